This is an optimization exercise on Yosys and OpenROAD, whose aim is small area, a short achievable clock period and few clock cycles per item, not a production implementation. The RTL was checked by simulation tests, not by an equivalence proof against the original design. Order is by start time. A run may have started before the one above it ended, and the first run may already hold edits. The series may have gaps, and a smaller design here may also do less where the tests do not look. Power and IR drop assume default switching activity.

### config.mk
export PLATFORM = sky130hd
export DESIGN_NAME = enigma_top
export DESIGN_NICKNAME = enigma_top
export VERILOG_FILES = /design/flow/design.v
export SDC_FILE = /design/flow/constraint.sdc
export NUM_CORES = 4
export LEC_CHECK = 0
export CAP_MARGIN = 20
export CORE_MARGIN = 2
export CORE_UTILIZATION = 40
export SLEW_MARGIN = 20
### run.sh
#!/bin/bash
# synth_recipe.tcl (not shown) runs the flow's synth.tcl, then flattens the netlist and writes it again
# the make line also repeats each setting of config.mk as NAME=value (left out here)
make -C /OpenROAD-flow-scripts/flow DESIGN_CONFIG=/design/flow/config.mk WORK_HOME=/design/flow/orfs CLKGATE_MAP_FILE= SYNTH_SCRIPT=/design/flow/synth_recipe.tcl finish
### design.v
`default_nettype none
package enigma_sym_pkg;
    parameter int SYM_W       = 6;
    parameter int TABLE_DEPTH = 64;
    parameter int REFLECT_MAX = 63;
    typedef logic [SYM_W-1:0] sym_t;
    typedef logic [1:0] step_t;
endpackage
`default_nettype wire
`default_nettype none
package enigma_ctrl_pkg;
    typedef enum logic [1:0] {
        ST_IDLE  = 2'd0,
        ST_LOAD  = 2'd1,
        ST_READY = 2'd2
    } ctrl_state_t;
    typedef enum logic [1:0] {
        SEL_NONE    = 2'd0,
        SEL_ROTOR_A = 2'd1,
        SEL_ROTOR_B = 2'd2
    } table_sel_t;
    typedef enum logic {
        MODE_ENCRYPT = 1'b0,
        MODE_DECRYPT = 1'b1
    } crypt_mode_t;
endpackage
`default_nettype wire
`timescale 1ns/1ns
`default_nettype none
module enigma_ctrl (
    input  logic                        clk,
    input  logic                        srst_n,
    input  logic                        load_i,
    input  logic                        encrypt_i,
    input  enigma_ctrl_pkg::table_sel_t table_sel_i,
    output logic                        wr_en_a_o,
    output logic                        wr_en_b_o,
    output enigma_sym_pkg::sym_t        wr_addr_o,
    output logic                        accept_o
);
    localparam enigma_sym_pkg::sym_t LAST_IDX =
        enigma_sym_pkg::sym_t'(enigma_sym_pkg::TABLE_DEPTH - 1);
    enigma_ctrl_pkg::ctrl_state_t state_q;
    enigma_ctrl_pkg::ctrl_state_t state_d;
    enigma_sym_pkg::sym_t         wr_ptr_q;
    logic                         load_en;
    always_comb begin
        state_d = state_q;
        case (state_q)
            enigma_ctrl_pkg::ST_IDLE: begin
                if (load_i) begin
                    state_d = enigma_ctrl_pkg::ST_LOAD;
                end
            end
            enigma_ctrl_pkg::ST_LOAD: begin
                if (!load_i) begin
                    state_d = enigma_ctrl_pkg::ST_READY;
                end
            end
            default: state_d = state_q;
        endcase
    end
    always_ff @(posedge clk) begin
        if (!srst_n) begin
            state_q <= enigma_ctrl_pkg::ST_IDLE;
        end else begin
            state_q <= state_d;
        end
    end
    assign load_en   = load_i && (state_q != enigma_ctrl_pkg::ST_READY);
    assign wr_en_a_o = load_en && (table_sel_i == enigma_ctrl_pkg::SEL_ROTOR_A);
    assign wr_en_b_o = load_en && (table_sel_i == enigma_ctrl_pkg::SEL_ROTOR_B);
    assign wr_addr_o = wr_ptr_q;
    always_ff @(posedge clk) begin
        if (!srst_n) begin
            wr_ptr_q <= '0;
        end else if (wr_en_a_o || wr_en_b_o) begin
            if (wr_ptr_q == LAST_IDX) begin
                wr_ptr_q <= '0;
            end else begin
                wr_ptr_q <= wr_ptr_q + 1'b1;
            end
        end
    end
    always_ff @(posedge clk) begin
        if (!srst_n) begin
            accept_o <= 1'b0;
        end else begin
            accept_o <= encrypt_i && (state_q == enigma_ctrl_pkg::ST_READY);
        end
    end
endmodule
`default_nettype wire
`timescale 1ns/1ns
`default_nettype none
module rotor_table #(
    parameter int SYM_W = enigma_sym_pkg::SYM_W
) (
    input  logic                 clk,
    input  logic                 srst_n,
    input  logic                 wr_en_i,
    input  enigma_sym_pkg::sym_t wr_addr_i,
    input  enigma_sym_pkg::sym_t wr_data_i,
    input  enigma_sym_pkg::sym_t fwd_idx_i,
    output enigma_sym_pkg::sym_t fwd_o,
    input  enigma_sym_pkg::sym_t inv_val_i,
    output enigma_sym_pkg::sym_t inv_o
);
    localparam int DEPTH = 2 ** SYM_W;
    enigma_sym_pkg::sym_t mem_q [DEPTH];
    always_ff @(posedge clk) begin
        if (!srst_n) begin
            for (int i = 0; i < DEPTH; i++) begin
                mem_q[i] <= '0;
            end
        end else if (wr_en_i) begin
            mem_q[wr_addr_i] <= wr_data_i;
        end
    end
    assign fwd_o = mem_q[fwd_idx_i];
    always_comb begin
        inv_o = '0;
        for (int i = 0; i < DEPTH; i++) begin
            if (mem_q[i] == inv_val_i) begin
                inv_o = enigma_sym_pkg::sym_t'(i);
            end
        end
    end
endmodule
`default_nettype wire
`timescale 1ns/1ns
`default_nettype none
module scramble_path #(
    parameter int SYM_W = enigma_sym_pkg::SYM_W
) (
    input  logic                         clk,
    input  logic                         srst_n,
    input  logic                         accept_i,
    input  enigma_sym_pkg::sym_t         code_i,
    input  enigma_ctrl_pkg::crypt_mode_t crypt_mode_i,
    input  logic                         wr_en_a_i,
    input  logic                         wr_en_b_i,
    input  enigma_sym_pkg::sym_t         wr_addr_i,
    output enigma_sym_pkg::sym_t         code_o,
    output logic                         code_valid_o
);
    localparam enigma_sym_pkg::sym_t REFLECT =
        enigma_sym_pkg::sym_t'(enigma_sym_pkg::REFLECT_MAX);
    enigma_sym_pkg::sym_t         in_sym_q;
    enigma_ctrl_pkg::crypt_mode_t in_mode_q;
    enigma_sym_pkg::sym_t         sym_q;
    enigma_ctrl_pkg::crypt_mode_t mode_q;
    logic                         vld_q;
    enigma_sym_pkg::sym_t         offset_q;
    enigma_sym_pkg::sym_t a_idx;
    enigma_sym_pkg::sym_t a_fwd;
    enigma_sym_pkg::sym_t b_fwd;
    enigma_sym_pkg::sym_t refl;
    enigma_sym_pkg::sym_t b_inv;
    enigma_sym_pkg::sym_t a_inv;
    enigma_sym_pkg::sym_t result;
    enigma_sym_pkg::step_t step;
    always_ff @(posedge clk) begin
        in_sym_q  <= code_i;
        in_mode_q <= crypt_mode_i;
    end
    always_ff @(posedge clk) begin
        if (accept_i) begin
            sym_q  <= in_sym_q;
            mode_q <= in_mode_q;
        end
    end
    always_ff @(posedge clk) begin
        if (!srst_n) begin
            vld_q <= 1'b0;
        end else begin
            vld_q <= accept_i;
        end
    end
    rotor_table #(
        .SYM_W (SYM_W)
    ) rotor_a_i (
        .clk       (clk),
        .srst_n    (srst_n),
        .wr_en_i   (wr_en_a_i),
        .wr_addr_i (wr_addr_i),
        .wr_data_i (code_i),
        .fwd_idx_i (a_idx),
        .fwd_o     (a_fwd),
        .inv_val_i (b_inv),
        .inv_o     (a_inv)
    );
    rotor_table #(
        .SYM_W (SYM_W)
    ) rotor_b_i (
        .clk       (clk),
        .srst_n    (srst_n),
        .wr_en_i   (wr_en_b_i),
        .wr_addr_i (wr_addr_i),
        .wr_data_i (code_i),
        .fwd_idx_i (a_fwd),
        .fwd_o     (b_fwd),
        .inv_val_i (refl),
        .inv_o     (b_inv)
    );
    assign a_idx  = sym_q - offset_q;
    assign refl   = REFLECT - b_fwd;
    assign result = a_inv + offset_q;
    assign step = (mode_q == enigma_ctrl_pkg::MODE_DECRYPT) ? b_inv[1:0] : a_fwd[1:0];
    always_ff @(posedge clk) begin
        if (!srst_n) begin
            offset_q     <= '0;
            code_o       <= '0;
            code_valid_o <= 1'b0;
        end else begin
            code_valid_o <= vld_q;
            if (vld_q) begin
                offset_q <= offset_q + enigma_sym_pkg::sym_t'(step);
                code_o   <= result;
            end
        end
    end
endmodule
`default_nettype wire
`timescale 1ns/1ns
`default_nettype none
module enigma_top #(
    parameter int SYM_W = enigma_sym_pkg::SYM_W
) (
    input  logic                         clk,
    input  logic                         srst_n,
    input  logic                         load_i,
    input  logic                         encrypt_i,
    input  enigma_ctrl_pkg::crypt_mode_t crypt_mode_i,
    input  enigma_ctrl_pkg::table_sel_t  table_sel_i,
    input  enigma_sym_pkg::sym_t         code_i,
    output enigma_sym_pkg::sym_t         code_o,
    output logic                         code_valid_o
);
    logic                 wr_en_a;
    logic                 wr_en_b;
    enigma_sym_pkg::sym_t wr_addr;
    logic                 accept;
    enigma_ctrl ctrl_i (
        .clk         (clk),
        .srst_n      (srst_n),
        .load_i      (load_i),
        .encrypt_i   (encrypt_i),
        .table_sel_i (table_sel_i),
        .wr_en_a_o   (wr_en_a),
        .wr_en_b_o   (wr_en_b),
        .wr_addr_o   (wr_addr),
        .accept_o    (accept)
    );
    scramble_path #(
        .SYM_W (SYM_W)
    ) path_i (
        .clk          (clk),
        .srst_n       (srst_n),
        .accept_i     (accept),
        .code_i       (code_i),
        .crypt_mode_i (crypt_mode_i),
        .wr_en_a_i    (wr_en_a),
        .wr_en_b_i    (wr_en_b),
        .wr_addr_i    (wr_addr),
        .code_o       (code_o),
        .code_valid_o (code_valid_o)
    );
endmodule
`default_nettype wire
### constraint.sdc
create_clock -name core_clock -period 15.0 [get_ports {clk}]
set_input_delay 3.0000 -clock core_clock [delete_from_list [all_inputs] [get_ports {clk}]]
set_output_delay 3.0000 -clock core_clock [all_outputs]
set_load 0.01 [all_outputs]
==> summary.md, run 1 <==
| Metric | Value |
|---|---|
| Placed cell area | 0.05801 mm^2 |
| CTS tree | done |
| H-tree Lvls | 3 |
| EDFF count, synth | 775 |
| GP Congestion | 0.9970 |
| I/O Buffers | 19 |
| Max IR drop VDD | 0.1177 mV |
| Area grow syn2layout | 8.985% |
| Status | finished clean |
| Worst-margin pin slew | 1185 ps |
| Mapped cell area | 0.05625 mm^2 |
| Crit path time final | 13680 ps |
| CTS Hold Buffers Added | 0 |
| PwrDens | between 100 and 150 mW/mm^2 |
| Syn nets | approximately 5.6k |
| Worst-path clk slew | ~60 ps |
| CP peak stage delay | 890 ps |
| Crit Path Class | reg -> reg |
| First-pass GRT wire length | 314.4 mm |
| RSZ-0062 raised after global routing | no |
| IO Pins | 20 |
| Cts repair resizes | 0 |
| X dimension of the die | around 380 um |
| Cell Rows | 137 |
| Worst path slowest cell | fa_4 |
| Final hold vios | 0 |
| Worst path most repeated cell | buf_4 |
| Total of max-cap violations | 0 |
| DR iter-0 viols | 6304 |
| DIE AREA | approximately 0.14 mm^2 |
| Most frequent cells in the layout | 814 x and2_1, 775 x edfxtp_1, 387 x o21ai_0 |
| CP Capture Type | flip-flop |
| Mapped Cells | between 5k and 6k |
| Design area | 0.06130 mm^2 |
| Most common cell after layout, fill and taps aside | and2_1 |
| Worst hold path class | reg -> reg |
| Max Freq | 73.09 MHz |
| Nets | 5343 |
| Slew HR | approximately a fifth |
| Critical path data required time | 15620 ps |
| Period utilization | 91.21% |
| #FFs+latches synth | about 800 |
| CTS buffer count | 89 |
| Setup violators final | 0 |
| Post-synthesis cell type count | 103 |
| Setup bufs post-CTS | 0 |
| # diodes | 0 |
| Share of cells above drive strength 1 | 10.10% |
| Syn avg cell area | 10.05 um^2 |
| CTS max path bufs | 3 |
| Crit-path max FO | 49 |
| Register area share after synthesis | a little over two fifths |
| Largest net degree at the start of global routing | 161 |
| Overflow left after global routing | 0 |
| Initial antenna violation count | 6 |
| Core Area | 0.1395 mm^2 |
| Post-route setup TNS | 0 ps |
| Max Transition Viols Final | 0 |
| DRT Pass-1 Iters | 8 |
| Root Driver | clkbuf_16 |
| Pleak | 20.70 nW |
| DR DRC count | 0 |
| Critical Path AT | 14310 ps |
| CTS Sinks | 805 |
| Clock latency at the later pin of the worst-skew pair | 740 ps |
| Dpl hpwl | 143.5 mm |
| Vias post-DR | 47.74k |
| Antenna Nets Post-Route | 0 |
| Vias per cell | 6.573 |
| Async SR Flop Fraction | 0% |
| Ys Warns | 3 |
| Die height | 379.0 um |
| Initial Util | 40.31% |
| Clock skew | ~33 ps |
| Top_reg_cell synth | edfxtp_1 |
| DR WL/cell | roughly 30 um |
| Post-Route WL | 218.3 mm |
| Startpoint class of the critical path | flip-flop |
| Vias in the first global route | 44.96k |
| Total global routing track utilization | between 20% and 30% |
power breakdown:
part / internal (W) / total (W) / leakage (nW) / switching, W
clock: 0.00148 / 0.00249 / 1.58 / 0.00101
combinational: 0.00138 / 0.00389 / 11.3 / 0.00251
sequential: 0.00256 / 0.00268 / 7.82 / 0.000120
cell type report:
cell class / instances / area [um^2]
Fill cell: 13212 / 78230
Multi-Input combinational cell: 4229 / 30310
Sequential cell: 805 / 23870
Tap cell: 1876 / 2347
Clock buffer: 102 / 2276
Timing Repair Buffer: 167 / 1396
Clock inverter: 63 / 1013
Inverter: 22 / 82.58
routing by layer:
metal	wire (um)	vias to the layer above	track usage, %
li1	-	20566	-
met1	85040	23418	38.79
met2	97220	3062	46.38
met3	21670	698	5.618
met4	14400	0	17.06
met5	0	-	0
sequential cells by signal (all words and copies together), names as in the netlist, 2 cells and up:
register and count:
ctrl_i.state_q 2, ctrl_i.wr_ptr_q 6, path_i.code_o 6, path_i.in_sym_q 6
path_i.offset_q 6, path_i.rotor_a_i.mem_q 384, path_i.rotor_b_i.mem_q 384, path_i.sym_q 6
critical path, delay by kind of cell (launching register included):
kind / cells / cell delay (ps)
compound gates: 16 / 5850
simple gates: 9 / 2190
buf+inv: 6 / 2630
fa+ha+maj: 3 / 1370
xor+xnor: 3 / 460
mux: 2 / 450
flops: 1 / 380
worst paths after layout:
| path | start | end | slack (ps) | cells past startpoint |
|---|---|---|---|---|
| worst min register to register | path_i.in_sym_q[0] | path_i.sym_q[0] | 400 | 0 |
| worst max-delay path | path_i.offset_q[0] | path_i.code_o[5] | 1320 | 39 |
| worst max register to register | path_i.offset_q[0] | path_i.code_o[5] | 1320 | 39 |
| worst min-delay path | path_i.in_sym_q[0] | path_i.sym_q[0] | 400 | 0 |
cells by family after synthesis:
family	Yosys count	synth area share, %
AOI/OAI and AO/OA	1124	13.70
xor gates and xnor gates	461	7.250
adders and majority gates	16	0.3960
buffers and inverters	561	4.373
DFF	805	42.44
muxes	309	8.002
and+or+nand+nor	2319	23.84
cell usage after synthesis, drive strengths merged (8+ instances only):
| cell type | number | share of area, % |
|---|---|---|
| mux2 | 39 | 0.78 |
| ha | 13 | 0.29 |
| nor3 | 62 | 0.58 |
| xor2 | 212 | 3.3 |
| a32o | 11 | 0.20 |
| and2 | 815 | 9.1 |
| o211ai | 194 | 2.6 |
| o311ai | 12 | 0.19 |
| o41ai | 34 | 0.62 |
| o21a | 20 | 0.27 |
| a21oi | 47 | 0.44 |
| o2111ai | 65 | 1.0 |
| nor3b | 10 | 0.13 |
| inv | 22 | 0.15 |
| nor2b | 22 | 0.24 |
| and3 | 39 | 0.43 |
| clkbuf | 362 | 2.4 |
| nand3b | 18 | 0.24 |
| nand2b | 54 | 0.60 |
| xnor2 | 248 | 3.9 |
| dfxtp | 30 | 1.1 |
| a22oi | 92 | 1.2 |
| o22ai | 22 | 0.24 |
| a21boi | 9 | 0.12 |
| mux4 | 108 | 4.3 |
| and4 | 22 | 0.34 |
| or4 | 195 | 2.6 |
| a22o | 12 | 0.19 |
| nor4 | 61 | 0.73 |
| a31oi | 31 | 0.34 |
| a211oi | 29 | 0.39 |
| nor2 | 212 | 1.5 |
| a2111oi | 39 | 0.67 |
| a31o | 10 | 0.16 |
| nand2 | 293 | 2.0 |
| nand4 | 156 | 1.7 |
| edfxtp | 775 | 41 |
| o21ai | 417 | 3.7 |
| or2 | 8 | 0.089 |
| buf | 177 | 1.8 |
| nand3 | 191 | 1.7 |
| mux2i | 162 | 2.9 |
| or3 | 142 | 1.6 |
| o22a | 11 | 0.17 |
metrics by stage:
step / hold slack, ps / cells / power, W / utilization (%) / worst slack, ps
2_1_floorplan: 385.5 / 5595 / 0.005307 / - / 5463
3_3_place_gp: 388.9 / 7099 / 0.006483 / 41.57 / 1728
3_5_place_dp: 388.7 / 7099 / 0.006514 / 41.57 / 1557
4_1_cts: 403.3 / 7264 / 0.008992 / 43.93 / 1506
5_1_grt: 409.4 / 7264 / 0.009397 / 43.93 / 918.9
6_report: 403.1 / 7264 / 0.009065 / 43.93 / 1319
Testbench counts, summed over its fixed seeds: cycles 7,248, symbols 7,200.
==> run 2: changes to the inputs <==
--- a/design.v
+++ b/design.v
@@ -40,4 +40,2 @@
 );
-    localparam enigma_sym_pkg::sym_t LAST_IDX =
-        enigma_sym_pkg::sym_t'(enigma_sym_pkg::TABLE_DEPTH - 1);
     enigma_ctrl_pkg::ctrl_state_t state_q;
@@ -69,6 +67,12 @@
     end
-    assign load_en   = load_i && (state_q != enigma_ctrl_pkg::ST_READY);
-    assign wr_en_a_o = load_en && (table_sel_i == enigma_ctrl_pkg::SEL_ROTOR_A);
-    assign wr_en_b_o = load_en && (table_sel_i == enigma_ctrl_pkg::SEL_ROTOR_B);
-    assign wr_addr_o = wr_ptr_q;
+    assign load_en = load_i && (state_q != enigma_ctrl_pkg::ST_READY);
+    always_ff @(posedge clk) begin
+        if (!srst_n) begin
+            wr_en_a_o <= 1'b0;
+            wr_en_b_o <= 1'b0;
+        end else begin
+            wr_en_a_o <= load_en && (table_sel_i == enigma_ctrl_pkg::SEL_ROTOR_A);
+            wr_en_b_o <= load_en && (table_sel_i == enigma_ctrl_pkg::SEL_ROTOR_B);
+        end
+    end
     always_ff @(posedge clk) begin
@@ -77,9 +81,6 @@
         end else if (wr_en_a_o || wr_en_b_o) begin
-            if (wr_ptr_q == LAST_IDX) begin
-                wr_ptr_q <= '0;
-            end else begin
-                wr_ptr_q <= wr_ptr_q + 1'b1;
-            end
-        end
-    end
+            wr_ptr_q <= wr_ptr_q + 1'b1;
+        end
+    end
+    assign wr_addr_o = wr_ptr_q;
     always_ff @(posedge clk) begin
@@ -98,29 +99,13 @@
 ) (
-    input  logic                 clk,
-    input  logic                 srst_n,
-    input  logic                 wr_en_i,
-    input  enigma_sym_pkg::sym_t wr_addr_i,
-    input  enigma_sym_pkg::sym_t wr_data_i,
-    input  enigma_sym_pkg::sym_t fwd_idx_i,
-    output enigma_sym_pkg::sym_t fwd_o,
-    input  enigma_sym_pkg::sym_t inv_val_i,
-    output enigma_sym_pkg::sym_t inv_o
+    input  logic                            clk,
+    input  logic                            wr_en_i,
+    input  enigma_sym_pkg::sym_t            wr_addr_i,
+    input  enigma_sym_pkg::sym_t            wr_data_i,
+    output logic [2**SYM_W-1:0][SYM_W-1:0]  mem_o
 );
     localparam int DEPTH = 2 ** SYM_W;
-    enigma_sym_pkg::sym_t mem_q [DEPTH];
-    always_ff @(posedge clk) begin
-        if (!srst_n) begin
-            for (int i = 0; i < DEPTH; i++) begin
-                mem_q[i] <= '0;
-            end
-        end else if (wr_en_i) begin
-            mem_q[wr_addr_i] <= wr_data_i;
-        end
-    end
-    assign fwd_o = mem_q[fwd_idx_i];
-    always_comb begin
-        inv_o = '0;
+    always_ff @(posedge clk) begin
         for (int i = 0; i < DEPTH; i++) begin
-            if (mem_q[i] == inv_val_i) begin
-                inv_o = enigma_sym_pkg::sym_t'(i);
+            if (wr_en_i && (wr_addr_i == SYM_W'(i))) begin
+                mem_o[i] <= wr_data_i;
             end
@@ -146,18 +131,17 @@
 );
-    localparam enigma_sym_pkg::sym_t REFLECT =
-        enigma_sym_pkg::sym_t'(enigma_sym_pkg::REFLECT_MAX);
-    enigma_sym_pkg::sym_t         in_sym_q;
+    localparam int DEPTH = 2 ** SYM_W;
+    typedef logic [SYM_W-1:0] sym_t;
+    logic [DEPTH-1:0][SYM_W-1:0] tab_a;
+    logic [DEPTH-1:0][SYM_W-1:0] tab_b;
+    sym_t                         in_sym_q;
     enigma_ctrl_pkg::crypt_mode_t in_mode_q;
-    enigma_sym_pkg::sym_t         sym_q;
+    sym_t                         col_q [4];
+    logic [1:0]                   low_q;
     enigma_ctrl_pkg::crypt_mode_t mode_q;
-    logic                         vld_q;
-    enigma_sym_pkg::sym_t         offset_q;
-    enigma_sym_pkg::sym_t a_idx;
-    enigma_sym_pkg::sym_t a_fwd;
-    enigma_sym_pkg::sym_t b_fwd;
-    enigma_sym_pkg::sym_t refl;
-    enigma_sym_pkg::sym_t b_inv;
-    enigma_sym_pkg::sym_t a_inv;
-    enigma_sym_pkg::sym_t result;
-    enigma_sym_pkg::step_t step;
+    logic                         vld1_q;
+    sym_t                         off_base_q;
+    logic [1:0]                   step_q;
+    sym_t                         bb_q;
+    sym_t                         off2_q;
+    logic                         vld2_q;
     always_ff @(posedge clk) begin
@@ -165,15 +149,2 @@
         in_mode_q <= crypt_mode_i;
-    end
-    always_ff @(posedge clk) begin
-        if (accept_i) begin
-            sym_q  <= in_sym_q;
-            mode_q <= in_mode_q;
-        end
-    end
-    always_ff @(posedge clk) begin
-        if (!srst_n) begin
-            vld_q <= 1'b0;
-        end else begin
-            vld_q <= accept_i;
-        end
     end
@@ -183,10 +154,6 @@
         .clk       (clk),
-        .srst_n    (srst_n),
         .wr_en_i   (wr_en_a_i),
         .wr_addr_i (wr_addr_i),
-        .wr_data_i (code_i),
-        .fwd_idx_i (a_idx),
-        .fwd_o     (a_fwd),
-        .inv_val_i (b_inv),
-        .inv_o     (a_inv)
+        .wr_data_i (in_sym_q),
+        .mem_o     (tab_a)
     );
@@ -196,14 +163,48 @@
         .clk       (clk),
-        .srst_n    (srst_n),
         .wr_en_i   (wr_en_b_i),
         .wr_addr_i (wr_addr_i),
-        .wr_data_i (code_i),
-        .fwd_idx_i (a_fwd),
-        .fwd_o     (b_fwd),
-        .inv_val_i (refl),
-        .inv_o     (b_inv)
-    );
-    assign a_idx  = sym_q - offset_q;
-    assign refl   = REFLECT - b_fwd;
-    assign result = a_inv + offset_q;
+        .wr_data_i (in_sym_q),
+        .mem_o     (tab_b)
+    );
+    sym_t       off_cur;
+    sym_t       u_idx;
+    logic [3:0] grp;
+    logic [3:0] grp_m1;
+    sym_t       col_d [4];
+    assign off_cur = off_base_q + sym_t'(step_q);
+    assign u_idx   = in_sym_q - off_cur;
+    assign grp     = u_idx[SYM_W-1:2];
+    assign grp_m1  = grp - 4'd1;
+    always_comb begin
+        for (int c = 0; c < 4; c++) begin
+            if (c <= u_idx[1:0]) begin
+                col_d[c] = tab_a[{grp, 2'(c)}];
+            end else begin
+                col_d[c] = tab_a[{grp_m1, 2'(c)}];
+            end
+        end
+    end
+    always_ff @(posedge clk) begin
+        for (int c = 0; c < 4; c++) begin
+            col_q[c] <= col_d[c];
+        end
+        low_q  <= u_idx[1:0];
+        mode_q <= in_mode_q;
+    end
+    logic [1:0] a_col;
+    sym_t       a_fwd;
+    sym_t       b_fwd;
+    sym_t       refl;
+    sym_t       b_inv;
+    logic [1:0] step;
+    assign a_col = low_q - step_q;
+    assign a_fwd = col_q[a_col];
+    assign b_fwd = tab_b[a_fwd];
+    assign refl  = ~b_fwd;
+    always_comb begin
+        b_inv = '0;
+        for (int j = 0; j < DEPTH; j++) begin
+            b_inv = b_inv | ({SYM_W{tab_b[j] == refl}} & sym_t'(j));
+        end
+    end
     assign step = (mode_q == enigma_ctrl_pkg::MODE_DECRYPT) ? b_inv[1:0] : a_fwd[1:0];
@@ -211,11 +212,32 @@
         if (!srst_n) begin
-            offset_q     <= '0;
-            code_o       <= '0;
+            off_base_q <= '0;
+            step_q     <= '0;
+        end else begin
+            off_base_q <= off_cur;
+            step_q     <= vld1_q ? step : 2'd0;
+        end
+    end
+    always_ff @(posedge clk) begin
+        bb_q   <= b_inv;
+        off2_q <= off_cur;
+    end
+    sym_t a_inv;
+    always_comb begin
+        a_inv = '0;
+        for (int i = 0; i < DEPTH; i++) begin
+            a_inv = a_inv | ({SYM_W{tab_a[i] == bb_q}} & sym_t'(i));
+        end
+    end
+    always_ff @(posedge clk) begin
+        code_o <= a_inv + off2_q;
+    end
+    always_ff @(posedge clk) begin
+        if (!srst_n) begin
+            vld1_q       <= 1'b0;
+            vld2_q       <= 1'b0;
             code_valid_o <= 1'b0;
         end else begin
-            code_valid_o <= vld_q;
-            if (vld_q) begin
-                offset_q <= offset_q + enigma_sym_pkg::sym_t'(step);
-                code_o   <= result;
-            end
+            vld1_q       <= accept_i;
+            vld2_q       <= vld1_q;
+            code_valid_o <= vld2_q;
         end
==> summary.md, run 2 <==
| Metric | Value |
|---|---|
| Status | finished clean |
| Dpl hpwl | 102.4 mm (-29%) |
| CTS tree | done |
| Cts repair resizes | 0 (unchanged) |
| Area leader, netlist | edfxtp_1 |
| Critical Path AT | 7690 ps (-6620 ps) |
| CTS buffer count | 91 (+2.2%) |
| First-pass GRT wire length | 222.6 mm (-29%) |
| Worst-path clk slew | 70 ps (about the same) |
| Total of max-cap violations | 0 (unchanged) |
| Most common cell after layout, fill and taps aside | edfxtp_1 |
| RSZ-0062 raised after global routing | no |
| Vias post-DR | 30.86k (-35%) |
| Final hold slack | 330.2 ps (-72.91 ps) |
| Clock share of power | 23.4% (-4.1 points) |
| Crit Path Class | reg -> reg |
| Commonest cells post-synth | 768 x edfxtp_1, 473 x xnor2_1, 426 x xor2_1 |
| Reg2reg setup slack | 7860 ps (+6550 ps) |
| Startpoint class of the critical path | flip-flop |
| IO Pins | 20 (unchanged) |
| Overflow left after global routing | 0 (unchanged) |
| Cell Rows | 123 (-10%) |
| Slew HR | 11.03% (-9.6 points) |
| Worst hold path class | reg -> reg |
| Initial antenna violation count | 3 (-3) |
| Worst-margin pin slew | 1322 ps (+137.7 ps) |
| Antenna Nets Post-Route | 0 (unchanged) |
| Register area share after synthesis | 54.21% (+12 points) |
| Internal power | 0.005747 W (+5.8%) |
| Mapped cell area | 0.04527 mm^2 (-20%) |
| Initial Util | 40.30% (about the same) |
| Async SR Flop Fraction | 0% (unchanged) |
| DR WL/cell | 30.25 um (+0.64%) |
| Combinational Power Share | 48.9% (+5.9 points) |
| DR DRC count | 0 (unchanged) |
| EDFF count, synth | 768 (-0.90%) |
| Critical path data required time | 15550 ps (-70 ps) |
| Vias in the first global route | 30.63k (-32%) |
| Mapped Cells | 3580 (-36%) |
| DRT Pass-1 Iters | 6 (-2) |
| DR iter-0 viols | 3949 (-37%) |
| Switch Pwr | 0.004374 W (+20%) |
| X dimension of the die | 340.4 um (-10%) |
| Clock skew | 30.66 ps (-2.035 ps) |
| Period utilization | 47.57% (-44 points) |
| Max IR drop VDD | 0.1793 mV (+52%) |
| Final hold vios | 0 (unchanged) |
| Setup violators final | 0 (unchanged) |
| H-tree Lvls | 3 (unchanged) |
| CTS Hold Buffers Added | 0 (unchanged) |
| CTS Sinks | 842 (+4.6%) |
| DIE AREA | 0.1159 mm^2 (-19%) |
| Post-Route WL | 155.1 mm (-29%) |
| Share of cells above drive strength 1 | 11.67% (+1.6 points) |
| PwrDens | 201.5 mW/mm^2 (+36%) |
| Area grow syn2layout | 10.93% |
| Post-synthesis cell type count | 97 (-5.8%) |
| Top-area cell type share of the netlist area | 50.94% (+9.6 points) |
| Top cells by area, synth | edfxtp_1 51%, xnor2_1 9.2%, xor2_1 8.2%, mux4_2 5.4%, dfxtp_1 3.3% |
| Ys Warns | 5 (+2) |
| Die height | 340.4 um (-10%) |
| Syn avg cell area | 12.65 um^2 (+26%) |
| I/O Buffers | 19 (unchanged) |
| Core Area | 0.1123 mm^2 (-19%) |
| Most frequent cell after synthesis | edfxtp_1 |
| Crit-path max FO | 26 (-47%) |
| Flop pwr share | 27.7% (-1.9 points) |
| Crit path time final | 7136 ps (-6546 ps) |
| Vias per cell | 6.019 (-8.4%) |
| Syn nets | 3614 (-36%) |
| CP Capture Type | flip-flop |
| Total global routing track utilization | 26.31% (-3.5 points) |
| Max Freq | 140.1 MHz (+92%) |
| Max Transition Viols Final | 0 (unchanged) |
| Post-route setup TNS | 0 ps (unchanged) |
| Top_reg_cell synth | edfxtp_1 |
| Root Driver | clkbuf_16 |
| Switching power share of the total | 43.22% (+3.1 points) |
| Nets | 3585 (-33%) |
| #FFs+latches synth | 842 (+4.6%) |
| Most frequent cells in the layout | 768 x edfxtp_1, 470 x xnor2_1, 423 x xor2_1 |
| Clock latency at the later pin of the worst-skew pair | 690 ps (-50 ps) |
| GP Congestion | 0.9986 (+0.16%) |
| Largest net degree at the start of global routing | 128 (-20%) |
| Setup bufs post-CTS | 0 (unchanged) |
| CTS max path bufs | 3 (unchanged) |
| Largest registers | path_i.rotor_a_i.mem_o (384), path_i.rotor_b_i.mem_o (384), path_i.col_q (24) |
| Pleak | 16.47 nW (-20%) |
## run 2: logic make-up after synthesis
group           after synthesis  synth area share [%]
simple gates                878                 9.317
fa+ha+maj                    21                0.6302
xor+xnor                    901                 17.49
compound gates              411                 6.487
mux                         278                 9.203
buf+inv                     249                 2.653
flops                       842                 54.21
## run 2: final cells by class
type	count	area (um^2)
inverters	39	146.4
flip-flops and latches	842	24590
clock buffers	118	2579
fillers	10261	62130
diodes	2	5.005
multi-input cells	2489	19700
repair buffers	88	760.7
well taps	1500	1877
clock inverters	50	561.8
## run 2: worst paths after layout
kind,cells after the start,startpoint,end
worst max-delay path,15,path_i.step_q[0],path_i.bb_q[3]
worst min-delay path,0,path_i.in_mode_q,path_i.mode_q
worst max register to register,15,path_i.step_q[0],path_i.bb_q[3]
worst min register to register,0,path_i.in_mode_q,path_i.mode_q
## run 2: stage by stage
step	setup slack (ps)	cells	utilization [%]	total power (W)	area [um^2]
6_report	7864	5128	44.70	0.01012	50220
5_1_grt	7697	5126	44.70	0.01047	50210
4_1_cts	8035	5125	44.67	0.01002	50190
3_5_place_dp	8078	4957	41.88	0.007655	47050
3_3_place_gp	8042	4956	41.85	0.007638	47020
2_1_floorplan	8918	3580	-	0.006247	45270
## run 2: power groups by stage
| stage | clock [W] | combinational (W) | sequential [W] |
|---|---|---|---|
| floorplan | 0 | 0.00356 | 0.00269 |
| global placement | 0 | 0.00478 | 0.00285 |
| detailed placement | 0 | 0.00480 | 0.00285 |
| CTS | 0.00239 | 0.00483 | 0.00281 |
| global route | 0.00248 | 0.00518 | 0.00281 |
| finish | 0.00237 | 0.00495 | 0.00280 |
## run 2: worst max-delay path, stage by stage (launching register included)
cell	delay, ps
dfxtp_1	330
ha_1	230
xor3_1	540
mux4_2	890
nor2_1	870
o211ai_1	190
a41oi_1	540
a21oi_1	300
nand2_2	320
buf_4	590
xnor2_1	190
or4_1	330
o31a_1	330
nand4_1	190
or4_1	580
or4b_1	550
## run 2: per-layer routing
metal | GRT usage, % | share of wire (%) | vias to the layer above
met1 | 34.99 | 41 | 15568
li1 | - | - | 13163
met4 | 13.11 | 5.6 | 0
met3 | 4.519 | 8.2 | 407
met5 | 0 | 0 | -
met2 | 41.60 | 46 | 1725
Testbench counts for the RTL of run 2, summed over its fixed seeds: cycles 7,272, symbols 7,200.
==> run 3: changes to the inputs <==
--- a/design.v
+++ b/design.v
@@ -137,4 +137,7 @@
     enigma_ctrl_pkg::crypt_mode_t in_mode_q;
-    sym_t                         col_q [4];
-    logic [1:0]                   low_q;
+    sym_t                         wr_data_q;
+    sym_t                         w_q;
+    enigma_ctrl_pkg::crypt_mode_t w_mode_q;
+    logic                         vld0_q;
+    sym_t                         cand_q [4];
     enigma_ctrl_pkg::crypt_mode_t mode_q;
@@ -149,2 +152,3 @@
         in_mode_q <= crypt_mode_i;
+        wr_data_q <= code_i;
     end
@@ -156,3 +160,3 @@
         .wr_addr_i (wr_addr_i),
-        .wr_data_i (in_sym_q),
+        .wr_data_i (wr_data_q),
         .mem_o     (tab_a)
@@ -165,6 +169,11 @@
         .wr_addr_i (wr_addr_i),
-        .wr_data_i (in_sym_q),
+        .wr_data_i (wr_data_q),
         .mem_o     (tab_b)
     );
-    sym_t       off_cur;
+    sym_t off_cur;
+    assign off_cur = off_base_q + sym_t'(step_q);
+    always_ff @(posedge clk) begin
+        w_q      <= in_sym_q - off_cur;
+        w_mode_q <= in_mode_q;
+    end
     sym_t       u_idx;
@@ -172,13 +181,14 @@
     logic [3:0] grp_m1;
+    logic [3:0] col_grp [4];
     sym_t       col_d [4];
-    assign off_cur = off_base_q + sym_t'(step_q);
-    assign u_idx   = in_sym_q - off_cur;
-    assign grp     = u_idx[SYM_W-1:2];
-    assign grp_m1  = grp - 4'd1;
+    sym_t       cand_d [4];
+    assign u_idx  = w_q - sym_t'(step_q);
+    assign grp    = u_idx[SYM_W-1:2];
+    assign grp_m1 = grp - 4'd1;
     always_comb begin
         for (int c = 0; c < 4; c++) begin
-            if (c <= u_idx[1:0]) begin
-                col_d[c] = tab_a[{grp, 2'(c)}];
-            end else begin
-                col_d[c] = tab_a[{grp_m1, 2'(c)}];
+            col_grp[c] = (c <= u_idx[1:0]) ? grp : grp_m1;
+            col_d[c]   = '0;
+            for (int g = 0; g < DEPTH / 4; g++) begin
+                col_d[c] = col_d[c] | ({SYM_W{col_grp[c] == 4'(g)}} & tab_a[4 * g + c]);
             end
@@ -186,10 +196,18 @@
     end
+    always_comb begin
+        for (int t = 0; t < 4; t++) begin
+            cand_d[t] = col_d[2'(u_idx[1:0] - 2'(t))];
+        end
+    end
     always_ff @(posedge clk) begin
-        for (int c = 0; c < 4; c++) begin
-            col_q[c] <= col_d[c];
+        for (int t = 0; t < 4; t++) begin
+            cand_q[t] <= cand_d[t];
         end
-        low_q  <= u_idx[1:0];
-        mode_q <= in_mode_q;
+        mode_q <= w_mode_q;
     end
-    logic [1:0] a_col;
+    logic [7:0] lo_hot_c [4];
+    logic [7:0] hi_hot_c [4];
+    logic [7:0] lo_hot;
+    logic [7:0] hi_hot;
+    sym_t       b_row [8];
     sym_t       a_fwd;
@@ -199,6 +217,24 @@
     logic [1:0] step;
-    assign a_col = low_q - step_q;
-    assign a_fwd = col_q[a_col];
-    assign b_fwd = tab_b[a_fwd];
-    assign refl  = ~b_fwd;
+    always_comb begin
+        for (int t = 0; t < 4; t++) begin
+            for (int k = 0; k < 8; k++) begin
+                lo_hot_c[t][k] = (cand_q[t][2:0] == 3'(k));
+                hi_hot_c[t][k] = (cand_q[t][5:3] == 3'(k));
+            end
+        end
+    end
+    assign a_fwd  = cand_q[step_q];
+    assign lo_hot = lo_hot_c[step_q];
+    assign hi_hot = hi_hot_c[step_q];
+    always_comb begin
+        b_fwd = '0;
+        for (int g = 0; g < 8; g++) begin
+            b_row[g] = '0;
+            for (int k = 0; k < 8; k++) begin
+                b_row[g] = b_row[g] | ({SYM_W{lo_hot[k]}} & tab_b[8 * g + k]);
+            end
+            b_fwd = b_fwd | ({SYM_W{hi_hot[g]}} & b_row[g]);
+        end
+    end
+    assign refl = ~b_fwd;
     always_comb begin
@@ -235,2 +271,3 @@
         if (!srst_n) begin
+            vld0_q       <= 1'b0;
             vld1_q       <= 1'b0;
@@ -239,3 +276,4 @@
         end else begin
-            vld1_q       <= accept_i;
+            vld0_q       <= accept_i;
+            vld1_q       <= vld0_q;
             vld2_q       <= vld1_q;
==> flow/run.sh (new file) <==
#!/bin/bash
set -euo pipefail
MARGIN=10.8
sed -e "s/SETUP_SLACK_MARGIN=5 /SETUP_SLACK_MARGIN=${MARGIN} /" standard.sh > standard_margin.sh
grep -q "SETUP_SLACK_MARGIN=${MARGIN} " standard_margin.sh
bash standard_margin.sh > layout.log 2>&1
==> standard.sh (new file) <==
#!/bin/bash
# synth_recipe.tcl (not shown) runs the flow's synth.tcl, then flattens the netlist and writes it again
# the make line also repeats each setting of config.mk as NAME=value (left out here)
make -C /OpenROAD-flow-scripts/flow DESIGN_CONFIG=/design/flow/config.mk WORK_HOME=/design/flow/orfs CLKGATE_MAP_FILE= SYNTH_SCRIPT=/design/flow/synth_recipe.tcl "${@:-finish}"
--- a/config.mk
+++ b/config.mk
@@ -10,2 +10,3 @@
 export CORE_UTILIZATION = 40
+export SETUP_SLACK_MARGIN = 5
 export SLEW_MARGIN = 20
removed: run.sh
==> summary.md, run 3 <==
| Metric | Value |
|---|---|
| Worst hold path class | reg -> reg |
| Clock latency at the later pin of the worst-skew pair | 690 ps (about the same) |
| Most frequent cell after synthesis | edfxtp_1 |
| Async SR Flop Fraction | 0% (unchanged) |
| Post-Route WL | 155.1 mm (about the same) |
| Worst-margin pin slew | 1252 ps (-70.35 ps) |
| #FFs+latches synth | 848 (+0.71%) |
| Final hold vios | 0 (unchanged) |
| Commonest cells post-synth | 768 x edfxtp_1, 471 x xnor2_1, 309 x xor2_1 |
| CP Capture Type | flip-flop |
| Nets | 3545 (-1.1%) |
| CTS buffer count | 91 (unchanged) |
| I/O Buffers | 19 (unchanged) |
| Antenna Nets Post-Route | 0 (unchanged) |
| Core Area | 0.1056 mm^2 (-6.0%) |
| Crit path time final | 5092 ps (-2044 ps) |
| Most common cell after layout, fill and taps aside | edfxtp_1 |
| Total of max-cap violations | 0 (unchanged) |
| Initial antenna violation count | 1 (-2) |
| Largest net degree at the start of global routing | 80 (-38%) |
| Critical Path AT | 5650 ps (-2040 ps) |
| Crit-path max FO | 11 (-58%) |
| Register area share after synthesis | 57.78% (+3.6 points) |
| H-tree Lvls | 3 (unchanged) |
| Share of cells above drive strength 1 | 18.39% (+6.7 points) |
| DIE AREA | 0.1093 mm^2 (-5.6%) |
| Max IR drop VDD | 0.2361 mV (+32%) |
| CTS max path bufs | 3 (unchanged) |
| Post-route setup TNS | 0 ps (unchanged) |
| Vias post-DR | 31.28k (+1.4%) |
| Mapped Cells | 3343 (-6.6%) |
| RSZ-0062 raised after global routing | yes |
| Vias per cell | 6.289 (+4.5%) |
| X dimension of the die | 330.7 um (-2.9%) |
| Vias in the first global route | 29.70k (-3.0%) |
| Layout Cells excl Fill | 4974 (-3.0%) |
| Critical path data required time | 15560 ps (about the same) |
| Area grow syn2layout | 19.76% |
| Status | finished clean |
| Setup violators final | 0 (unchanged) |
| Mapped cell area | 0.04269 mm^2 (-5.7%) |
| Overflow left after global routing | 0 (unchanged) |
| Max Freq | 196.4 MHz (+40%) |
| IO Pins | 20 (unchanged) |
| Root Driver | clkbuf_16 |
| Total global routing track utilization | 27.72% (+1.4 points) |
| Period utilization | 33.95% (-14 points) |
| Die height | 330.7 um (-2.9%) |
| DRT Pass-1 Iters | 9 (+3) |
| Top cells by area, synth | edfxtp_1 54%, xnor2_1 9.7%, xor2_1 6.3%, dfxtp_1 3.8%, mux2i_1 3.0% |
| Slew HR | 15.89% (+4.9 points) |
| Syn nets | 3383 (-6.4%) |
| Most frequent cells in the layout | 768 x edfxtp_1, 460 x xnor2_1, 305 x xor2_1 |
| Syn avg cell area | 12.77 um^2 (+0.97%) |
| Top_reg_cell synth | edfxtp_1 |
| Startpoint class of the critical path | flip-flop |
| Area leader, netlist | edfxtp_1 |
| CTS tree | done |
| Setup ws final | 9908 ps (+2044 ps) |
| Pre-CTS setup slack | 7915 ps (-162.7 ps) |
| GP Congestion | 0.9467 (-5.2%) |
| Max Transition Viols Final | 0 (unchanged) |
| Post-synthesis cell type count | 80 (-18%) |
| CTS Sinks | 848 (+0.71%) |
| Top-area cell type share of the netlist area | 54.03% (+3.1 points) |
| DR iter-0 viols | 4890 (+24%) |
| PwrDens | 218.3 mW/mm^2 (+8.3%) |
| Cell Rows | 119 (-3.3%) |
| Placed Cells incl. Taps | 4631 (-6.6%) |
| Final hold slack | 328.9 ps (-1.376 ps) |
| DR DRC count | 0 (unchanged) |
| Worst-path clk slew | 60 ps (about the same) |
| Largest registers | path_i.rotor_a_i.mem_o (384), path_i.rotor_b_i.mem_o (384), path_i.cand_q (24) |
| Initial Util | 40.44% (+0.14 points) |
| Dpl hpwl | 95.76 mm (-6.5%) |
| Ys Warns | 10 (+5) |
| Crit Path Class | reg -> reg |
| First-pass GRT wire length | 218.2 mm (-2.0%) |
| EDFF count, synth | 768 (unchanged) |
| # diodes | 0 (-2) |
| DR WL/cell | 31.17 um (+3.1%) |
| Fillcell total | 9090 (-11%) |
| Pleak | 16.81 nW (+2.1%) |
| Clock skew | 37.41 ps (+6.751 ps) |
| Fin util | 48.43% (+3.7 points) |
==> run 3: cell types whose count changed in the layout (fill, tap and decap cells not counted), moves of 40 or more <==
cell	previous run	this run
mux4_2	107	8
o21ai_0	80	24
a22oi_1	11	90
buf_4	66	132
xor2_1	423	305
a22o_1	1	41
buf_12	1	41
nand2_1	303	125
==> run 3: area by class of cell <==
cell class | count | area [um^2] | share of cell area (%)
inverters | 52 | 205.2 | 0.4014
multi-input cells | 2272 | 18640 | 36.47
clock inverters | 56 | 513.0 | 1.003
flip-flops and latches | 848 | 24720 | 48.35
well taps | 1391 | 1740 | 3.404
repair buffers | 240 | 2863 | 5.600
clock buffers | 115 | 2440 | 4.773
==> run 3: final timing paths <==
check | slack [ps] | cells after the start | endpoint | startpoint
worst max-delay path | 9910 | 19 | path_i.bb_q[4] | path_i.step_q[1]
worst min register to register | 330 | 0 | path_i.w_mode_q | path_i.in_mode_q
worst min-delay path | 330 | 0 | path_i.w_mode_q | path_i.in_mode_q
worst max register to register | 9910 | 19 | path_i.bb_q[4] | path_i.step_q[1]
==> run 3: metal layers <==
layer / global-route usage, % / share of wire (%) / vias to the layer above
met5: 0 / 0.011 / -
met1: 39.38 / 41 / 15709
met4: 10.56 / 4.3 / 2
met2: 40.54 / 43 / 2180
li1: - / - / 12954
met3: 7.210 / 12 / 435
==> run 3: report_power, final <==
part	switching, W	internal, W	leakage, nW
clock network	0.000982	0.00128	1.43
registers	0.000106	0.00264	7.57
logic	0.00351	0.00264	7.81
total	0.00460	0.00656	16.8
==> run 3: critical path, cell delays in order (launching register included) <==
cell       delay (ps)
dfxtp_4           400
mux4_4            690
buf_12            180
buf_12            140
nor2b_4           180
buf_12            160
buf_16            160
a221oi_2          480
o22ai_2           170
nor4_2            230
buf_4             200
buf_12            110
bufbuf_16         290
xnor2_1            90
nand4_1           220
nor3_4             80
nor4_2            280
buf_4             170
nand4b_1          160
or4_1             550
==> run 3: what timing repair did <==
item	4_1_cts	5_1_grt
hold buffers	0	0
setup buffers	115	36
endpoints found under the hold margin	0	0
setup endpoints to repair	46	35
cloned	19	2
pin swaps	75	44
resized for setup	292	127
==> run 3: through the flow <==
stage	total power [W]	instance area, um^2
floorplan	0.006059	42800
global placement	0.007098	44320
detailed placement	0.007104	44320
CTS	0.01054	50030
global route	0.01146	51120
finish	0.01116	51120
==> run 3: cell families after synthesis <==
logic type	Yosys count	synth area share [%]
muxes	169	4.306
DFF	848	57.78
buffers and inverters	229	2.694
adders and majority gates	27	0.8618
and+or+nand+nor	763	8.975
AOI/OAI and AO/OA	527	9.380
xor gates and xnor gates	780	16.00
Testbench counts for the RTL of run 3, summed over its fixed seeds: cycles 7,296, symbols 7,200.
==> run 4: changes to the inputs <==
--- a/design.v
+++ b/design.v
@@ -141,3 +141,2 @@
     logic                         vld0_q;
-    sym_t                         cand_q [4];
     enigma_ctrl_pkg::crypt_mode_t mode_q;
@@ -178,5 +177,5 @@
     end
-    sym_t       u_idx;
-    logic [3:0] grp;
-    logic [3:0] grp_m1;
+    logic [3:0] grp_k [3];
+    logic [1:0] u_lo;
+    logic [2:0] grp_back [4];
     logic [3:0] col_grp [4];
@@ -184,9 +183,12 @@
     sym_t       cand_d [4];
-    assign u_idx  = w_q - sym_t'(step_q);
-    assign grp    = u_idx[SYM_W-1:2];
-    assign grp_m1 = grp - 4'd1;
+    assign grp_k[0] = w_q[SYM_W-1:2];
+    assign grp_k[1] = w_q[SYM_W-1:2] - 4'd1;
+    assign grp_k[2] = w_q[SYM_W-1:2] - 4'd2;
+    assign u_lo     = w_q[1:0] - step_q;
     always_comb begin
         for (int c = 0; c < 4; c++) begin
-            col_grp[c] = (c <= u_idx[1:0]) ? grp : grp_m1;
-            col_d[c]   = '0;
+            grp_back[c] = 3'(w_q[1:0] < step_q) + 3'(2'(c) > u_lo);
+            col_grp[c] = (grp_back[c] == 3'd0) ? grp_k[0] :
+                         (grp_back[c] == 3'd1) ? grp_k[1] : grp_k[2];
+            col_d[c] = '0;
             for (int g = 0; g < DEPTH / 4; g++) begin
@@ -198,8 +200,13 @@
         for (int t = 0; t < 4; t++) begin
-            cand_d[t] = col_d[2'(u_idx[1:0] - 2'(t))];
+            cand_d[t] = col_d[2'(u_lo - 2'(t))];
         end
     end
+    logic [7:0] cand_lo_q [4];
+    logic [2:0] cand_hi_q [4];
     always_ff @(posedge clk) begin
         for (int t = 0; t < 4; t++) begin
-            cand_q[t] <= cand_d[t];
+            for (int k = 0; k < 8; k++) begin
+                cand_lo_q[t][k] <= (cand_d[t][2:0] == 3'(k));
+            end
+            cand_hi_q[t] <= cand_d[t][5:3];
         end
@@ -207,8 +214,6 @@
     end
-    logic [7:0] lo_hot_c [4];
-    logic [7:0] hi_hot_c [4];
     logic [7:0] lo_hot;
-    logic [7:0] hi_hot;
+    logic [2:0] hi_idx;
     sym_t       b_row [8];
-    sym_t       a_fwd;
+    logic [1:0] a_lo;
     sym_t       b_fwd;
@@ -217,13 +222,6 @@
     logic [1:0] step;
-    always_comb begin
-        for (int t = 0; t < 4; t++) begin
-            for (int k = 0; k < 8; k++) begin
-                lo_hot_c[t][k] = (cand_q[t][2:0] == 3'(k));
-                hi_hot_c[t][k] = (cand_q[t][5:3] == 3'(k));
-            end
-        end
-    end
-    assign a_fwd  = cand_q[step_q];
-    assign lo_hot = lo_hot_c[step_q];
-    assign hi_hot = hi_hot_c[step_q];
+    assign lo_hot = cand_lo_q[step_q];
+    assign hi_idx = cand_hi_q[step_q];
+    assign a_lo   = {lo_hot[2] | lo_hot[3] | lo_hot[6] | lo_hot[7],
+                     lo_hot[1] | lo_hot[3] | lo_hot[5] | lo_hot[7]};
     always_comb begin
@@ -235,3 +233,3 @@
             end
-            b_fwd = b_fwd | ({SYM_W{hi_hot[g]}} & b_row[g]);
+            b_fwd = b_fwd | ({SYM_W{hi_idx == 3'(g)}} & b_row[g]);
         end
@@ -245,3 +243,3 @@
     end
-    assign step = (mode_q == enigma_ctrl_pkg::MODE_DECRYPT) ? b_inv[1:0] : a_fwd[1:0];
+    assign step = (mode_q == enigma_ctrl_pkg::MODE_DECRYPT) ? b_inv[1:0] : a_lo;
     always_ff @(posedge clk) begin
--- a/config.mk
+++ b/config.mk
@@ -9,3 +9,5 @@
 export CORE_MARGIN = 2
-export CORE_UTILIZATION = 40
+export CORE_UTILIZATION = 65
+export CTS_CLUSTER_DIAMETER = 80
+export CTS_CLUSTER_SIZE = 24
 export SETUP_SLACK_MARGIN = 5
==> summary.md, run 4 <==
| Metric | Value |
|---|---|
| X dimension of the die | 261.5 um (-21%) |
| Worst-path clk slew | 90 ps (+30 ps) |
| Post-Route WL | 163.8 mm (+5.6%) |
| Register area share after synthesis | 58.14% (+0.36 points) |
| DR iter-0 viols | 6390 (+31%) |
| Vias post-DR | 33.70k (+7.7%) |
| Final Total Pwr | 0.009997 W (-10%) |
| Syn avg cell area | 12.81 um^2 (+0.33%) |
| Area grow syn2layout | 15.96% |
| DR DRC count | 0 (unchanged) |
| Fillcell total | 4024 (-56%) |
| RSZ-0062 raised after global routing | yes |
| First-pass GRT wire length | 223.9 mm (+2.6%) |
| Total of max-cap violations | 0 (unchanged) |
| Status | finished clean |
| Max Transition Viols Final | 0 (unchanged) |
| DR WL/cell | 37.34 um (+20%) |
| Vias in the first global route | 31.87k (+7.3%) |
| Startpoint class of the critical path | flip-flop |
| Vias per cell | 7.682 (+22%) |
| CTS buffer count | 46 (-49%) |
| Most frequent cell after synthesis | edfxtp_1 |
| Post-synthesis simple-gate area fraction | 10.60% (+1.6 points) |
| Share of cells above drive strength 1 | 18.75% (+0.36 points) |
| H-tree Lvls | 2 (-1) |
| PwrDens | 200.0 mW/mm^2 (-8.4%) |
| Async SR Flop Fraction | 0% (unchanged) |
| Max Freq | 197.1 MHz (+0.38%) |
| Mux cell area share after synthesis | 2.186% (-2.1 points) |
| Placed cell area | 0.04410 mm^2 (-0.50%) |
| Worst hold path class | reg -> reg |
| Antenna Nets Post-Route | 0 (unchanged) |
| Period utilization | 33.82% (-0.13 points) |
| Crit path time final | 5073 ps (-19.48 ps) |
| Nets | 3517 (-0.79%) |
| Most frequent cells in the layout | 768 x edfxtp_1, 388 x xnor2_1, 380 x xor2_1 |
| I/O Buffers | 19 (unchanged) |
| DRT Pass-1 Iters | 14 (+5) |
| Crit-path max FO | 31 (+20) |
| CTS tree | done |
| Setup violators final | 0 (unchanged) |
| Dpl hpwl | 100.1 mm (+4.5%) |
| Critical Path AT | 5620 ps (-30 ps) |
| EDFF count, synth | 768 (unchanged) |
| Top_reg_cell synth | edfxtp_1 |
| CTS Sinks | 868 (+2.4%) |
| Design area | 0.04999 mm^2 (-2.2%) |
| Die height | 261.5 um (-21%) |
| CTS Hold Buffers Added | 0 (unchanged) |
| Adder-cell share of the synthesized area | 0.8533% (-0.0084 points) |
| Top cells by area, synth | edfxtp_1 53%, xnor2_1 8.0%, xor2_1 7.8%, dfxtp_1 4.6%, a221oi_1 3.6% |
| Final hold vios | 0 (unchanged) |
| Post-route setup TNS | 0 ps (unchanged) |
| Largest net degree at the start of global routing | 73 (-8.8%) |
| Top-area cell type share of the netlist area | 53.50% (-0.53 points) |
| Area leader, netlist | edfxtp_1 |
| DIE AREA | 0.06840 mm^2 (-37%) |
| Clock latency at the later pin of the worst-skew pair | 640 ps (-50 ps) |
| Post-synthesis compound-gate area fraction | 10.12% (+0.74 points) |
| CP Capture Type | flip-flop |
| Largest family of logic cells by synthesized area | XOR/XNOR gates |
| IO Pins | 20 (unchanged) |
| Cell Rows | 94 (-21%) |
| Mapped Cells | 3365 (+0.66%) |
| GP Congestion | 1.125 (+19%) |
| Clock skew | 27.05 ps (-10.37 ps) |
| Ys Warns | 11 (+1) |
| Initial Util | 65.57% (+25 points) |
| Total global routing track utilization | 46.08% (+18 points) |
| Commonest cells post-synth | 768 x edfxtp_1, 394 x xnor2_1, 384 x xor2_1 |
| Overflow left after global routing | 0 (unchanged) |
| Core Area | 0.06575 mm^2 (-38%) |
| Most common cell after layout, fill and taps aside | edfxtp_1 |
| Mapped cell area | 0.04311 mm^2 (+0.99%) |
| Initial antenna violation count | 5 (+4) |
| Xor/xnor share of the synthesized area | 15.81% (-0.20 points) |
| Pre-CTS setup slack | 8577 ps (+661.4 ps) |
| Root Driver | clkbuf_16 |
| Largest registers | path_i.rotor_a_i.mem_o (384), path_i.rotor_b_i.mem_o (384), path_i.cand_lo_q (32) |
| Setup ws final | 9927 ps (+19.48 ps) |
| Syn nets | 3405 (+0.65%) |
| #FFs+latches synth | 868 (+2.4%) |
| CTS max path bufs | 3 (unchanged) |
| Worst-margin pin slew | 1362 ps (+109.5 ps) |
| Pleak | 16.44 nW (-2.2%) |
| Crit Path Class | reg -> reg |
| Critical path data required time | 15550 ps (about the same) |
| Slew HR | 9.107% (-6.8 points) |
| Max IR drop VDD | 0.2438 mV (+3.3%) |
| Post-synthesis cell type count | 73 (-8.8%) |
-- run 4: area by class of cell --
type	count	area (um^2)	area share, %
clock inverter	16	195.2	0.3905
tap	864	1081	2.163
multi-input combinational	2302	19380	38.76
antenna	8	20.02	0.04005
sequential	868	25120	50.26
inverter	26	101.3	0.2027
clock buffer	70	1326	2.653
timing repair buffer	233	2766	5.534
-- run 4: kinds of logic (layout without fill, tap and decap cells) --
logic type,Yosys count,in the layout
flip-flops,868,868
AND/OR/NAND/NOR,866,871
XOR/XNOR,778,778
AO/OA/AOI/OAI,547,548
buffers and inverters,201,345
multiplexers,78,78
adder cells (fa/ha/maj),27,27
other,0,8
-- run 4: repair_timing --
item,4_1_cts,5_1_grt
cloned,16,4
pin swaps,69,60
gates resized for setup,315,195
setup buffers,85,67
setup endpoints to repair,64,57
-- run 4: where the power goes --
group          switching [W]  internal (W)
logic                0.00346       0.00226
registers          0.0000968       0.00270
clock network       0.000804      0.000668
-- run 4: routing by layer --
layer	share of wire [%]	vias to the layer above	track usage (%)
met2	44	3302	71.08
li1	-	13150	-
met4	10	2	35.37
met5	0.0067	-	0
met3	14	1029	12.63
met1	32	16220	55.35
-- run 4: path summary, 6_finish.rpt --
path               startpoint               end  slack (ps)  cells after the start
min           path_i.w_mode_q     path_i.mode_q         340                      0
min reg2reg   path_i.w_mode_q     path_i.mode_q         340                      0
max          path_i.step_q[1]  path_i.step_q[1]        9930                     14
max reg2reg  path_i.step_q[1]  path_i.step_q[1]        9930                     14
-- run 4: per-stage QoR --
step	util (%)	cells	hold WS, ps
4_1_cts	73.44	4308	334.9
3_5_place_dp	67.07	4121	314.6
6_report	76.03	4387	335.1
5_1_grt	76.03	4387	349.1
2_1_floorplan	-	3365	309.6
3_3_place_gp	67.03	4120	311.7
-- run 4: worst max-delay path, stage by stage, from the launching register on --
cell and delay [ps]:
dfxtp_4 390, buf_12 160, buf_4 150, mux4_2 610, or3_1 580, a31oi_1 800
nor2_1 190, o2111ai_4 200, buf_12 290, xor2_1 180, nand4_1 170, o22ai_1 690
or4_4 270, nor4_4 40, a31oi_1 200
Testbench counts for the RTL of run 4, summed over its fixed seeds: cycles 7,296, symbols 7,200.
==> run 5: changes to the inputs <==
--- a/design.v
+++ b/design.v
@@ -135,4 +135,2 @@
     logic [DEPTH-1:0][SYM_W-1:0] tab_b;
-    sym_t                         in_sym_q;
-    enigma_ctrl_pkg::crypt_mode_t in_mode_q;
     sym_t                         wr_data_q;
@@ -140,3 +138,2 @@
     enigma_ctrl_pkg::crypt_mode_t w_mode_q;
-    logic                         vld0_q;
     enigma_ctrl_pkg::crypt_mode_t mode_q;
@@ -146,7 +143,4 @@
     sym_t                         bb_q;
-    sym_t                         off2_q;
     logic                         vld2_q;
     always_ff @(posedge clk) begin
-        in_sym_q  <= code_i;
-        in_mode_q <= crypt_mode_i;
         wr_data_q <= code_i;
@@ -174,4 +168,4 @@
     always_ff @(posedge clk) begin
-        w_q      <= in_sym_q - off_cur;
-        w_mode_q <= in_mode_q;
+        w_q      <= code_i - off_cur;
+        w_mode_q <= crypt_mode_i;
     end
@@ -254,4 +248,3 @@
     always_ff @(posedge clk) begin
-        bb_q   <= b_inv;
-        off2_q <= off_cur;
+        bb_q <= b_inv;
     end
@@ -265,3 +258,3 @@
     always_ff @(posedge clk) begin
-        code_o <= a_inv + off2_q;
+        code_o <= a_inv + off_base_q;
     end
@@ -269,3 +262,2 @@
         if (!srst_n) begin
-            vld0_q       <= 1'b0;
             vld1_q       <= 1'b0;
@@ -274,4 +266,3 @@
         end else begin
-            vld0_q       <= accept_i;
-            vld1_q       <= vld0_q;
+            vld1_q       <= accept_i;
             vld2_q       <= vld1_q;
==> flow/run.sh (replaced) <==
#!/bin/bash
set -euo pipefail
MARGIN=10.8
CTS="-sink_clustering_enable -repair_clock_nets -sink_clustering_size 30 -sink_clustering_max_diameter 100 -dont_use_dummy_load -root_buf sky130_fd_sc_hd__clkbuf_16 -buf_list sky130_fd_sc_hd__clkbuf_16"
sed -e "s/SETUP_SLACK_MARGIN=5 /SETUP_SLACK_MARGIN=${MARGIN} 'CTS_ARGS=${CTS}' /" standard.sh > standard_tuned.sh
grep -q "SETUP_SLACK_MARGIN=${MARGIN} 'CTS_ARGS=" standard_tuned.sh
bash standard_tuned.sh > layout.log 2>&1
--- a/config.mk
+++ b/config.mk
@@ -7,2 +7,3 @@
 export LEC_CHECK = 0
+export ABC_AREA = 1
 export CAP_MARGIN = 20
@@ -10,4 +11,2 @@
 export CORE_UTILIZATION = 65
-export CTS_CLUSTER_DIAMETER = 80
-export CTS_CLUSTER_SIZE = 24
 export SETUP_SLACK_MARGIN = 5
==> summary.md, run 5 <==
| Metric | Value |
|---|---|
| Most frequent cells in the layout | 1317 x nand2_1, 768 x edfxtp_1, 531 x nand3_1 |
| CTS tree | done |
| RSZ-0062 raised after global routing | no |
| Internal power | 0.005499 W (-2.4%) |
| Placed cell area | 0.04740 mm^2 (+7.5%) |
| Worst hold path class | reg -> reg |
| CTS Sinks | 860 (-0.92%) |
| Max Transition Viols Final | 0 (unchanged) |
| Combinational Power Share | 65.6% (+8.3 points) |
| Antenna Nets Post-Route | 0 (unchanged) |
| Final hold vios | 0 (unchanged) |
| Area grow syn2layout | 7.511% |
| Largest registers | path_i.rotor_a_i.mem_o (384), path_i.rotor_b_i.mem_o (384), path_i.cand_lo_q (32) |
| Final Total Pwr | 0.01156 W (+16%) |
| Commonest cells post-synth | 1329 x nand2_1, 768 x edfxtp_1, 563 x nor2_1 |
| Area leader, netlist | edfxtp_1 |
| Max Freq | 229.9 MHz (+17%) |
| Crit Path Class | reg -> reg |
| Initial antenna violation count | 4 (-1) |
| Cell Rows | 98 (+4.3%) |
| X dimension of the die | 272.6 um (+4.2%) |
| DR WL/cell | 29.77 um (-20%) |
| Top cells by area, synth | edfxtp_1 49%, nand2_1 11%, nand3_1 5.8%, nor2_1 4.5%, dfxtp_1 3.9% |
| Pre-CTS setup slack | 9498 ps (+921.0 ps) |
| DR iter-0 viols | 7629 (+19%) |
| DR DRC count | 0 (unchanged) |
| Clock share of power | 10.3% (-4.4 points) |
| Root Driver | clkbuf_16 |
| Die height | 272.6 um (+4.2%) |
| DIE AREA | 0.07429 mm^2 (+8.6%) |
| Startpoint class of the critical path | flip-flop |
| Period utilization | 29.00% (-4.8 points) |
| Flop pwr share | 24.1% (-3.9 points) |
| Setup ws final | 10650 ps (+722.5 ps) |
| Share of cells above drive strength 1 | 6.667% (-12 points) |
| Critical path data required time | 15520 ps (-30 ps) |
| Max IR drop VDD | 0.2538 mV (+4.1%) |
| Top_reg_cell synth | edfxtp_1 |
| Post-synthesis cell type count | 57 (-22%) |
| Post-Route WL | 182.5 mm (+11%) |
| CTS Hold Buffers Added | 0 (unchanged) |
| Clock latency at the later pin of the worst-skew pair | 640 ps (about the same) |
| PwrDens | 229.3 mW/mm^2 (+15%) |
| IO Pins | 20 (unchanged) |
| Initial Util | 65.58% (about the same) |
| Crit-path max FO | 49 (+58%) |
| Status | finished clean |
| CTS buffer count | 38 (-17%) |
| Most common cell after layout, fill and taps aside | nand2_1 |
| CP Capture Type | flip-flop |
| Mapped cell area | 0.04688 mm^2 (+8.7%) |
| Pleak | 19.99 nW (+22%) |
| Worst-margin pin slew | 1302 ps (-59.27 ps) |
| Slew HR | 12.05% (+2.9 points) |
| Clock skew | 86.52 ps (+59.47 ps) |
| Nets | 5217 (+48%) |
| I/O Buffers | 19 (unchanged) |
| Switching power share of the total | 52.42% (+8.8 points) |
| Core Area | 0.07149 mm^2 (+8.7%) |
| DRT Pass-1 Iters | 9 (-5) |
| CTS max path bufs | 3 (unchanged) |
| Critical Path AT | 4870 ps (-750 ps) |
| Vias per cell | 6.950 (-9.5%) |
| Post-route setup TNS | 0 ps (unchanged) |
| #FFs+latches synth | 860 (-0.92%) |
| Design area | 0.05040 mm^2 (+0.82%) |
| Top-area cell type share of the netlist area | 49.20% (-4.3 points) |
| Setup violators final | 0 (unchanged) |
| Register area share after synthesis | 53.12% (-5.0 points) |
| Worst-path clk slew | 110 ps (+20 ps) |
| Async SR Flop Fraction | 0% (unchanged) |
| EDFF count, synth | 768 (unchanged) |
| GP Congestion | 1.017 (-9.7%) |
| Largest net degree at the start of global routing | 76 (+4.1%) |
| Crit path time final | 4350 ps (-722.5 ps) |
| Syn avg cell area | 8.929 um^2 (-30%) |
| Total of max-cap violations | 0 (unchanged) |
| First-pass GRT wire length | 252.9 mm (+13%) |
| Mapped Cells | 5250 (+56%) |
| Most frequent cell after synthesis | nand2_1 |
| Total global routing track utilization | 46.42% (+0.34 points) |
| Dpl hpwl | 108.7 mm (+8.6%) |
| Syn nets | 5290 (+55%) |
| Switch Pwr | 0.006060 W (+39%) |
| Ys Warns | 11 (unchanged) |
| Vias in the first global route | 39.81k (+25%) |
| H-tree Lvls | 2 (unchanged) |
| Overflow left after global routing | 0 (unchanged) |
| Vias post-DR | 42.60k (+26%) |
==> run 5: changes by cell type after synthesis, sizes merged, moves of 94 or more <==
cell / delta
nand2: +1261
nand3: +454
inv: +377
nor2: +347
xor2: -285
xnor2: -245
nand3b: +198
o21ai: +150
o22ai: +143
a22oi: -107
and3: -94
==> run 5: routing by layer <==
metal | up-vias | global-route usage [%] | part of all wire, % | wire [um]
met5 | - | 0 | 0 | 0
met4 | 0 | 37.48 | 10 | 18700
met3 | 1150 | 10.14 | 15 | 26480
met2 | 4041 | 71.74 | 43 | 78360
met1 | 19494 | 56.50 | 32 | 58930
li1 | 17919 | - | - | -
==> run 5: power groups by stage <==
| stage | logic [W] | registers [W] | clock network [W] |
|---|---|---|---|
| detailed placement | 0.00584 | 0.00284 | 0 |
| finish | 0.00758 | 0.00279 | 0.00119 |
| global route | 0.00778 | 0.00278 | 0.00124 |
| floorplan | 0.00412 | 0.00277 | 0 |
| CTS | 0.00631 | 0.00279 | 0.00117 |
| global placement | 0.00577 | 0.00284 | 0 |
==> run 5: layout make-up <==
type	instances	area, um^2
multi-input combinational	3722	19630
clock buffer	38	950.9
sequential	860	24960
fill	5586	21090
antenna	5	12.51
inverter	404	1551
tap	950	1189
timing repair buffer	151	2105
==> run 5: repair_timing <==
action / CTS / global route
cloned: 6 / 19
setup endpoints to repair: 62 / 56
pin swaps: 11 / 35
resized for setup: 165 / 165
setup buffers: 9 / 38
==> run 5: worst paths after layout <==
check,endpoint,startpoint,depth (start not counted),slack (ps)
worst min register to register,path_i.mode_q,path_i.w_mode_q,0,350
worst max-delay path,path_i.step_q[1],path_i.step_q[1],23,10650
worst max register to register,path_i.step_q[1],path_i.step_q[1],23,10650
worst min-delay path,path_i.mode_q,path_i.w_mode_q,0,350
==> run 5: logic make-up after synthesis <==
| kind of cell | after synthesis | synth area share [%] |
|---|---|---|
| AO/OA/AOI/OAI | 539 | 7.556 |
| XOR/XNOR | 248 | 4.633 |
| adder cells (fa/ha/maj) | 27 | 0.7847 |
| buffers and inverters | 673 | 6.238 |
| flip-flops | 860 | 53.12 |
| AND/OR/NAND/NOR | 2903 | 27.66 |
==> run 5: critical path, cell delays in order, from the launching register on <==
cell and delay (ps):
dfxtp_4 400, nor2_4 120, inv_2 100, or2_2 300, buf_6 270, nand3_1 160, nand2_1 60, nor2_1 220
nand2_1 180, nand2_1 140, nand2_1 100, nor2_4 340, buf_12 310, nand3b_1 100, nand2_1 80, nor2_1 50
nand3_1 100, nand2_1 310, nor2_1 200, nand2_1 120, nor2_1 160, nand3_1 110, nand2_1 160, inv_1 60
==> run 5: metrics by stage <==
stage          instances  util, %  hold WS, ps
2_1_floorplan       5250        -        309.6
3_3_place_gp        6012    66.30        310.2
3_5_place_dp        6012    66.30        318.2
4_1_cts             6065    68.67        350.3
5_1_grt             6125    70.49        358.8
6_report            6130    70.50        349.9
Testbench counts for the RTL of run 5, summed over its fixed seeds: cycles 7,272, symbols 7,200.
==> run 6: changes to the inputs <==
--- a/design.v
+++ b/design.v
@@ -142,2 +142,3 @@
     logic [1:0]                   step_q;
+    logic [3:0]                   step_hot_q;
     sym_t                         bb_q;
@@ -216,4 +217,12 @@
     logic [1:0] step;
-    assign lo_hot = cand_lo_q[step_q];
-    assign hi_idx = cand_hi_q[step_q];
+    logic [3:0] step_hot;
+    logic [3:0] b_inv_hot;
+    always_comb begin
+        lo_hot = '0;
+        hi_idx = '0;
+        for (int t = 0; t < 4; t++) begin
+            lo_hot = lo_hot | ({8{step_hot_q[t]}} & cand_lo_q[t]);
+            hi_idx = hi_idx | ({3{step_hot_q[t]}} & cand_hi_q[t]);
+        end
+    end
     assign a_lo   = {lo_hot[2] | lo_hot[3] | lo_hot[6] | lo_hot[7],
@@ -237,3 +246,12 @@
     end
+    always_comb begin
+        b_inv_hot = '0;
+        for (int j = 0; j < DEPTH; j++) begin
+            b_inv_hot[j % 4] = b_inv_hot[j % 4] | (tab_b[j] == refl);
+        end
+    end
     assign step = (mode_q == enigma_ctrl_pkg::MODE_DECRYPT) ? b_inv[1:0] : a_lo;
+    assign step_hot = (mode_q == enigma_ctrl_pkg::MODE_DECRYPT) ? b_inv_hot :
+                      {lo_hot[3] | lo_hot[7], lo_hot[2] | lo_hot[6],
+                       lo_hot[1] | lo_hot[5], lo_hot[0] | lo_hot[4]};
     always_ff @(posedge clk) begin
@@ -242,2 +260,3 @@
             step_q     <= '0;
+            step_hot_q <= 4'b0001;
         end else begin
@@ -245,2 +264,3 @@
             step_q     <= vld1_q ? step : 2'd0;
+            step_hot_q <= vld1_q ? step_hot : 4'b0001;
         end
==> flow/run.sh (replaced) <==
#!/bin/bash
set -euo pipefail
MARGIN=10.8
CTS="-sink_clustering_enable -repair_clock_nets -sink_clustering_size 30 -sink_clustering_max_diameter 80 -dont_use_dummy_load -root_buf sky130_fd_sc_hd__clkbuf_16 -buf_list sky130_fd_sc_hd__clkbuf_16"
sed -e "s/SETUP_SLACK_MARGIN=5 /SETUP_SLACK_MARGIN=${MARGIN} 'CTS_ARGS=${CTS}' /" standard.sh > standard_tuned.sh
grep -q "SETUP_SLACK_MARGIN=${MARGIN} 'CTS_ARGS=" standard_tuned.sh
bash standard_tuned.sh > layout.log 2>&1
==> summary.md, run 6 <==
| Metric | Value |
|---|---|
| Status | finished clean |
| Adder-cell share of the synthesized area | 0.7691% (-0.016 points) |
| Startpoint class of the critical path | flip-flop |
| First-pass GRT wire length | 251.9 mm (-0.39%) |
| Worst-margin pin slew | 1238 ps (-64.08 ps) |
| Total global routing track utilization | 45.70% (-0.72 points) |
| Top cells by area, synth | edfxtp_1 48%, nand2_1 14%, nor2_1 5.0%, inv_1 4.8%, dfxtp_1 4.0% |
| #FFs+latches synth | 864 (+0.47%) |
| Pre-CTS setup slack | 9674 ps (+176.3 ps) |
| Mapped Cells | 5684 (+8.3%) |
| Period utilization | 27.79% (-1.2 points) |
| Pleak | 21.04 nW (+5.3%) |
| Mapped cell area | 0.04783 mm^2 (+2.0%) |
| Initial Util | 65.56% (about the same) |
| PwrDens | 209.1 mW/mm^2 (-8.8%) |
| Post-Route WL | 176.6 mm (-3.2%) |
| Largest registers | path_i.rotor_a_i.mem_o (384), path_i.rotor_b_i.mem_o (384), path_i.cand_lo_q (32) |
| Worst hold path class | reg -> reg |
| Nets | 5646 (+8.2%) |
| Vias post-DR | 42.50k (-0.25%) |
| IO Pins | 20 (unchanged) |
| Slew HR | 17.22% (+5.2 points) |
| Initial antenna violation count | 1 (-3) |
| CP peak stage delay | 480 ps (+80 ps) |
| Antenna Nets Post-Route | 0 (unchanged) |
| Crit Path Class | reg -> reg |
| Top-area cell type share of the netlist area | 48.22% (-0.98 points) |
| CP Cell Sequence | nand2_1, nand2_1, inv_2, nand2_8, nand2_1, nand2_1, nor2_1, nand2_1, nand2_1, nand2_1, nor2_4, buf_8, nand3_1, nand2_1, nor2_1, nand2_1, nor2_1, nor2_1, nand2_1, nor2_1, nand3_1, nand2_1, nand2_1 |
| Area grow syn2layout | 5.828% |
| CTS tree | done |
| H-tree Lvls | 2 (unchanged) |
| Ys Warns | 11 (unchanged) |
| I/O Buffers | 19 (unchanged) |
| Largest family of logic cells by synthesized area | simple AND/OR/NAND/NOR gates |
| RSZ-0062 raised after global routing | no |
| Crit path time final | 4169 ps (-181.6 ps) |
| Largest net degree at the start of global routing | 69 (-9.2%) |
| Cell Rows | 99 (+1.0%) |
| Core Area | 0.07296 mm^2 (+2.1%) |
| Vias per cell | 6.473 (-6.9%) |
| Clock latency at the later pin of the worst-skew pair | 650 ps (about the same) |
| DR iter-0 viols | 6473 (-15%) |
| Most common cell after layout, fill and taps aside | nand2_1 |
| Most frequent cell after synthesis | nand2_1 |
| DRT Pass-1 Iters | 9 (unchanged) |
| Commonest cells post-synth | 1735 x nand2_1, 768 x edfxtp_1, 637 x nor2_1 |
| Max Freq | 239.9 MHz (+4.4%) |
| Critical path data required time | 15540 ps (+20 ps) |
| CP Capture Type | flip-flop |
| X dimension of the die | 275.3 um (+0.99%) |
| Setup violators final | 0 (unchanged) |
| Crit-path max FO | 48 (-2.0%) |
| Worst path most repeated cell | nand2_1 |
| Worst-path clk slew | 110 ps (about the same) |
| Final hold vios | 0 (unchanged) |
| Vias in the first global route | 39.51k (-0.74%) |
| Register area share after synthesis | 52.23% (-0.89 points) |
| Post-synthesis compound-gate area fraction | 6.838% (-0.72 points) |
| Dpl hpwl | 111.5 mm (+2.6%) |
| CTS max path bufs | 3 (unchanged) |
| Worst path slowest cell | buf_8 |
| Mux cell area share after synthesis | 0% (unchanged) |
| Clock skew | 59.74 ps (-26.78 ps) |
| DR WL/cell | 26.90 um (-9.6%) |
| Max Transition Viols Final | 0 (unchanged) |
| Async SR Flop Fraction | 0% (unchanged) |
| Post-synthesis simple-gate area fraction | 27.95% (+0.29 points) |
| Setup ws final | 10830 ps (+181.6 ps) |
| Critical Path AT | 4710 ps (-160 ps) |
| CTS Sinks | 864 (+0.47%) |
| Post-route setup TNS | 0 ps (unchanged) |
| CTS buffer count | 44 (+16%) |
| Overflow left after global routing | 0 (unchanged) |
| Top_reg_cell synth | edfxtp_1 |
| DIE AREA | 0.07577 mm^2 (+2.0%) |
| Root Driver | clkbuf_16 |
| Post-synthesis cell type count | 59 (+3.5%) |
| Die height | 275.3 um (+0.99%) |
| Area leader, netlist | edfxtp_1 |
| DR DRC count | 0 (unchanged) |
| GP Congestion | 1.054 (+3.7%) |
| Share of cells above drive strength 1 | 5.193% (-1.5 points) |
| Fin util | 69.38% (-1.1 points) |
| Total of max-cap violations | 0 (unchanged) |
| Syn avg cell area | 8.415 um^2 (-5.8%) |
| EDFF count, synth | 768 (unchanged) |
| Syn nets | 5724 (+8.2%) |
| Max IR drop VDD | 0.4164 mV (+64%) |
| Xor/xnor share of the synthesized area | 4.669% (+0.036 points) |
| Most frequent cells in the layout | 1724 x nand2_1, 768 x edfxtp_1, 605 x nor2_1 |
==> run 6: changes by cell type in the layout (fill, tap and decap cells not counted), sizes merged, moves of 23 or more <==
cell    delta
a21oi     +26
a221oi    -29
buf       -37
inv      +228
nand2    +405
nand3    -203
nand3b   -101
nand4     +28
nor2      +76
nor3      +23
o21ai     +58
o22ai     -46
xnor2     -45
xor2      +52
==> run 6: logic make-up (layout without fill, tap and decap cells) <==
family          Yosys count  count (layout)
other cells               0               2
simple gates           3140            3142
fa+ha+maj                27              27
flops                   864             864
buf+inv                 867             785
compound gates          531             531
xor+xnor                255             255
==> run 6: final timing paths <==
kind | start | endpoint | slack, ps | cells past startpoint
setup / recovery | path_i.step_hot_q[0] | path_i.step_q[1] | 10830 | 23
setup reg to reg | path_i.step_hot_q[0] | path_i.step_q[1] | 10830 | 23
hold reg to reg | path_i.w_mode_q | path_i.mode_q | 360 | 0
hold / removal | path_i.w_mode_q | path_i.mode_q | 360 | 0
==> run 6: per-stage QoR <==
stage	hold WS [ps]	power [W]	area, um^2	cells
2_1_floorplan	309.6	0.006831	47830	5684
3_3_place_gp	387.4	0.008565	48540	6491
3_5_place_dp	387.4	0.008637	48540	6492
4_1_cts	365.2	0.01002	50060	6544
5_1_grt	362.5	0.01096	50610	6563
6_report	364.1	0.01059	50620	6565
==> run 6: cell type report <==
type	instances	area [um^2]
sequential	864	25030
clock buffer	44	1101
tap	959	1200
fill	5925	22340
inverter	636	2401
antenna	2	5.005
timing repair buffer	105	1150
multi-input combinational	3955	19730
==> run 6: power by group <==
part	leakage [nW]	switching (W)	internal, W
clock network	0.542	0.000751	0.000524
registers	7.70	0.0000881	0.00270
logic	12.8	0.00472	0.00181
total	21.0	0.00556	0.00503
==> run 6: per-layer routing <==
metal  part of all wire [%]  up-vias  GRT usage, %
met3                     13      808         10.12
li1                       -    18657             -
met4                    9.3        0         35.02
met5                      0        -             0
met2                     43     3431         70.68
met1                     34    19602         56.23
==> run 6: critical path: cells and delay by family, from the launching register on <==
family	cells	cell delay, ps
buffers and inverters	2	580
and+or+nand+nor	21	3020
DFF	1	410
==> run 6: repair_timing <==
action | CTS | global route
setup buffers | 7 | 12
pin swaps | 5 | 20
endpoints found under the setup margin | 65 | 64
gates cloned | 1 | 5
resized for setup | 106 | 112
hold buffers | 0 | 0
Testbench counts for the RTL of run 6, summed over its fixed seeds: cycles 7,272, symbols 7,200.
==> run 7: changes to the inputs <==
--- a/design.v
+++ b/design.v
@@ -168,9 +168,21 @@
     assign off_cur = off_base_q + sym_t'(step_q);
+    logic [3:0] w_grp_m1_q;
+    logic [3:0] w_grp_m2_q;
+    sym_t       off_p4;
+    sym_t       off_p8;
+    sym_t       w_m4;
+    sym_t       w_m8;
+    assign off_p4 = off_cur + sym_t'(4);
+    assign off_p8 = off_cur + sym_t'(8);
+    assign w_m4   = code_i - off_p4;
+    assign w_m8   = code_i - off_p8;
     always_ff @(posedge clk) begin
-        w_q      <= code_i - off_cur;
-        w_mode_q <= crypt_mode_i;
+        w_q        <= code_i - off_cur;
+        w_grp_m1_q <= w_m4[SYM_W-1:2];
+        w_grp_m2_q <= w_m8[SYM_W-1:2];
+        w_mode_q   <= crypt_mode_i;
     end
-    logic [3:0] grp_k [3];
     logic [1:0] u_lo;
-    logic [2:0] grp_back [4];
+    logic       borrow;
+    logic       above [4];
     logic [3:0] col_grp [4];
@@ -178,11 +190,9 @@
     sym_t       cand_d [4];
-    assign grp_k[0] = w_q[SYM_W-1:2];
-    assign grp_k[1] = w_q[SYM_W-1:2] - 4'd1;
-    assign grp_k[2] = w_q[SYM_W-1:2] - 4'd2;
-    assign u_lo     = w_q[1:0] - step_q;
+    assign u_lo   = w_q[1:0] - step_q;
+    assign borrow = (w_q[1:0] < step_q);
     always_comb begin
         for (int c = 0; c < 4; c++) begin
-            grp_back[c] = 3'(w_q[1:0] < step_q) + 3'(2'(c) > u_lo);
-            col_grp[c] = (grp_back[c] == 3'd0) ? grp_k[0] :
-                         (grp_back[c] == 3'd1) ? grp_k[1] : grp_k[2];
+            above[c]   = (2'(c) > u_lo);
+            col_grp[c] = borrow ? (above[c] ? w_grp_m2_q : w_grp_m1_q)
+                                : (above[c] ? w_grp_m1_q : w_q[SYM_W-1:2]);
             col_d[c] = '0;
==> summary.md, run 7 <==
| Metric | Value |
|---|---|
| Clock skew | 60.93 ps (+1.195 ps) |
| Final hold vios | 0 (unchanged) |
| Mapped cell area | 0.04823 mm^2 (+0.82%) |
| Top_reg_cell synth | edfxtp_1 |
| Worst path slowest cell | buf_6 |
| Share of cells above drive strength 1 | 5.279% (+0.086 points) |
| DR WL/cell | 26.93 um (about the same) |
| #FFs+latches synth | 872 (+0.93%) |
| Worst-path clk slew | 110 ps (about the same) |
| Post-route setup TNS | 0 ps (unchanged) |
| PwrDens | 194.8 mW/mm^2 (-6.9%) |
| Total global routing track utilization | 45.40% (-0.31 points) |
| First-pass GRT wire length | 256.6 mm (+1.8%) |
| X dimension of the die | 276.4 um (+0.41%) |
| Mapped Cells | 5721 (+0.65%) |
| Startpoint class of the critical path | flip-flop |
| Root Driver | clkbuf_16 |
| Ys Warns | 10 (-1) |
| Largest net degree at the start of global routing | 81 (+17%) |
| Setup ws final | 10810 ps (-19.70 ps) |
| Core Area | 0.07321 mm^2 (+0.34%) |
| Vias per cell | 6.503 (+0.46%) |
| Status | finished clean |
| Pleak | 21.21 nW (+0.80%) |
| Setup violators final | 0 (unchanged) |
| Met3 GRT Util | 9.515% (-0.60 points) |
| Worst path most repeated cell | nand2_1 |
| Initial Util | 65.88% (+0.32 points) |
| Largest registers | path_i.rotor_a_i.mem_o (384), path_i.rotor_b_i.mem_o (384), path_i.cand_lo_q (32) |
| Max Transition Viols Final | 0 (unchanged) |
| Max IR drop VDD | 0.2878 mV (-31%) |
| Routing usage on met2 | 70.36% (-0.31 points) |
| CP Cell Sequence | nand2_1, nand2_1, nor2_4, o21ai_0, nor2_1, nand2_1, nand2_1, nand2_1, nor2_4, buf_6, nand3_1, nand2_1, inv_1, nand2_1, nor2_1, nor2_1, nand2_1, nor2_1, nand3_1, nand2_1, nand2_1 |
| Cell Rows | 99 (unchanged) |
| DIE AREA | 0.07639 mm^2 (+0.81%) |
| Slew HR | 12.01% (-5.2 points) |
| Worst hold path class | reg -> reg |
| Syn nets | 5769 (+0.79%) |
| Pre-CTS setup slack | 10060 ps (+386.4 ps) |
| Vias post-DR | 42.86k (+0.85%) |
| Nets | 5676 (+0.53%) |
| Clock latency at the later pin of the worst-skew pair | 640 ps (about the same) |
| EDFF count, synth | 768 (unchanged) |
| Crit path time final | 4188 ps (+19.70 ps) |
| H-tree Lvls | 2 (unchanged) |
| Register area share after synthesis | 52.14% (-0.095 points) |
| Critical path data required time | 15510 ps (-30 ps) |
| I/O Buffers | 19 (unchanged) |
| DR DRC count | 0 (unchanged) |
| DR iter-0 viols | 6680 (+3.2%) |
| Top-area cell type share of the netlist area | 47.82% (-0.39 points) |
| Largest delay share family, worst path | simple AND/OR/NAND/NOR gates |
| CP Capture Type | flip-flop |
| Async SR Flop Fraction | 0% (unchanged) |
| Antenna Nets Post-Route | 0 (unchanged) |
| Crit-path max FO | 48 (unchanged) |
| Dpl hpwl | 114.2 mm (+2.4%) |
| CTS max path bufs | 3 (unchanged) |
| RSZ-0062 raised after global routing | yes |
| Met1 Track Usage GR | 54.81% (-1.4 points) |
| Multi-input logic area | 0.01967 mm^2 (-0.34%) |
| CTS buffer count | 42 (-4.5%) |
| Sequential cell area | 0.02520 mm^2 (+0.68%) |
| GP Congestion | 1.050 (-0.45%) |
| Overflow left after global routing | 0 (unchanged) |
| CP peak stage delay | 580 ps (+100 ps) |
| Grt peak-use layer | met2 |
| DRT Pass-1 Iters | 7 (-2) |
| Commonest cells post-synth | 1705 x nand2_1, 768 x edfxtp_1, 648 x nor2_1 |
| Vias in the first global route | 40.34k (+2.1%) |
| Post-synthesis cell type count | 55 (-6.8%) |
| Post-Route WL | 177.4 mm (+0.46%) |
| Crit path buf inv count | 2 (unchanged) |
| Area leader, netlist | edfxtp_1 |
| Most frequent cells in the layout | 1696 x nand2_1, 768 x edfxtp_1, 633 x nor2_1 |
| Die height | 276.4 um (+0.41%) |
| Area grow syn2layout | 5.023% |
| Fillcell total | 5857 (-1.1%) |
| Max Freq | 238.8 MHz (-0.47%) |
| Critical Path AT | 4690 ps (-20 ps) |
| Top cells by area, synth | edfxtp_1 48%, nand2_1 13%, nor2_1 5.0%, inv_1 4.9%, dfxtp_1 4.3% |
| Most frequent cell after synthesis | nand2_1 |
| CTS tree | done |
| Worst-margin pin slew | 1316 ps (+78.04 ps) |
| Initial antenna violation count | 4 (+3) |
| Most common cell after layout, fill and taps aside | nand2_1 |
| Final hold slack | 351.8 ps (-12.31 ps) |
| IO Pins | 20 (unchanged) |
| Total of max-cap violations | 0 (unchanged) |
| Crit Path Class | reg -> reg |
| Syn avg cell area | 8.429 um^2 (+0.17%) |
| CTS Sinks | 872 (+0.93%) |
| Period utilization | 27.92% (+0.13 points) |
[run 7: per-stage QoR]
step	power (W)	utilization [%]	instance area, um^2	instances
6_report	0.009864	69.18	50650	6590
5_1_grt	0.01022	69.17	50630	6585
4_1_cts	0.009513	68.66	50260	6569
3_5_place_dp	0.008188	66.82	48920	6520
3_3_place_gp	0.008114	66.77	48880	6519
2_1_floorplan	0.006595	-	48280	5721
[run 7: layout make-up]
| cell class | count | share of cell area, % |
|---|---|---|
| diodes | 5 | 0.02470 |
| clock buffers | 42 | 2.075 |
| inverters | 663 | 4.936 |
| multi-input cells | 3947 | 38.83 |
| flip-flops and latches | 872 | 49.76 |
| well taps | 959 | 2.369 |
| repair buffers | 102 | 2.008 |
[run 7: what timing repair did]
| action | 4_1_cts | 5_1_grt |
|---|---|---|
| hold buffers | 0 | 0 |
| setup endpoints to repair | 71 | 64 |
| gates cloned | 2 | 0 |
| setup buffers | 5 | 16 |
| resized for setup | 94 | 68 |
| pin swaps | 4 | 6 |
[run 7: path summary, 6_finish.rpt]
check	slack, ps	cells past startpoint	startpoint	endpoint
setup / recovery	10810	21	path_i.step_hot_q[0]	path_i.step_q[0]
hold / removal	350	0	path_i.w_mode_q	path_i.mode_q
setup reg to reg	10810	21	path_i.step_hot_q[0]	path_i.step_q[0]
hold reg to reg	350	0	path_i.w_mode_q	path_i.mode_q
[run 7: metal layers]
metal  vias to the layer above  share of wire [%]  routed length (um)
met5                         -                  0                   0
met4                         0                 10               18300
met3                       959                 13               23050
met2                      3497                 44               77420
met1                     19690                 33               58690
li1                      18712                  -                   -
[run 7: power by group]
group          total (W)  switching, W  internal (W)  leakage [nW]
sequential       0.00282      0.000102       0.00272          7.77
combinational    0.00579       0.00418       0.00161          12.9
clock            0.00125      0.000751      0.000503         0.518
[run 7: cells by family after synthesis]
logic type | share of synthesized area (%)
and+or+nand+nor | 27.57
buffers and inverters | 7.968
xor gates and xnor gates | 4.556
DFF | 52.14
adders and majority gates | 1.033
AOI/OAI and AO/OA | 6.730
Testbench counts for the RTL of run 7, summed over its fixed seeds: cycles 7,272, symbols 7,200.
==> run 8: changes to the inputs <==
--- a/flow/run.sh
+++ b/flow/run.sh
@@ -2,3 +2,3 @@
 set -euo pipefail
-MARGIN=10.8
+MARGIN=11.0
 CTS="-sink_clustering_enable -repair_clock_nets -sink_clustering_size 30 -sink_clustering_max_diameter 80 -dont_use_dummy_load -root_buf sky130_fd_sc_hd__clkbuf_16 -buf_list sky130_fd_sc_hd__clkbuf_16"
==> summary.md, run 8 <==
| Metric | Value |
|---|---|
| Status | finished clean |
| Initial Util | 65.88% (unchanged) |
| Die height | 276.4 um (unchanged) |
| Top cells by area, synth | edfxtp_1 48%, nand2_1 13%, nor2_1 5.0%, inv_1 4.9%, dfxtp_1 4.3% |
| Setup violators final | 0 (unchanged) |
| Mapped Cells | 5721 (unchanged) |
| Worst hold path class | reg -> reg |
| CP Capture Type | primary output |
| Switch Pwr | 0.005365 W (+6.7%) |
| Final Total Pwr | 0.01036 W (+5.0%) |
| Vias per cell | 6.505 (about the same) |
| Syn nets | 5769 (unchanged) |
| Startpoint class of the critical path | flip-flop |
| DRT Pass-1 Iters | 8 (+1) |
| Reg-to-reg startpoint | path_i.step_hot_q[0] |
| Critical Path AT | 1070 ps (-3620 ps) |
| Internal power | 0.004993 W (+3.3%) |
| Nets | 5711 (+0.62%) |
| Worst path slowest cell | dfxtp_1 |
| Final hold slack | 352.9 ps (+1.160 ps) |
| Max Freq | 245.4 MHz (+2.8%) |
| Post-synthesis cell type count | 55 (unchanged) |
| Vias post-DR | 43.11k (+0.59%) |
| Largest registers | path_i.rotor_a_i.mem_o (384), path_i.rotor_b_i.mem_o (384), path_i.cand_lo_q (32) |
| CTS max path bufs | 3 (unchanged) |
| Post-synthesis compound-gate area fraction | 6.730% (unchanged) |
| Switching power share of the total | 51.79% (+0.81 points) |
| CTS Sinks | 872 (unchanged) |
| Hold endpoint | path_i.mode_q |
| Reg2reg setup slack | 10950 ps (+140 ps) |
| PwrDens | 201.5 mW/mm^2 (+3.5%) |
| Slew HR | 17.24% (+5.2 points) |
| Most frequent cell after synthesis | nand2_1 |
| Antenna Nets Post-Route | 0 (unchanged) |
| DR DRC count | 0 (unchanged) |
| Combinational Power Share | 61.3% (+2.6 points) |
| CTS tree | done |
| H-tree Lvls | 2 (unchanged) |
| Pleak | 21.53 nW (+1.5%) |
| #FFs+latches synth | 872 (unchanged) |
| Crit-path max FO | 1 (-98%) |
| Dpl hpwl | 110.8 mm (-3.1%) |
| Routing usage on met2 | 69.75% (-0.61 points) |
| Most common cell after layout, fill and taps aside | nand2_1 |
| First-pass GRT wire length | 253.0 mm (-1.4%) |
| Initial antenna violation count | 2 (-2) |
| Hold Crit Start | path_i.w_mode_q |
| Adder-cell share of the synthesized area | 1.033% (unchanged) |
| Top_reg_cell synth | edfxtp_1 |
| Mux cell area share after synthesis | 0% (unchanged) |
| Async SR Flop Fraction | 0% (unchanged) |
| Grt peak-use layer | met2 |
| CTS buffer count | 39 (-7.1%) |
| Total of max-cap violations | 0 (unchanged) |
| Core Area | 0.07321 mm^2 (unchanged) |
| Clock share of power | 11.7% (-1.0 points) |
| Most frequent cells in the layout | 1694 x nand2_1, 768 x edfxtp_1, 622 x nor2_1 |
| Flop pwr share | 27.0% (-1.6 points) |
| Clock skew | 66.66 ps (+5.725 ps) |
| Largest delay share family, worst path | flip-flops |
| Cell Rows | 99 (unchanged) |
| Total global routing track utilization | 44.78% (-0.61 points) |
| Crit Path Class | reg -> out |
| Period utilization | 27.16% (-0.76 points) |
| DR WL/cell | 27.17 um (+0.89%) |
| Worst-margin pin slew | 1238 ps (-77.77 ps) |
| Fin util | 70.22% (+1.0 points) |
| FF-to-FF End | path_i.step_q[1] |
| Syn avg cell area | 8.429 um^2 (unchanged) |
| Critical path data required time | 12000 ps (-3510 ps) |
| Max IR drop VDD | 0.3579 mV (+24%) |
| Register area share after synthesis | 52.14% (unchanged) |
| Crit path time final | 4075 ps (-113.7 ps) |
| Area grow syn2layout | 6.598% |
| R2R depth | 22 (+4.8%) |
| Largest family of logic cells by synthesized area | simple AND/OR/NAND/NOR gates |
| Clock latency at the later pin of the worst-skew pair | 650 ps (about the same) |
| DR iter-0 viols | 6854 (+2.6%) |
| Top-area cell type share of the netlist area | 47.82% (unchanged) |
| Max Transition Viols Final | 0 (unchanged) |
| X dimension of the die | 276.4 um (unchanged) |
| CTS Hold Buffers Added | 0 (unchanged) |
| DIE AREA | 0.07639 mm^2 (unchanged) |
| I/O Buffers | 19 (unchanged) |
| Commonest cells post-synth | 1705 x nand2_1, 768 x edfxtp_1, 648 x nor2_1 |
| Design area | 0.05141 mm^2 (+1.5%) |
| Hold Path Depth | 0 (unchanged) |
| Overflow left after global routing | 0 (unchanged) |
| RSZ-0062 raised after global routing | yes |
| Mapped cell area | 0.04823 mm^2 (unchanged) |
| Crit path buf inv count | 1 (-1) |
| Met3 GRT Util | 10.41% (+0.90 points) |
| Area leader, netlist | edfxtp_1 |
| GP Congestion | 1.067 (+1.7%) |
| Ys Warns | 10 (unchanged) |
| Worst-path clk slew | 100 ps (about the same) |
| CP peak stage delay | 320 ps (-260 ps) |
| Root Driver | clkbuf_16 |
| Met1 Track Usage GR | 54.87% (+0.056 points) |
| Placed cell area | 0.04894 mm^2 (about the same) |
| Xor/xnor share of the synthesized area | 4.556% (unchanged) |
| Vias in the first global route | 39.66k (-1.7%) |
| Share of cells above drive strength 1 | 6.200% (+0.92 points) |
| Post-route setup TNS | 0 ps (unchanged) |
| CP Cell Sequence | buf_2 |
| Largest net degree at the start of global routing | 80 (-1.2%) |
| Post-synthesis simple-gate area fraction | 27.57% (unchanged) |
| EDFF count, synth | 768 (unchanged) |
| Final hold vios | 0 (unchanged) |
| Post-Route WL | 180.0 mm (+1.5%) |
| IO Pins | 20 (unchanged) |
## run 8: layout make-up
class | count | area, um^2
clock buffers | 39 | 975.9
well taps | 959 | 1200
fillers | 5824 | 21800
multi-input cells | 3950 | 19860
diodes | 7 | 17.52
inverters | 663 | 2517
repair buffers | 137 | 1638
flip-flops and latches | 872 | 25200
## run 8: power by group through the flow
stage | sequential, W | combinational, W | clock [W]
2_1_floorplan | 0.00281 | 0.00379 | 0
3_3_place_gp | 0.00287 | 0.00528 | 0
3_5_place_dp | 0.00287 | 0.00537 | 0
4_1_cts | 0.00281 | 0.00560 | 0.00119
5_1_grt | 0.00280 | 0.00658 | 0.00127
6_report | 0.00280 | 0.00635 | 0.00121
## run 8: worst max path at each step
stage	from	endpoint	slack, ps	depth (start not counted)
floorplan	code_i[2]	path_i.w_grp_m1_q[3]	10810	8
global placement	code_i[2]	path_i.w_grp_m1_q[3]	10000	9
detailed placement	code_i[2]	path_i.w_grp_m1_q[3]	9990	9
CTS	path_i.code_o[1]	code_o[1]	10920	1
global route	path_i.code_o[1]	code_o[1]	10910	1
finish	path_i.code_o[1]	code_o[1]	10930	1
## run 8: through the flow
| step | instances | worst slack [ps] |
|---|---|---|
| 6_report | 6627 | 10930 |
| 5_1_grt | 6620 | 10910 |
| 4_1_cts | 6568 | 10920 |
| 3_5_place_dp | 6518 | 9991 |
| 3_3_place_gp | 6516 | 10000 |
| 2_1_floorplan | 5721 | 10810 |
## run 8: cell families (layout without fill, tap and decap cells)
kind of cell,count (synthesis),after routing
compound gates,518,518
xor+xnor,250,250
fa+ha+maj,35,35
buf+inv,904,839
flops,872,872
other cells,0,7
simple gates,3142,3147
## run 8: repair_timing
item | CTS | global route
setup endpoints to repair | 77 | 68
gates cloned | 2 | 10
setup buffers | 9 | 41
pin swaps | 9 | 27
gates resized for setup | 151 | 104
## run 8: metal layers
layer  share of wire [%]  routed length, um  vias to the layer above
met3                  14              25950                      949
met2                  43              78290                     3702
li1                    -                  -                    18800
met1                  33              59330                    19660
met4                 9.1              16460                        0
met5                   0                  0                        -
==> run 9: changes to the inputs <==
--- a/design.v
+++ b/design.v
@@ -141,4 +141,5 @@
     sym_t                         off_base_q;
-    logic [1:0]                   step_q;
     logic [3:0]                   step_hot_q;
+    logic [1:0]                   step_q;
+    assign step_q = {step_hot_q[3] | step_hot_q[2], step_hot_q[3] | step_hot_q[1]};
     sym_t                         bb_q;
@@ -222,3 +223,2 @@
     sym_t       b_row [8];
-    logic [1:0] a_lo;
     sym_t       b_fwd;
@@ -226,3 +226,2 @@
     sym_t       b_inv;
-    logic [1:0] step;
     logic [3:0] step_hot;
@@ -237,4 +236,2 @@
     end
-    assign a_lo   = {lo_hot[2] | lo_hot[3] | lo_hot[6] | lo_hot[7],
-                     lo_hot[1] | lo_hot[3] | lo_hot[5] | lo_hot[7]};
     always_comb begin
@@ -262,3 +259,2 @@
     end
-    assign step = (mode_q == enigma_ctrl_pkg::MODE_DECRYPT) ? b_inv[1:0] : a_lo;
     assign step_hot = (mode_q == enigma_ctrl_pkg::MODE_DECRYPT) ? b_inv_hot :
@@ -269,3 +265,2 @@
             off_base_q <= '0;
-            step_q     <= '0;
             step_hot_q <= 4'b0001;
@@ -273,3 +268,2 @@
             off_base_q <= off_cur;
-            step_q     <= vld1_q ? step : 2'd0;
             step_hot_q <= vld1_q ? step_hot : 4'b0001;
==> summary.md, run 9 <==
| Metric | Value |
|---|---|
| Status | finished clean |
| Top cells by area, synth | edfxtp_1 48%, nand2_1 14%, nor2_1 4.8%, dfxtp_1 4.3%, inv_1 4.0% |
| CP peak stage delay | 400 ps (+80 ps) |
| Total global routing track utilization | 45.39% (+0.61 points) |
| Largest registers | path_i.rotor_a_i.mem_o (384), path_i.rotor_b_i.mem_o (384), path_i.cand_lo_q (32) |
| Post-route setup TNS | 0 ps (unchanged) |
| Flop pwr share | 25.2% (-1.8 points) |
| Hold Crit Start | path_i.w_mode_q |
| Vias per cell | 6.638 (+2.0%) |
| DR WL/cell | 28.04 um (+3.2%) |
| Syn nets | 5659 (-1.9%) |
| Clock share of power | 11.2% (-0.5 points) |
| GP Congestion | 1.047 (-1.9%) |
| Reg-to-reg startpoint | path_i.step_hot_q[1] |
| Top-area cell type share of the netlist area | 48.03% (+0.21 points) |
| CP Cell Sequence | buf_4, nand2_1, nand2_2, nor2_4, buf_8, o21ai_0, nor2_1, nand2_1, nand2_1, nand2_1, nor2_4, buf_12, buf_12, nand3b_1, nand2_1, nor2_1, nand3_1, nand2_1, nor2_2, nand2_1, nor2_2, a21oi_1 |
| Antenna Nets Post-Route | 0 (unchanged) |
| Startpoint class of the critical path | flip-flop |
| Slew HR | 15.12% (-2.1 points) |
| Syn avg cell area | 8.556 um^2 (+1.5%) |
| Most common cell after layout, fill and taps aside | nand2_1 |
| Clock latency at the later pin of the worst-skew pair | 660 ps (about the same) |
| Vias post-DR | 43.30k (+0.45%) |
| Setup violators final | 0 (unchanged) |
| Crit-path max FO | 32 (+31) |
| Cell Rows | 99 (unchanged) |
| Nets | 5608 (-1.8%) |
| Fillcell total | 5680 (-2.5%) |
| IO Pins | 20 (unchanged) |
| DRT Pass-1 Iters | 12 (+4) |
| Area grow syn2layout | 7.482% |
| CTS buffer count | 41 (+5.1%) |
| Combinational Power Share | 63.6% (+2.3 points) |
| Crit path time final | 4108 ps (+32.90 ps) |
| Most frequent cells in the layout | 1729 x nand2_1, 768 x edfxtp_1, 567 x nor2_1 |
| Ys Warns | 10 (unchanged) |
| Core Area | 0.07308 mm^2 (-0.17%) |
| H-tree Lvls | 2 (unchanged) |
| Vias in the first global route | 40.06k (+1.0%) |
| CTS max path bufs | 3 (unchanged) |
| Max Transition Viols Final | 0 (unchanged) |
| Switch Pwr | 0.005913 W (+10%) |
| Most frequent cell after synthesis | nand2_1 |
| Max IR drop VDD | 0.3572 mV (-0.20%) |
| Crit path buf inv count | 4 (+3) |
| Die height | 275.8 um (-0.22%) |
| I/O Buffers | 19 (unchanged) |
| Worst-path clk slew | 110 ps (about the same) |
| Overflow left after global routing | 0 (unchanged) |
| Commonest cells post-synth | 1757 x nand2_1, 768 x edfxtp_1, 614 x nor2_1 |
| Worst path slowest cell | dfxtp_4 |
| Internal power | 0.005216 W (+4.5%) |
| RSZ-0062 raised after global routing | yes |
| DR iter-0 viols | 6843 (-0.16%) |
| Post-synthesis cell type count | 56 (+1.8%) |
| CP Capture Type | flip-flop |
| CTS Hold Buffers Added | 0 (unchanged) |
| Initial antenna violation count | 6 (+4) |
| Critical Path AT | 4640 ps (+3570 ps) |
| Crit path launch | path_i.step_hot_q[1] |
| Switching power share of the total | 53.13% (+1.3 points) |
| Root Driver | clkbuf_16 |
| Mapped Cells | 5612 (-1.9%) |
| #FFs+latches synth | 870 (-0.23%) |
| Final hold vios | 0 (unchanged) |
| Area leader, netlist | edfxtp_1 |
| DR DRC count | 0 (unchanged) |
| Initial Util | 65.70% (-0.18 points) |
| Clock skew | 82.49 ps (+15.84 ps) |
| Worst hold path class | reg -> reg |
| Design area | 0.05161 mm^2 (+0.39%) |
| CTS Sinks | 870 (-0.23%) |
| Share of cells above drive strength 1 | 8.149% (+1.9 points) |
| DIE AREA | 0.07606 mm^2 (-0.43%) |
| Post-Route WL | 182.9 mm (+1.6%) |
| Period utilization | 27.38% (+0.22 points) |
| Mapped cell area | 0.04801 mm^2 (-0.44%) |
| First-pass GRT wire length | 252.6 mm (-0.18%) |
| PwrDens | 215.6 mW/mm^2 (+7.0%) |
| Largest net degree at the start of global routing | 69 (-14%) |
| Crit Path Class | reg -> reg |
| CTS tree | done |
| Dpl hpwl | 108.9 mm (-1.7%) |
| Async SR Flop Fraction | 0% (unchanged) |
| Worst-margin pin slew | 1270 ps (+31.65 ps) |
| X dimension of the die | 275.8 um (-0.22%) |
| Worst path most repeated cell | nand2_1 |
| Top_reg_cell synth | edfxtp_1 |
| Critical path data required time | 15530 ps (+3530 ps) |
| Total of max-cap violations | 0 (unchanged) |
| EDFF count, synth | 768 (unchanged) |
| Pleak | 21.26 nW (-1.3%) |
| Max Freq | 243.5 MHz (-0.80%) |
| Register area share after synthesis | 52.29% (+0.15 points) |
| Largest delay share family, worst path | simple AND/OR/NAND/NOR gates |
| Placed cell area | 0.04854 mm^2 (-0.83%) |
==> run 9: logic make-up after synthesis <==
| logic type | count (synthesis) | synth area share (%) |
|---|---|---|
| simple gates | 3154 | 28.52 |
| flops | 870 | 52.29 |
| buf+inv | 797 | 7.302 |
| compound gates | 571 | 7.492 |
| xor+xnor | 186 | 3.393 |
| fa+ha+maj | 34 | 1.011 |
==> run 9: repair_timing <==
item | CTS | global route
gates cloned | 5 | 15
setup buffers | 19 | 46
pin swaps | 20 | 56
endpoints found under the setup margin | 78 | 67
gates resized for setup | 192 | 197
==> run 9: layout make-up <==
cell class | count | area [um^2] | area share [%]
clock buffers | 41 | 1026 | 1.988
flip-flops and latches | 870 | 25160 | 48.75
inverters | 545 | 2088 | 4.047
diodes | 6 | 15.01 | 0.02909
well taps | 959 | 1200 | 2.325
multi-input cells | 3951 | 20330 | 39.40
repair buffers | 152 | 1787 | 3.462
==> run 9: power by group through the flow <==
stage	logic [W]	clock network [W]	registers (W)
CTS	0.00611	0.00123	0.00282
finish	0.00707	0.00125	0.00281
floorplan	0.00412	0	0.00281
global route	0.00738	0.00131	0.00281
global placement	0.00572	0	0.00288
detailed placement	0.00582	0	0.00287
==> run 9: final timing paths <==
check / to / slack (ps) / cells after the start
max: path_i.step_hot_q[3] / 10890 / 22
min: path_i.mode_q / 350 / 0
max reg2reg: path_i.step_hot_q[3] / 10890 / 22
min reg2reg: path_i.mode_q / 350 / 0
==> run 9: metal layers <==
| metal | global-route usage, % | wire length (um) | vias to the layer above |
|---|---|---|---|
| met3 | 11.84 | 25550 | 1019 |
| met4 | 37.20 | 18220 | 0 |
| met2 | 70.31 | 79260 | 3745 |
| met5 | 0 | 0 | - |
| met1 | 53.48 | 59910 | 19867 |
| li1 | - | - | 18673 |
==> run 9: through the flow <==
step | total power, W | setup slack, ps | cells | hold slack, ps | util (%)
3_5_place_dp | 0.008689 | 9900 | 6392 | 321.5 | 66.42
4_1_cts | 0.01015 | 10900 | 6457 | 345.8 | 68.92
6_report | 0.01113 | 10890 | 6524 | 350.9 | 70.61
5_1_grt | 0.01149 | 10840 | 6518 | 347.7 | 70.59
2_1_floorplan | 0.006931 | 10810 | 5612 | 309.6 | -
3_3_place_gp | 0.008599 | 9975 | 6392 | 311.9 | 66.40
Testbench counts for the RTL of run 9, summed over its fixed seeds: cycles 7,272, symbols 7,200.
==> run 10: changes to the inputs <==
--- a/flow/run.sh
+++ b/flow/run.sh
@@ -2,3 +2,3 @@
 set -euo pipefail
-MARGIN=11.0
+MARGIN=10.9
 CTS="-sink_clustering_enable -repair_clock_nets -sink_clustering_size 30 -sink_clustering_max_diameter 80 -dont_use_dummy_load -root_buf sky130_fd_sc_hd__clkbuf_16 -buf_list sky130_fd_sc_hd__clkbuf_16"
==> summary.md, run 10 <==
| Metric | Value |
|---|---|
| Post-synthesis cell type count | 56 (unchanged) |
| CTS max path bufs | 3 (unchanged) |
| Syn avg cell area | 8.556 um^2 (unchanged) |
| DR WL/cell | 27.49 um (-2.0%) |
| Overflow left after global routing | 0 (unchanged) |
| Commonest cells post-synth | 1757 x nand2_1, 768 x edfxtp_1, 614 x nor2_1 |
| Worst hold path class | reg -> reg |
| Setup violators final | 0 (unchanged) |
| Max Transition Viols Final | 0 (unchanged) |
| DIE AREA | 0.07606 mm^2 (unchanged) |
| Clock latency at the later pin of the worst-skew pair | 660 ps (about the same) |
| Crit-path max FO | 64 (+100%) |
| CP Cell Sequence | nand2_1, nand2_2, nor2_4, o21ai_0, nor2_1, nand2_1, nand2_1, nand2_1, nor2_4, buf_12, nand3_1, nand2_1, nor2_1, nand3_1, o21ai_0, nor2_4, nand2_1, nor2_2, nand2_1 |
| Crit path launch | path_i.step_hot_q[2] |
| H-tree Lvls | 2 (unchanged) |
| Antenna Nets Post-Route | 0 (unchanged) |
| Post-Route WL | 178.7 mm (-2.3%) |
| Pre-CTS setup slack | 9605 ps (-295.5 ps) |
| Top_reg_cell synth | edfxtp_1 |
| Metal3 WL | 25.31 mm (-0.92%) |
| Vias per cell | 6.604 (-0.50%) |
| Die height | 275.8 um (unchanged) |
| Clock share of power | 11.5% (+0.3 points) |
| Period utilization | 28.88% (+1.5 points) |
| Largest net degree at the start of global routing | 67 (-2.9%) |
| CTS tree | done |
| Share of cells above drive strength 1 | 7.712% (-0.44 points) |
| PwrDens | 212.3 mW/mm^2 (-1.5%) |
| Core Area | 0.07308 mm^2 (unchanged) |
| Area leader, netlist | edfxtp_1 |
| Final hold slack | 346.1 ps (-4.850 ps) |
| Mapped cell area | 0.04801 mm^2 (unchanged) |
| Hold Crit Start | path_i.w_mode_q |
| RSZ-0062 raised after global routing | yes |
| Startpoint class of the critical path | flip-flop |
| Met2 WL | 77.75 mm (-1.9%) |
| Post-route setup TNS | 0 ps (unchanged) |
| CP Capture Type | flip-flop |
| Worst path most repeated cell | nand2_1 |
| Final hold vios | 0 (unchanged) |
| CTS buffer count | 42 (+2.4%) |
| Adder-cell share of the synthesized area | 1.011% (unchanged) |
| I/O Buffers | 19 (unchanged) |
| Initial antenna violation count | 2 (-4) |
| Register area share after synthesis | 52.29% (unchanged) |
| IO Pins | 20 (unchanged) |
| Total of max-cap violations | 0 (unchanged) |
| Final Total Pwr | 0.01090 W (-2.1%) |
| Largest registers | path_i.rotor_a_i.mem_o (384), path_i.rotor_b_i.mem_o (384), path_i.cand_lo_q (32) |
| Setup ws final | 10670 ps (-224.0 ps) |
| Critical path data required time | 15530 ps (about the same) |
| Post-synthesis compound-gate area fraction | 7.492% (unchanged) |
| Largest family of logic cells by synthesized area | simple AND/OR/NAND/NOR gates |
| Max Freq | 230.9 MHz (-5.2%) |
| Post-synthesis simple-gate area fraction | 28.52% (unchanged) |
| DRT Pass-1 Iters | 7 (-5) |
| Flop pwr share | 25.8% (+0.6 points) |
| Root Driver | clkbuf_16 |
| Worst path slowest cell | nor2_4 |
| Pleak | 21.12 nW (-0.66%) |
| Metal-1 WL | 60.10 mm (+0.32%) |
| Max IR drop VDD | 0.2438 mV (-32%) |
| Top cells by area, synth | edfxtp_1 48%, nand2_1 14%, nor2_1 4.8%, dfxtp_1 4.3%, inv_1 4.0% |
| Total global routing track utilization | 45.53% (+0.15 points) |
| EDFF count, synth | 768 (unchanged) |
| Slew HR | 14.83% (-0.29 points) |
| Switching power share of the total | 52.71% (-0.42 points) |
| Top-area cell type share of the netlist area | 48.03% (unchanged) |
| #FFs+latches synth | 870 (unchanged) |
| Nets | 5586 (-0.39%) |
| Most frequent cells in the layout | 1730 x nand2_1, 768 x edfxtp_1, 567 x nor2_1 |
| Top routing layer in use | met4 |
| DR DRC count | 0 (unchanged) |
| Switch Pwr | 0.005743 W (-2.9%) |
| Most frequent cell after synthesis | nand2_1 |
| Vias post-DR | 42.93k (-0.87%) |
| CP peak stage delay | 580 ps (+180 ps) |
| Vias in the first global route | 40.13k (+0.17%) |
| Reg-to-reg startpoint | path_i.step_hot_q[2] |
| Mapped Cells | 5612 (unchanged) |
| Fillcell total | 5812 (+2.3%) |
| CTS Hold Buffers Added | 0 (unchanged) |
| Critical Path AT | 4860 ps (+220 ps) |
| Worst-margin pin slew | 1274 ps (+4.359 ps) |
| Syn nets | 5659 (unchanged) |
| Ys Warns | 10 (unchanged) |
| Xor/xnor share of the synthesized area | 3.393% (unchanged) |
| Crit path time final | 4332 ps (+224.0 ps) |
| Cell Rows | 99 (unchanged) |
| First-pass GRT wire length | 252.8 mm (about the same) |
| Most common cell after layout, fill and taps aside | nand2_1 |
| Crit Path Class | reg -> reg |
| Internal power | 0.005153 W (-1.2%) |
| Clock skew | 80.73 ps (-1.764 ps) |
| CTS Sinks | 870 (unchanged) |
| GP Congestion | 1.023 (-2.3%) |
| DR iter-0 viols | 7507 (+9.7%) |
| Combinational Power Share | 62.6% (-1.0 points) |
| Worst-path clk slew | 110 ps (about the same) |
| Largest delay share family, worst path | simple AND/OR/NAND/NOR gates |
| Crit path buf inv count | 1 (-3) |
| Async SR Flop Fraction | 0% (unchanged) |
| Dpl hpwl | 109.8 mm (+0.82%) |
| Area grow syn2layout | 6.890% |
| Status | finished clean |
| X dimension of the die | 275.8 um (unchanged) |
| Mux cell area share after synthesis | 0% (unchanged) |
| Initial Util | 65.70% (unchanged) |
## run 10: metrics by stage
stage / utilization, % / instances / instance area (um^2)
final: 70.22 / 6500 / 51320
after floorplan: - / 5612 / 48110
after CTS: 68.88 / 6471 / 50340
after global routing: 70.21 / 6496 / 51310
after global placement: 66.43 / 6395 / 48550
after detailed placement: 66.45 / 6395 / 48560
## run 10: repair_timing
| action | in CTS | in global routing |
|---|---|---|
| resized for setup | 156 | 193 |
| pin swaps | 24 | 27 |
| endpoints found under the setup margin | 75 | 62 |
| setup buffers | 30 | 17 |
| cloned | 4 | 7 |
## run 10: worst paths after layout
check | end | slack, ps | cells past startpoint
max | path_i.bb_q[2] | 10670 | 19
min | path_i.mode_q | 350 | 0
max reg2reg | path_i.bb_q[2] | 10670 | 19
min reg2reg | path_i.mode_q | 350 | 0
## run 10: cell families after synthesis
family / count (synthesis)
compound gates: 571
xor+xnor: 186
fa+ha+maj: 34
buf+inv: 797
flops: 870
simple gates: 3154
## run 10: layout make-up
class | instances | area [um^2] | share of cell area (%)
Tap cell | 959 | 1200 | 2.338
Clock buffer | 42 | 1051 | 2.048
Inverter | 545 | 2078 | 4.049
Antenna cell | 4 | 10.01 | 0.01950
Multi-Input combinational cell | 3951 | 20290 | 39.54
Timing Repair Buffer | 129 | 1530 | 2.982
Sequential cell | 870 | 25160 | 49.02
## run 10: metal layers
| layer | track usage [%] | vias up |
|---|---|---|
| met5 | 0.2506 | - |
| met3 | 10.79 | 908 |
| li1 | - | 18615 |
| met1 | 56.16 | 19668 |
| met4 | 34.65 | 0 |
| met2 | 69.74 | 3737 |
## run 10: power by group through the flow
| stage | Sequential, W | Clock (W) | Combinational [W] |
|---|---|---|---|
| after floorplan | 0.00281 | 0 | 0.00412 |
| after global placement | 0.00287 | 0 | 0.00573 |
| after detailed placement | 0.00287 | 0 | 0.00581 |
| after CTS | 0.00281 | 0.00124 | 0.00608 |
| after global routing | 0.00282 | 0.00131 | 0.00712 |
| final | 0.00281 | 0.00125 | 0.00683 |
==> run 11: changes to the inputs <==
--- a/design.v
+++ b/design.v
@@ -141,5 +141,4 @@
     sym_t                         off_base_q;
-    logic [3:0]                   step_hot_q;
     logic [1:0]                   step_q;
-    assign step_q = {step_hot_q[3] | step_hot_q[2], step_hot_q[3] | step_hot_q[1]};
+    logic [3:0]                   step_hot_q;
     sym_t                         bb_q;
@@ -223,2 +222,3 @@
     sym_t       b_row [8];
+    logic [1:0] a_lo;
     sym_t       b_fwd;
@@ -226,2 +226,3 @@
     sym_t       b_inv;
+    logic [1:0] step;
     logic [3:0] step_hot;
@@ -236,2 +237,4 @@
     end
+    assign a_lo   = {lo_hot[2] | lo_hot[3] | lo_hot[6] | lo_hot[7],
+                     lo_hot[1] | lo_hot[3] | lo_hot[5] | lo_hot[7]};
     always_comb begin
@@ -259,2 +262,3 @@
     end
+    assign step = (mode_q == enigma_ctrl_pkg::MODE_DECRYPT) ? b_inv[1:0] : a_lo;
     assign step_hot = (mode_q == enigma_ctrl_pkg::MODE_DECRYPT) ? b_inv_hot :
@@ -265,2 +269,3 @@
             off_base_q <= '0;
+            step_q     <= '0;
             step_hot_q <= 4'b0001;
@@ -268,2 +273,3 @@
             off_base_q <= off_cur;
+            step_q     <= vld1_q ? step : 2'd0;
             step_hot_q <= vld1_q ? step_hot : 4'b0001;
==> flow/run.sh (replaced) <==
#!/bin/bash
set -euo pipefail
MARGIN=11.0
CTS="-sink_clustering_enable -repair_clock_nets -sink_clustering_size 24 -sink_clustering_max_diameter 60 -dont_use_dummy_load -root_buf sky130_fd_sc_hd__clkbuf_16 -buf_list sky130_fd_sc_hd__clkbuf_16"
sed -e "s/SETUP_SLACK_MARGIN=5 /SETUP_SLACK_MARGIN=${MARGIN} 'CTS_ARGS=${CTS}' /" standard.sh > standard_tuned.sh
grep -q "SETUP_SLACK_MARGIN=${MARGIN} 'CTS_ARGS=" standard_tuned.sh
bash standard_tuned.sh > layout.log 2>&1
==> summary.md, run 11 <==
| Metric | Value |
|---|---|
| Initial antenna violation count | 7 (+5) |
| Pre-CTS setup slack | 9991 ps (+386.8 ps) |
| Largest net degree at the start of global routing | 80 (+19%) |
| EDFF count, synth | 768 (unchanged) |
| Critical path data required time | 12000 ps (-3530 ps) |
| Worst hold path class | reg -> reg |
| DRT Pass-1 Iters | 10 (+3) |
| Hold Crit Start | path_i.w_mode_q |
| Antenna Nets Post-Route | 0 (unchanged) |
| GP Congestion | 1.067 (+4.3%) |
| CTS Sinks | 872 (+0.23%) |
| Syn avg cell area | 8.429 um^2 (-1.5%) |
| Total global routing track utilization | 44.98% (-0.56 points) |
| Final hold vios | 0 (unchanged) |
| Worst-path clk slew | 80 ps (-30 ps) |
| X dimension of the die | 276.4 um (+0.22%) |
| Die height | 276.4 um (+0.22%) |
| Post-synthesis cell type count | 55 (-1.8%) |
| Mapped cell area | 0.04823 mm^2 (+0.44%) |
| Syn nets | 5769 (+1.9%) |
| Pleak | 21.80 nW (+3.2%) |
| Max Transition Viols Final | 0 (unchanged) |
| Reg-to-reg startpoint | path_i.step_hot_q[0] |
| DIE AREA | 0.07639 mm^2 (+0.43%) |
| Most common cell after layout, fill and taps aside | nand2_1 |
| Area grow syn2layout | 7.804% |
| Placed cell area | 0.04894 mm^2 (+0.79%) |
| DR DRC count | 0 (unchanged) |
| Most frequent cells in the layout | 1695 x nand2_1, 768 x edfxtp_1, 617 x inv_1 |
| Worst-margin pin slew | 1303 ps (+28.87 ps) |
| Largest delay share family, worst path | flip-flops |
| Dpl hpwl | 110.8 mm (+0.91%) |
| Async SR Flop Fraction | 0% (unchanged) |
| Internal power | 0.005285 W (+2.6%) |
| Slew HR | 12.87% (-2.0 points) |
| FF-to-FF End | path_i.step_q[1] |
| IO Pins | 20 (unchanged) |
| DR WL/cell | 26.99 um (-1.8%) |
| CP Capture Type | primary output |
| Post-Route WL | 179.4 mm (+0.41%) |
| Register area share after synthesis | 52.14% (-0.15 points) |
| Flop pwr share | 26.2% (+0.4 points) |
| Clock share of power | 15.0% (+3.5 points) |
| Crit path buf inv count | 1 (unchanged) |
| PwrDens | 205.6 mW/mm^2 (-3.2%) |
| CP peak stage delay | 310 ps (-270 ps) |
| Core Area | 0.07321 mm^2 (+0.17%) |
| First-pass GRT wire length | 254.0 mm (+0.46%) |
| Mapped Cells | 5721 (+1.9%) |
| Commonest cells post-synth | 1705 x nand2_1, 768 x edfxtp_1, 648 x nor2_1 |
| Period utilization | 27.07% (-1.8 points) |
| Combinational Power Share | 58.9% (-3.7 points) |
| Status | finished clean |
| Max IR drop VDD | 0.3371 mV (+38%) |
| Root Driver | clkbuf_16 |
| Cell Rows | 99 (unchanged) |
| Nets | 5730 (+2.6%) |
| CTS buffer count | 66 (+57%) |
| I/O Buffers | 19 (unchanged) |
| R2R depth | 22 (+3) |
| CP Cell Sequence | buf_2 |
| Crit Path Class | reg -> out |
| Setup violators final | 0 (unchanged) |
| Crit path time final | 4060 ps (-271.5 ps) |
| DR iter-0 viols | 7123 (-5.1%) |
| Top cells by area, synth | edfxtp_1 48%, nand2_1 13%, nor2_1 5.0%, inv_1 4.9%, dfxtp_1 4.3% |
| Critical Path AT | 1060 ps (-3800 ps) |
| Startpoint class of the critical path | flip-flop |
| Clock skew | 69.00 ps (-11.73 ps) |
| Hold endpoint | path_i.mode_q |
| Overflow left after global routing | 0 (unchanged) |
| Crit-path max FO | 1 (-98%) |
| Clock latency at the later pin of the worst-skew pair | 630 ps (-30 ps) |
| Initial Util | 65.88% (+0.18 points) |
| Vias post-DR | 43.36k (+1.0%) |
| Vias per cell | 6.524 (-1.2%) |
| Top-area cell type share of the netlist area | 47.82% (-0.21 points) |
| Vias in the first global route | 40.06k (-0.18%) |
| Reg2reg setup slack | 10970 ps (+300 ps) |
| Hold Path Depth | 0 (unchanged) |
| #FFs+latches synth | 872 (+0.23%) |
| Design area | 0.05199 mm^2 (+1.3%) |
| Post-route setup TNS | 0 ps (unchanged) |
| Total of max-cap violations | 0 (unchanged) |
| Top_reg_cell synth | edfxtp_1 |
| Max Freq | 246.3 MHz (+6.7%) |
| Most frequent cell after synthesis | nand2_1 |
| Largest registers | path_i.rotor_a_i.mem_o (384), path_i.rotor_b_i.mem_o (384), path_i.cand_lo_q (32) |
| CTS Hold Buffers Added | 0 (unchanged) |
| Share of cells above drive strength 1 | 6.637% (-1.1 points) |
| Fin util | 71.02% (+0.79 points) |
| H-tree Lvls | 3 (+1) |
| Ys Warns | 10 (unchanged) |
| CTS tree | done |
| RSZ-0062 raised after global routing | yes |
| Setup ws final | 10940 ps (+271.5 ps) |
| Worst path slowest cell | dfxtp_1 |
| Switch Pwr | 0.005402 W (-5.9%) |
| Area leader, netlist | edfxtp_1 |
| Switching power share of the total | 50.55% (-2.2 points) |
| CTS max path bufs | 3 (unchanged) |
==> run 11: cell types whose count changed in the layout (fill, tap and decap cells not counted), sizes merged, moves of 10 or more <==
cell,change
o22ai,-41
o31ai,-10
a21oi,+15
nor2,+26
nand3b,-129
clkbuf,+23
xnor2,+17
xor2,+47
inv,+118
nand3,+127
nand2,-63
nor3,+15
==> run 11: stage by stage <==
stage / std cells / hold WS, ps / total power (W)
floorplan: 5721 / 309.6 / 0.006595
detailed placement: 6518 / 327.5 / 0.008240
global route: 6639 / 343.4 / 0.01101
CTS: 6595 / 343.4 / 0.009970
finish: 6646 / 344.6 / 0.01069
global placement: 6516 / 311.1 / 0.008146
==> run 11: power groups by stage <==
stage	clock (W)	sequential, W	combinational [W]
3_5_place_dp	0	0.00287	0.00537
5_1_grt	0.00167	0.00280	0.00654
6_report	0.00160	0.00280	0.00629
2_1_floorplan	0	0.00281	0.00379
4_1_cts	0.00158	0.00282	0.00557
3_3_place_gp	0	0.00287	0.00528
==> run 11: cells by family after synthesis <==
family	count (synthesis)	share of synthesized area [%]
AND/OR/NAND/NOR	3142	27.57
adder cells (fa/ha/maj)	35	1.033
buffers and inverters	904	7.968
XOR/XNOR	250	4.556
AO/OA/AOI/OAI	518	6.730
flip-flops	872	52.14
==> run 11: area by class of cell <==
| class | instances | area [um^2] |
|---|---|---|
| fillers | 5723 | 21220 |
| clock buffers | 66 | 1652 |
| multi-input cells | 3950 | 19920 |
| flip-flops and latches | 872 | 25200 |
| well taps | 959 | 1200 |
| inverters | 663 | 2515 |
| repair buffers | 129 | 1485 |
| diodes | 7 | 17.52 |
==> run 11: layer usage <==
metal | vias up | track usage [%] | part of all wire, %
li1 | 18853 | - | -
met1 | 19759 | 54.69 | 33
met2 | 3764 | 69.58 | 43
met3 | 976 | 10.69 | 14
met4 | 4 | 34.78 | 9.3
met5 | - | 0 | 0.016
==> run 11: what timing repair did <==
action / CTS / global route
pin swaps: 9 / 22
gates cloned: 2 / 7
setup buffers: 9 / 37
endpoints found under the setup margin: 77 / 69
gates resized for setup: 145 / 119
==> run 11: worst max path at each step <==
| stage | start | end | slack [ps] | depth (start not counted) |
|---|---|---|---|---|
| 2_1_floorplan | code_i[2] | path_i.w_grp_m1_q[3] | 10810 | 8 |
| 3_3_place_gp | code_i[2] | path_i.w_grp_m1_q[3] | 10000 | 9 |
| 3_5_place_dp | code_i[2] | path_i.w_grp_m1_q[3] | 9990 | 9 |
| 4_1_cts | path_i.bb_q[3] | path_i.code_o[5] | 10900 | 15 |
| 5_1_grt | path_i.step_hot_q[3] | path_i.bb_q[1] | 10860 | 25 |
| 6_report | path_i.code_o[1] | code_o[1] | 10940 | 1 |
==> run 11: worst reg2reg max path, stage by stage (launching register included) <==
cell     delay, ps
dfxtp_2        390
nand2_1        100
nand2_1        100
nor2_4         240
buf_8          260
o21ai_0        170
nor2_1         230
nand2_1        100
nand2_1        100
nand2_1        100
nor2_4         300
buf_12         400
nand3_1        130
nand2_1        100
nor2_1          50
nand2_1         60
nor2_1         110
nor2_1         230
nand2_1        140
nor2_1         160
nand3_1        120
nand2_1        180
nand2_1        120
Testbench counts for the RTL of run 11, summed over its fixed seeds: cycles 7,272, symbols 7,200.

## afterwards: timing with drivers on the ports
The results above use ideal ports. As a check the final layouts listed here were re-extracted and re-timed, cells and wires unchanged. Step 1 assumes that a clkbuf_16 drives the clock port and a buf_2 every other input. Step 2 also shifts input and output timing later by t, the mid clock arrival at the registers, as if the neighbouring blocks saw the same clock. Slacks: ideal / step 1 / step 2; pairs: ideal / step 1.
| run | t, ns | setup slack, ns | worst register clock-pin slew, ns |
|---|---|---|---|
| run 1 | 0.805 | 1.319 / 1.319 / 1.319 | 0.07 / 0.07 |
| run 2 | 0.740 | 7.864 / 7.864 / 7.864 | 0.07 / 0.07 |
| run 3 | 0.744 | 9.908 / 9.908 / 9.908 | 0.07 / 0.07 |
| run 4 | 0.699 | 9.927 / 9.927 / 9.927 | 0.11 / 0.11 |
| run 5 | 0.671 | 10.650 / 10.650 / 10.218 | 0.12 / 0.12 |
| run 6 | 0.696 | 10.831 / 10.825 / 10.312 | 0.12 / 0.12 |
| run 7 | 0.683 | 10.812 / 10.748 / 10.286 | 0.12 / 0.12 |
| run 8 | 0.689 | 10.925 / 10.855 / 10.420 | 0.12 / 0.12 |
| run 9 | 0.689 | 10.892 / 10.844 / 10.379 | 0.12 / 0.12 |
| run 10 | 0.690 | 10.668 / 10.668 / 10.382 | 0.12 / 0.12 |
| run 11 | 0.678 | 10.940 / 10.870 / 10.435 | 0.09 / 0.09 |
After both steps setup and hold are still met in every run listed. For run 7, which loses most, drivers alone change the setup slack by -0.064 ns; drivers and shift together by -0.526 ns.
